This is an optimization exercise on Yosys and OpenROAD, whose aim is small area, not a production implementation. Only simulation tests tie the RTL to the original design; equivalence was not proved. Order is by start time. A run may have started before the one above it ended, and the first run may already hold edits. Some runs may be left out. An edit can pass the tests and still lose a function that they never use. Power is estimated from default activity; no workload was simulated. The clock port is modelled as an ideal driver; clocking choices that lean on that would not hold on a real chip.

===== design/flow/run.sh =====
#!/bin/bash
# synth_recipe.tcl (not shown) runs the flow's synth.tcl, then flattens the netlist and writes it again
# the make line also repeats each setting of config.mk as NAME=value (left out here)
make -C /OpenROAD-flow-scripts/flow DESIGN_CONFIG=/design/flow/config.mk WORK_HOME=/design/flow/orfs CLKGATE_MAP_FILE= SYNTH_SCRIPT=/design/flow/synth_recipe.tcl finish

===== design/flow/config.mk =====
export PLATFORM = sky130hd
export DESIGN_NAME = dmem_responder
export DESIGN_NICKNAME = dmem_responder
export VERILOG_FILES = /design/flow/design.v
export SDC_FILE = /design/flow/constraint.sdc
export NUM_CORES = 4
export LEC_CHECK = 0
export CAP_MARGIN = 20
export CORE_MARGIN = 2
export CORE_UTILIZATION = 40
export SLEW_MARGIN = 20

===== design/flow/design.v =====
package dmem_pkg;
    localparam logic [3:0] OFF_TXDATA = 4'h0;
    localparam logic [3:0] OFF_RXDATA = 4'h4;
    localparam logic [3:0] OFF_STATUS = 4'h8;
    localparam logic [3:0] OFF_COUNT  = 4'hC;
    localparam int ST_TX_FULL  = 0;
    localparam int ST_TX_EMPTY = 1;
    localparam int ST_RX_FULL  = 2;
    localparam int ST_RX_EMPTY = 3;
    localparam int ST_TX_OVF   = 4;
    localparam logic [1:0] REG_TXDATA = OFF_TXDATA[3:2];
    localparam logic [1:0] REG_RXDATA = OFF_RXDATA[3:2];
    localparam logic [1:0] REG_STATUS = OFF_STATUS[3:2];
    localparam logic [1:0] REG_COUNT  = OFF_COUNT[3:2];
    function automatic logic [1:0] decode_reg(input logic [1:0] word_off);
        decode_reg = word_off;
    endfunction
endpackage
module sync_fifo #(
    parameter int WIDTH = 8,
    parameter int DEPTH = 8
) (
    input  logic                       clk,
    input  logic                       reset,
    input  logic                       push,
    input  logic [WIDTH-1:0]           push_data,
    input  logic                       pop,
    output logic [WIDTH-1:0]           head,
    output logic                       full,
    output logic                       empty,
    output logic [$clog2(DEPTH):0]     count
);
    localparam int PW = $clog2(DEPTH);
    logic [WIDTH-1:0] mem_q [DEPTH];
    logic [PW-1:0]    wr_ptr_q, wr_ptr_d;
    logic [PW-1:0]    rd_ptr_q, rd_ptr_d;
    logic [PW:0]      count_q, count_d;
    logic             do_push, do_pop;
    assign empty = (count_q == '0);
    assign full  = (count_q == (PW+1)'(DEPTH));
    assign count = count_q;
    assign head  = empty ? '0 : mem_q[rd_ptr_q];
    always_comb begin
        do_pop   = pop && !empty;
        do_push  = push && (!full || do_pop);
        wr_ptr_d = wr_ptr_q;
        rd_ptr_d = rd_ptr_q;
        count_d  = count_q;
        if (do_push) begin
            wr_ptr_d = wr_ptr_q + PW'(1);
        end
        if (do_pop) begin
            rd_ptr_d = rd_ptr_q + PW'(1);
        end
        if (do_push && !do_pop) begin
            count_d = count_q + (PW+1)'(1);
        end else if (do_pop && !do_push) begin
            count_d = count_q - (PW+1)'(1);
        end
    end
    always_ff @(posedge clk) begin
        if (reset) begin
            wr_ptr_q <= '0;
            rd_ptr_q <= '0;
            count_q  <= '0;
        end else begin
            wr_ptr_q <= wr_ptr_d;
            rd_ptr_q <= rd_ptr_d;
            count_q  <= count_d;
        end
    end
    always_ff @(posedge clk) begin
        if (do_push && !reset) begin
            mem_q[wr_ptr_q] <= push_data;
        end
    end
endmodule
module dmem_responder #(
    parameter int          RAM_WORDS   = 64,
    parameter int          FIFO_DEPTH  = 8,
    parameter logic [31:0] PERIPH_BASE = 32'h0000_1000
) (
    input  logic        clk,
    input  logic        reset,
    input  logic [31:0] addr,
    input  logic [31:0] wdata,
    input  logic        memwrite,
    input  logic        memread,
    output logic [31:0] rdata,
    output logic [7:0]  tx_data,
    output logic        tx_valid,
    input  logic        tx_ready,
    input  logic [7:0]  rx_data,
    input  logic        rx_valid,
    output logic        rx_ready
);
    localparam int RAM_AW = $clog2(RAM_WORDS);
    localparam int CW     = $clog2(FIFO_DEPTH) + 1;
    logic [31:0]       ram_q [RAM_WORDS];
    logic [RAM_AW-1:0] ram_idx;
    logic              ram_hit, mbox_hit;
    logic [1:0]        reg_sel;
    logic              tx_push, tx_full, tx_empty;
    logic [7:0]        tx_head;
    logic [CW-1:0]     tx_count;
    logic              rx_push, rx_pop, rx_full, rx_empty;
    logic [7:0]        rx_head;
    logic [CW-1:0]     rx_count;
    logic              tx_ovf_q, tx_ovf_d;
    logic [31:0]       status;
    assign ram_hit  = (addr < 32'(RAM_WORDS * 4));
    assign ram_idx  = addr[RAM_AW+1:2];
    assign mbox_hit = (addr[31:4] == PERIPH_BASE[31:4]);
    assign reg_sel  = dmem_pkg::decode_reg(addr[3:2]);
    assign tx_valid = !tx_empty;
    assign tx_data  = tx_head;
    assign rx_ready = !rx_full;
    always_comb begin
        tx_push  = memwrite && mbox_hit && (reg_sel == dmem_pkg::REG_TXDATA);
        rx_push  = rx_valid && !rx_full;
        rx_pop   = memread && !memwrite && mbox_hit && (reg_sel == dmem_pkg::REG_RXDATA) && !rx_empty;
        tx_ovf_d = tx_ovf_q;
        if (tx_push && tx_full && !(tx_ready && !tx_empty)) begin
            tx_ovf_d = 1'b1;
        end
        if (memwrite && mbox_hit && (reg_sel == dmem_pkg::REG_STATUS) && wdata[dmem_pkg::ST_TX_OVF]) begin
            tx_ovf_d = 1'b0;
        end
    end
    always_ff @(posedge clk) begin
        if (reset) begin
            tx_ovf_q <= 1'b0;
        end else begin
            tx_ovf_q <= tx_ovf_d;
        end
    end
    sync_fifo #(.WIDTH(8), .DEPTH(FIFO_DEPTH)) u_tx_fifo (
        .clk       (clk),
        .reset     (reset),
        .push      (tx_push),
        .push_data (wdata[7:0]),
        .pop       (tx_ready),
        .head      (tx_head),
        .full      (tx_full),
        .empty     (tx_empty),
        .count     (tx_count)
    );
    sync_fifo #(.WIDTH(8), .DEPTH(FIFO_DEPTH)) u_rx_fifo (
        .clk       (clk),
        .reset     (reset),
        .push      (rx_push),
        .push_data (rx_data),
        .pop       (rx_pop),
        .head      (rx_head),
        .full      (rx_full),
        .empty     (rx_empty),
        .count     (rx_count)
    );
    always_ff @(posedge clk) begin
        if (memwrite && ram_hit) begin
            ram_q[ram_idx] <= wdata;
        end
    end
    always_comb begin
        status              = '0;
        status[dmem_pkg::ST_TX_FULL]  = tx_full;
        status[dmem_pkg::ST_TX_EMPTY] = tx_empty;
        status[dmem_pkg::ST_RX_FULL]  = rx_full;
        status[dmem_pkg::ST_RX_EMPTY] = rx_empty;
        status[dmem_pkg::ST_TX_OVF]   = tx_ovf_q;
        rdata               = '0;
        if (ram_hit) begin
            rdata = ram_q[ram_idx];
        end else if (mbox_hit) begin
            case (reg_sel)
                dmem_pkg::REG_RXDATA: rdata = {24'b0, rx_head};
                dmem_pkg::REG_STATUS: rdata = status;
                dmem_pkg::REG_COUNT:  rdata = {16'b0, 8'(rx_count), 8'(tx_count)};
                default:    rdata = '0;
            endcase
        end
    end
endmodule

===== design/flow/constraint.sdc =====
create_clock -name core_clock -period 8.0 [get_ports {clk}]
set_input_delay 1.6000 -clock core_clock [delete_from_list [all_inputs] [get_ports {clk}]]
set_output_delay 1.6000 -clock core_clock [all_outputs]
set_load 0.01 [all_outputs]

==> qor.txt, run 1 <==
status - no timing/DRC/antenna violations
DRT Pass-1 Iters - 6
WHS Path Cells - 2
Seq/Total Area, Yosys - 0.7721
worst skew pair latency - 860 ps
RSZ-0062 raised after global routing - false
fin crit period - 7544 ps
port buffer count - 117
DRT iter0 DRCs - 5517
commonest non-fill, non-tap cell in the layout - edfxtp_1
Final Max Slew Viols - 0
CTS tree - built
clk buf depth - 3
CORE AREA - 0.2121 mm2
CTS Buf Count - 217
Critical Path RT - 6400 ps
Post-synth EDFFs - 2176
Synth async-reset ratio - 0
sum of negative setup slack - 0 ps
Ys Warns - 2
Setup Viol. Count Final - 0
Clock Skews - 10.58 ps
slew margin rel. - 0.1958
vias per inst - 5.850
worst path arrival time - 5940 ps
Synth Flop Type - edfxtp_1
H-tree depth - 4
Remaining Overflow, GRT - 0
share of post-route cells with drive strength above 1 - 0.2736
Post-Place Cell Area - 0.09104 mm2
Routed Antenna Nets - 0
Static Leak - 30.52 nW
final count of hold timing violations - 0
vias in the first global route - 41620
Mean Syn Cell Area - 22.25 um2
Synth Instances - 3835
P per Cell Area - 242.6 mW/mm2
maximum vdd drop - 223.3 uV
post-synth cell types - 70
Reg clk slew, reported paths - 60 ps
initial antenna violation count - 9
FF-to-FF path depth - 11
dpl hpwl - 138.3 mm
Final Worst Setup Slack - 456.2 ps
Post-CTS Setup Inserts - 0
die span in y - 465.9 um
worst hold path class - register to register
initial core utilization - 0.4023
clock sinks - 2203
R2R Setup Slk - 4810 ps
Critical Path Sink Type - output pin
#FFs+latches synth - 2203
Crit Path Max Fanout - 23
Routed WL - 234.1 mm
critical path class - primary input to output pin
worst slew pin tran - 1202 ps
final period utilization - 0.9430
fmax - 132.6 MHz
first-pass GRT wire length - 326.3 mm
# rows - 169
post-route cell area - 0.09808 mm2
largest net degree at the start of global routing - 87
Post-CTS Hold Buffers - 0
MaxCap Viol Count - 0
most frequent cells in the layout - 2176 x edfxtp_1, 509 x mux4_2, 220 x clkbuf_16, 209 x mux2i_1, 183 x buf_4
width of the die - 465.9 um
Post-CTS Resized - 0
die area - 0.2170 mm2
Synth Cell Area - 0.08533 mm2
GP Congestion - 0.8136
Startpoint Class - primary input
All-Layer GR Usage - 0.2140
area grow syn2layout - 14.94%
Ports - 120
Post-route DRC - 0
root buf cell - clkbuf_16
per-cell routed wire length - 32.62 um
Vias - 41980
worst slack, placed - 301.7 ps
Final nets - 4260
## report_power, final
| part | internal (mW) | switching, mW | leakage [nW] |
|---|---|---|---|
| logic | 0.401 | 0.669 | 7.34 |
| clock network | 5.63 | 4.39 | 3.40 |
| registers | 12.7 | 0.0132 | 19.8 |
## cell families (layout without fill, tap and decap cells)
family                   Yosys count  in the layout  share of synthesized area
buffers and inverters            217            735                    0.01724
XOR/XNOR                          13             13                   0.001334
AND/OR/NAND/NOR                  331            331                    0.01798
adder cells (fa/ha/maj)           12             12                   0.001936
other                              0              2                          0
AO/OA/AOI/OAI                    298            298                    0.02488
flip-flops                      2203           2203                     0.7721
multiplexers                     761            761                     0.1645
## worst max-delay path, cell delays in order
cell and delay (ps):
clkdlybuf4s50_1 580, nor4_1 370, nand4_1 370, or3_2 680, buf_4 360, nor4_1 930, nand3_1 140, o21ai_1 260
clkdlybuf4s50_1 600
## metrics by stage
stage | utilization | std cells | power [mW] | hold WS, ps
floorplan | - | 3835 | 13.55 | 454.1
global placement | 0.4288 | 6768 | 14.01 | 471.6
detailed placement | 0.4293 | 6772 | 14.03 | 484.9
CTS | 0.4622 | 7174 | 23.95 | 493.0
global route | 0.4624 | 7175 | 24.44 | 512.3
finish | 0.4624 | 7176 | 23.79 | 494.4
## path summary, 6_finish.rpt
path | start | end
setup / recovery | addr[20] | rdata[6]
hold / removal | u_tx_fifo.rd_ptr_q[1] | register
setup reg to reg | u_tx_fifo.count_q[0] | u_tx_fifo.count_q[3]
hold reg to reg | u_tx_fifo.rd_ptr_q[1] | register
## routing by layer
| metal | share of wire | up-vias | GRT usage |
|---|---|---|---|
| li1 | - | 16980 | - |
| met1 | 0.41 | 22750 | 0.2984 |
| met2 | 0.48 | 1865 | 0.3437 |
| met3 | 0.077 | 381 | 0.03723 |
| met4 | 0.033 | 6 | 0.06848 |
| met5 | 0.00017 | - | 0 |
## state kept, by name, summed over array words and instances, names as in the netlist, named ones only
register,flops
u_tx_fifo.count_q,4
u_rx_fifo.wr_ptr_q,3
u_rx_fifo.mem_q,64
u_rx_fifo.rd_ptr_q,3
u_rx_fifo.count_q,4
u_tx_fifo.rd_ptr_q,3
u_tx_fifo.mem_q,64
ram_q,2048
tx_ovf_q,1
u_tx_fifo.wr_ptr_q,3
## final cells by class
type                    instances  area, um2
repair buffers                322       3138
flip-flops and latches       2203      65880
multi-input cells            1415      18490
clock inverters               135       1281
fillers                     17420     114000
inverters                      11      41.29
well taps                    2821       3530
diodes                          2      5.005
clock buffers                 267       5702
## cells in the mapped netlist, drive strengths merged, types with 11 or more instances
cell	number	share of area
a211oi	17	0.0015
a21oi	55	0.0032
a221oi	23	0.0027
a22o	12	0.0012
a22oi	65	0.0057
buf	159	0.015
clkbuf	47	0.0021
dfxtp	27	0.0063
edfxtp	2176	0.77
inv	11	0.00048
mux2	43	0.0057
mux2i	209	0.025
mux4	509	0.13
nand2	67	0.0029
nand3	38	0.0022
nand4	12	0.00088
nor2	130	0.0057
nor2b	15	0.0011
nor3	20	0.0012
nor4	15	0.0012
o21ai	36	0.0021
o22ai	31	0.0023
==> inputs of run 2 (changes only) <==
--- a/design/flow/design.v
+++ b/design/flow/design.v
@@ -32,26 +32,21 @@
 );
     localparam int PW = $clog2(DEPTH);
     logic [WIDTH-1:0] mem_q [DEPTH];
-    logic [PW-1:0]    wr_ptr_q, wr_ptr_d;
-    logic [PW-1:0]    rd_ptr_q, rd_ptr_d;
     logic [PW:0]      count_q, count_d;
     logic             do_push, do_pop;
     assign empty = (count_q == '0);
     assign full  = (count_q == (PW+1)'(DEPTH));
     assign count = count_q;
-    assign head  = empty ? '0 : mem_q[rd_ptr_q];
-    always_comb begin
-        do_pop   = pop && !empty;
-        do_push  = push && (!full || do_pop);
-        wr_ptr_d = wr_ptr_q;
-        rd_ptr_d = rd_ptr_q;
-        count_d  = count_q;
-        if (do_push) begin
-            wr_ptr_d = wr_ptr_q + PW'(1);
-        end
-        if (do_pop) begin
-            rd_ptr_d = rd_ptr_q + PW'(1);
-        end
+    always_comb begin
+        head = '0;
+        for (int i = 0; i < DEPTH; i++) begin
+            head = head | ({WIDTH{count_q == (PW+1)'(i + 1)}} & mem_q[i]);
+        end
+    end
+    always_comb begin
+        do_pop  = pop && !empty;
+        do_push = push && (!full || do_pop);
+        count_d = count_q;
         if (do_push && !do_pop) begin
             count_d = count_q + (PW+1)'(1);
         end else if (do_pop && !do_push) begin
@@ -60,18 +55,17 @@
     end
     always_ff @(posedge clk) begin
         if (reset) begin
-            wr_ptr_q <= '0;
-            rd_ptr_q <= '0;
-            count_q  <= '0;
+            count_q <= '0;
         end else begin
-            wr_ptr_q <= wr_ptr_d;
-            rd_ptr_q <= rd_ptr_d;
-            count_q  <= count_d;
-        end
-    end
-    always_ff @(posedge clk) begin
-        if (do_push && !reset) begin
-            mem_q[wr_ptr_q] <= push_data;
+            count_q <= count_d;
+        end
+    end
+    always_ff @(posedge clk) begin
+        if (do_push) begin
+            mem_q[0] <= push_data;
+            for (int i = 1; i < DEPTH; i++) begin
+                mem_q[i] <= mem_q[i-1];
+            end
         end
     end
 endmodule
@@ -100,6 +94,8 @@
     logic [RAM_AW-1:0] ram_idx;
     logic              ram_hit, mbox_hit;
     logic [1:0]        reg_sel;
+    logic [RAM_WORDS-1:0] ram_sel;
+    logic [31:0]       mbox_rd;
     logic              tx_push, tx_full, tx_empty;
     logic [7:0]        tx_head;
     logic [CW-1:0]     tx_count;
@@ -120,7 +116,7 @@
         rx_push  = rx_valid && !rx_full;
         rx_pop   = memread && !memwrite && mbox_hit && (reg_sel == dmem_pkg::REG_RXDATA) && !rx_empty;
         tx_ovf_d = tx_ovf_q;
-        if (tx_push && tx_full && !(tx_ready && !tx_empty)) begin
+        if (tx_push && tx_full && !tx_ready) begin
             tx_ovf_d = 1'b1;
         end
         if (memwrite && mbox_hit && (reg_sel == dmem_pkg::REG_STATUS) && wdata[dmem_pkg::ST_TX_OVF]) begin
@@ -162,22 +158,76 @@
         end
     end
     always_comb begin
+        for (int i = 0; i < RAM_WORDS; i++) begin
+            ram_sel[i] = ram_hit && (ram_idx == RAM_AW'(i));
+        end
+    end
+    for (genvar b = 0; b < 32; b++) begin : g_rd
+        logic [21:0] n;
+        logic [5:0]  p;
+        logic [1:0]  q;
+        for (genvar g = 0; g < 21; g++) begin : g_aoi
+            dmem_aoi222 u_aoi (
+                .a0(ram_q[3*g][b]),   .s0(ram_sel[3*g]),
+                .a1(ram_q[3*g+1][b]), .s1(ram_sel[3*g+1]),
+                .a2(ram_q[3*g+2][b]), .s2(ram_sel[3*g+2]),
+                .y(n[g])
+            );
+        end
+        dmem_aoi21 u_last (.a(ram_q[63][b]), .s(ram_sel[63]), .c(mbox_rd[b]), .y(n[21]));
+        for (genvar k = 0; k < 5; k++) begin : g_nand
+            dmem_nand4 u_nand (.a(n[4*k]), .b(n[4*k+1]), .c(n[4*k+2]), .d(n[4*k+3]), .y(p[k]));
+        end
+        dmem_nand2 u_nand5 (.a(n[20]), .b(n[21]), .y(p[5]));
+        dmem_nor3  u_nor0  (.a(p[0]), .b(p[1]), .c(p[2]), .y(q[0]));
+        dmem_nor3  u_nor1  (.a(p[3]), .b(p[4]), .c(p[5]), .y(q[1]));
+        dmem_nand2 u_out   (.a(q[0]), .b(q[1]), .y(rdata[b]));
+    end
+    always_comb begin
         status              = '0;
         status[dmem_pkg::ST_TX_FULL]  = tx_full;
         status[dmem_pkg::ST_TX_EMPTY] = tx_empty;
         status[dmem_pkg::ST_RX_FULL]  = rx_full;
         status[dmem_pkg::ST_RX_EMPTY] = rx_empty;
         status[dmem_pkg::ST_TX_OVF]   = tx_ovf_q;
-        rdata               = '0;
-        if (ram_hit) begin
-            rdata = ram_q[ram_idx];
-        end else if (mbox_hit) begin
+        mbox_rd             = '0;
+        if (mbox_hit) begin
             case (reg_sel)
-                dmem_pkg::REG_RXDATA: rdata = {24'b0, rx_head};
-                dmem_pkg::REG_STATUS: rdata = status;
-                dmem_pkg::REG_COUNT:  rdata = {16'b0, 8'(rx_count), 8'(tx_count)};
-                default:    rdata = '0;
+                dmem_pkg::REG_RXDATA: mbox_rd = {24'b0, rx_head};
+                dmem_pkg::REG_STATUS: mbox_rd = status;
+                dmem_pkg::REG_COUNT:  mbox_rd = {16'b0, 8'(rx_count), 8'(tx_count)};
+                default:    mbox_rd = '0;
             endcase
         end
     end
 endmodule
+module dmem_aoi222 (
+    input  logic a0, s0, a1, s1, a2, s2,
+    output logic y
+);
+    assign y = ~((a0 & s0) | (a1 & s1) | (a2 & s2));
+endmodule
+module dmem_aoi21 (
+    input  logic a, s, c,
+    output logic y
+);
+    assign y = ~((a & s) | c);
+endmodule
+module dmem_nand4 (
+    input  logic a, b, c, d,
+    output logic y
+);
+    assign y = ~(a & b & c & d);
+endmodule
+module dmem_nand2 (
+    input  logic a, b,
+    output logic y
+);
+    assign y = ~(a & b);
+endmodule
+module dmem_nor3 (
+    input  logic a, b, c,
+    output logic y
+);
+    assign y = ~(a | b | c);
+endmodule
--- a/design/flow/config.mk
+++ b/design/flow/config.mk
@@ -7,5 +7,8 @@
 export LEC_CHECK = 0
 export CAP_MARGIN = 20
 export CORE_MARGIN = 2
-export CORE_UTILIZATION = 40
+export CORE_UTILIZATION = 60
+export CTS_BUF_LIST = sky130_fd_sc_hd__clkbuf_8
+export CTS_CLUSTER_SIZE = 20
 export SLEW_MARGIN = 20
+export SYNTH_HIERARCHICAL = 1
==> run 2 against run 1 <==
Compared with the run above:
- largest power group unchanged
- via count up 5.1%
- synthesized cell count is 5.7% lower
- hold slack worse by 50 ps
- setup slack got worse by 260 ps
- clock skew increased by 29 ps
- critical path type unchanged
==> qor.txt, run 2 <==
H-tree depth - 5 (+1)
Static Leak - 28.28 nW (-7.3%)
worst skew pair latency - 1000 ps (+140 ps)
Post-synth EDFFs - 2176 (unchanged)
hold_ws - 444.0 ps (-50.34 ps)
Synth async-reset ratio - 0 (unchanged)
#FFs+latches synth - 2185 (-0.82%)
slew margin rel. - 0.2744 (+0.07864)
P per Cell Area - 248.6 mW/mm2 (+2.5%)
Ports - 120 (unchanged)
Routed WL - 221.4 mm (-5.4%)
Critical Path Max Stage Delay - 690 ps (-240 ps)
Hold Crit Endpoint - u_rx_fifo.mem_q[2][6]
port buffer count - 117 (unchanged)
Mean Syn Cell Area - 21.32 um2 (-4.2%)
commonest cells in the synthesized netlist - 2176 x edfxtp_1, 676 x a222oi_1, 168 x nand4_1
maximum vdd drop - 187.3 uV (-16%)
initial antenna violation count - 7 (-2)
largest net degree at the start of global routing - 67 (-23%)
Vias - 44130 (+5.1%)
most frequent cells in the layout - 2176 x edfxtp_1, 676 x a222oi_1, 357 x clkbuf_8, 179 x buf_4, 168 x nand4_1
Routed Antenna Nets - 0 (unchanged)
fin crit period - 7805 ps (+260.8 ps)
r2r startpoint - u_rx_fifo.count_q[1]
Setup Viol. Count Final - 0 (unchanged)
Final nets - 4386 (+3.0%)
Startpoint Class - primary input
filler instances - 7970 (-54%)
worst hold path class - register to register
FF-to-FF path depth - 9 (-2)
largest family of logic cells by synthesized area - compound AO/OA/AOI/OAI gates
Seq/Total Area, Yosys - 0.8499 (+0.07776)
Post-CTS Setup Inserts - 0 (unchanged)
Top Registers - ram_q (2048), u_rx_fifo.mem_q (64), u_tx_fifo.mem_q (64)
Synth Instances - 3617 (-5.7%)
area grow syn2layout - 15.55%
vias in the first global route - 43760 (+5.1%)
dpl cells - 5605 (-17%)
final count of hold timing violations - 0 (unchanged)
Area contributors post-synth - edfxtp_1 85%, a222oi_1 8.8%, nand4_1 1.4%
R2R Setup Slk - 4930 ps (+120 ps)
die area - 0.1314 mm2 (-39%)
Setup crit start - addr[16]
Synth area leader - edfxtp_1
sum of negative setup slack - 0 ps (unchanged)
Synth Cell Area - 0.07710 mm2 (-9.6%)
critical path class - primary input to output pin
FF/Latch Area - 0.06552 mm2 (-0.55%)
share of post-route cells with drive strength above 1 - 0.1985 (-0.07510)
GP Congestion - 0.8645 (+6.3%)
Post-Place Cell Area - 0.08311 mm2 (-8.7%)
clock sinks - 2185 (-0.82%)
Clock Skews - 39.76 ps (+29.17 ps)
area share of fa/ha/maj cells after synthesis - 0.001623 (-0.0003127)
Multi-input gate area - 0.01211 mm2 (-34%)
Final Max Slew Viols - 0 (unchanged)
most frequent cell after synthesis - edfxtp_1
Reg2Reg Capture Point - u_rx_fifo.count_q[3]
# rows - 131 (-22%)
hold wc startpoint - u_rx_fifo.mem_q[1][6]
Post-CTS Hold Buffers - 0 (unchanged)
Crit Path Max Fanout - 12 (-48%)
max FFs per register - 2048 (unchanged)
Synth top area share - 0.8475 (+0.08176)
Remaining Overflow, GRT - 0 (unchanged)
fmax - 128.1 MHz (-3.3%)
status - no timing/DRC/antenna violations
DRT iter0 DRCs - 8400 (+52%)
worst slew pin tran - 1086 ps (-116.1 ps)
per-cell routed wire length - 35.64 um (+9.2%)
final period utilization - 0.9756 (+0.03260)
vias per inst - 7.102 (+21%)
die span in y - 362.5 um (-22%)
first-pass GRT wire length - 309.4 mm (-5.2%)
worst path arrival time - 6200 ps (+260 ps)
post-synth cell types - 55 (-21%)
Ys Warns - 9 (+7)
post-route cell area - 0.08909 mm2 (-9.2%)
WHS Path Cells - 0 (-2)
initial core utilization - 0.6046 (+0.2023)
mux cell area share after synthesis - 0.003992 (-0.1605)
Critical Path RT - 6400 ps (about the same)
cells along the critical path - clkdlybuf4s50_1 > nor4_1 > and4_1 > nand4_1 > buf_4 > nor2_2 > buf_4 > a222oi_1 > nand4_1 > nor3_2 > nand2_1 > clkdlybuf4s50_1
dpl hpwl - 124.8 mm (-9.8%)
MaxCap Viol Count - 0 (unchanged)
Critical Path Sink Type - output pin
width of the die - 362.5 um (-22%)
commonest non-fill, non-tap cell in the layout - edfxtp_1
RSZ-0062 raised after global routing - false
Biggest register - ram_q
complex-gate fraction of the synthesized area - 0.09979 (+0.07491)
final core occ - 0.6986 (+0.2362)
Synth Flop Type - edfxtp_1
CORE AREA - 0.1275 mm2 (-40%)
clk buf depth - 4 (+1)
CTS Buf Count - 352 (+62%)
final cell count without fillers - 6213 (-13%)
post-synthesis xor/xnor area fraction - 0.0004544 (-0.0008799)
All-Layer GR Usage - 0.3351 (+0.1211)
root buf cell - clkbuf_8
DRT Pass-1 Iters - 13 (+7)
slowest CP cell - nor2_2
CTS tree - built
Reg clk slew, reported paths - 60 ps (about the same)
Simple-Gate Fraction of Synth Area - 0.04109 (+0.02311)
Post-route DRC - 0 (unchanged)
Post-CTS Resized - 0 (unchanged)
-- run 2: per-module statistics from Yosys (local to each module, per instance), a selection --
module          times used  flops+latches
dmem_nor3               64              0
dmem_aoi222            672              0
dmem_responder           1           2049
dmem_nand2              64              0
dmem_nand4             160              0
dmem_aoi21              32              0
-- run 2: metal layers --
| metal | vias to the layer above | GRT usage | routed length [um] |
|---|---|---|---|
| li1 | 18090 | - | - |
| met2 | 3012 | 0.5414 | 108100 |
| met1 | 22560 | 0.4417 | 77770 |
| met4 | 0 | 0.1696 | 11170 |
| met5 | - | 0 | 0 |
| met3 | 471 | 0.06304 | 24360 |
-- run 2: worst max-delay path by stage --
stage | end | slack (ps) | depth (start not counted)
6_report | rdata[28] | 200 | 12
4_1_cts | rdata[0] | 130 | 11
2_1_floorplan | u_tx_fifo.count_q[3] | 700 | 10
5_1_grt | rdata[28] | 90 | 12
3_5_place_dp | rdata[0] | 160 | 11
3_3_place_gp | rdata[0] | 250 | 11
-- run 2: metrics by stage --
step | setup WS, ps | power [mW]
floorplan | 700.8 | 13.53
global placement | 254.6 | 14.03
detailed placement | 159.6 | 14.07
CTS | 130.4 | 22.24
global route | 88.62 | 22.80
finish | 195.4 | 22.15
-- run 2: power breakdown --
| group | leakage, nW | switching [mW] | internal [mW] |
|---|---|---|---|
| clock network | 3.42 | 4.15 | 4.15 |
| logic | 5.18 | 0.664 | 0.350 |
| registers | 19.7 | 0.0897 | 12.7 |
| total | 28.3 | 4.90 | 17.2 |
-- run 2: layout make-up --
| cell class | count | share of cell area |
|---|---|---|
| antenna | 7 | 0.0001966 |
| clock buffer | 357 | 0.05515 |
| clock inverter | 243 | 0.01142 |
| inverter | 15 | 0.0006320 |
| multi-input combinational | 1400 | 0.1360 |
| sequential | 2185 | 0.7355 |
| tap | 1662 | 0.02334 |
| timing repair buffer | 344 | 0.03781 |
-- run 2: worst max-delay path, delay by kind of cell --
kind	cells	cell delay, ps
simple gates	7	2800
buf+inv	4	1680
compound gates	1	90
-- run 2: cell families (layout without fill, tap and decap cells) --
| family | Yosys count | after routing |
|---|---|---|
| simple gates | 545 | 545 |
| compound gates | 791 | 791 |
| buf+inv | 51 | 959 |
| flops | 2185 | 2185 |
| fa+ha+maj | 10 | 10 |
| mux | 30 | 30 |
| xor+xnor | 4 | 4 |
| other cells | 1 | 27 |
==> inputs of run 3 (changes only) <==
==> design/flow/flow/run.sh (new file) <==
#!/bin/bash
# Standard ORFS layout with two changes: port buffers use the smallest
# buffer cell, and clock tree synthesis clusters more sinks per buffer and
# inserts no dummy loads. Each tool's full output goes to its own log here
# (ORFS also keeps per-step logs under orfs/logs/).
set -euo pipefail
export BUFFER_PORTS_ARGS="-buffer_cell sky130_fd_sc_hd__buf_1"
export CTS_ARGS="-sink_clustering_enable -repair_clock_nets -dont_use_dummy_load -buf_list {sky130_fd_sc_hd__clkbuf_16} -sink_clustering_size 25 -sink_clustering_max_diameter 80 -sink_buffer_max_cap_derate 1.0"
bash standard.sh synth > synth.log 2>&1
bash standard.sh floorplan > floorplan.log 2>&1
bash standard.sh place > place.log 2>&1
bash standard.sh cts > cts.log 2>&1
bash standard.sh finish > route_finish.log 2>&1
==> design/flow/standard.sh (new file) <==
#!/bin/bash
# synth_recipe.tcl (not shown) runs the flow's synth.tcl, then flattens the netlist and writes it again
# the make line also repeats each setting of config.mk as NAME=value (left out here)
make -C /OpenROAD-flow-scripts/flow DESIGN_CONFIG=/design/flow/config.mk WORK_HOME=/design/flow/orfs CLKGATE_MAP_FILE= SYNTH_SCRIPT=/design/flow/synth_recipe.tcl "${@:-finish}"
==> design/flow/config.mk (replaced) <==
export PLATFORM = sky130hd
export DESIGN_NAME = dmem_responder
export DESIGN_NICKNAME = dmem_responder
export VERILOG_FILES = /design/flow/design.v
export SDC_FILE = /design/flow/constraint.sdc
export NUM_CORES = 4
export LEC_CHECK = 0
export CAP_MARGIN = 10
export CORE_MARGIN = 2
export CORE_UTILIZATION = 60
export SLEW_MARGIN = 10
export SYNTH_HIERARCHICAL = 1
removed: design/flow/run.sh
==> run 3 against run 2 <==
Compared with the run above:
- non-clock buffer count decreased by 23
- first-iteration DRC count decreased by 0.52%
- setup slack improved by 570 ps
- largest power group unchanged
- hold slack got worse by 11 ps
- highest routed layer is now met5
==> qor.txt, run 3 <==
status - no timing/DRC/antenna violations
Post-Place Cell Area - 0.08192 mm2 (-1.4%)
Post-route DRC - 0 (unchanged)
#FFs+latches synth - 2185 (unchanged)
largest net degree at the start of global routing - 67 (unchanged)
Seq/Total Area, Yosys - 0.8499 (unchanged)
CTS Buf Count - 100 (-72%)
MaxCap Viol Count - 0 (unchanged)
post-route cell area - 0.08442 mm2 (-5.2%)
Synth Cell Area - 0.07710 mm2 (unchanged)
DRT iter0 DRCs - 8356 (-0.52%)
root buf cell - clkbuf_16
Top delay family on crit path - simple AND/OR/NAND/NOR gates
commonest cells in the synthesized netlist - 2176 x edfxtp_1, 676 x a222oi_1, 168 x nand4_1
Ports - 120 (unchanged)
Post-CTS Hold Buffers - 0 (unchanged)
CORE AREA - 0.1275 mm2 (unchanged)
CTS tree - built
DRT Pass-1 Iters - 12 (-1)
WHS Path Cells - 0 (unchanged)
slew margin rel. - 0.1890 (-0.08543)
die span in y - 362.5 um (unchanged)
post-synth cell types - 55 (unchanged)
initial core utilization - 0.6046 (unchanged)
worst hold path class - register to register
maximum vdd drop - 218.5 uV (+17%)
slowest CP cell - nand4_4
final count of hold timing violations - 0 (unchanged)
H-tree depth - 3 (-2)
Routed WL - 216.3 mm (-2.3%)
Setup Viol. Count Final - 0 (unchanged)
max FFs per register - 2048 (unchanged)
commonest non-fill, non-tap cell in the layout - edfxtp_1
Synth top area share - 0.8475 (unchanged)
Synth area leader - edfxtp_1
port buffer count - 117 (unchanged)
Critical Path Max Stage Delay - 770 ps (+80 ps)
die area - 0.1314 mm2 (unchanged)
fin crit period - 7232 ps (-572.3 ps)
Routed Antenna Nets - 0 (unchanged)
Post-CTS Setup Inserts - 0 (unchanged)
Critical Path RT - 6400 ps (about the same)
final core occ - 0.6620 (-0.03661)
Synth Instances - 3617 (unchanged)
FF-to-FF path depth - 10 (+1)
Static Leak - 25.64 nW (-9.3%)
fmax - 138.3 MHz (+7.9%)
Reg clk slew, reported paths - 90 ps (+30 ps)
initial antenna violation count - 6 (-1)
first-pass GRT wire length - 298.8 mm (-3.4%)
# rows - 131 (unchanged)
worst slew pin tran - 1214 ps (+128.2 ps)
Final Max Slew Viols - 0 (unchanged)
area grow syn2layout - 9.497%
width of the die - 362.5 um (unchanged)
Area contributors post-synth - edfxtp_1 85%, a222oi_1 8.8%, nand4_1 1.4%
Overall Power - 19.24 mW (-13%)
Ys Warns - 9 (unchanged)
filler instances - 8268 (+3.7%)
cells along the critical path - buf_1 > nor4_1 > and4_1 > nand4_4 > buf_4 > nor2_2 > buf_4 > a222oi_1 > nand4_1 > nor3_2 > nand2_1 > buf_1
per-cell routed wire length - 38.06 um (+6.8%)
Clock Skews - 26.77 ps (-12.99 ps)
hold_ws - 433.1 ps (-10.90 ps)
most frequent cell after synthesis - edfxtp_1
share of post-route cells with drive strength above 1 - 0.1445 (-0.05401)
clock sinks - 2185 (unchanged)
vias in the first global route - 40840 (-6.7%)
Post-CTS Resized - 0 (unchanged)
Remaining Overflow, GRT - 0 (unchanged)
critical path class - primary input to output pin
worst skew pair latency - 720 ps (-280 ps)
Crit Path Max Fanout - 32 (+20)
Worst path depth - 12 (unchanged)
RSZ-0062 raised after global routing - false
P per Cell Area - 227.9 mW/mm2 (-8.3%)
Startpoint Class - primary input
final period utilization - 0.9040 (-0.07154)
All-Layer GR Usage - 0.3256 (-0.009592)
Top Registers - ram_q (2048), u_rx_fifo.mem_q (64), u_tx_fifo.mem_q (64)
# diodes - 0 (-7)
Critical Path Sink Type - output pin
Final nets - 4111 (-6.3%)
GP Congestion - 0.8182 (-5.4%)
most frequent cells in the layout - 2176 x edfxtp_1, 676 x a222oi_1, 195 x buf_4, 168 x nand4_1, 100 x clkbuf_16
dpl hpwl - 119.7 mm (-4.0%)
Synth Flop Type - edfxtp_1
Biggest register - ram_q
Critical path buffers and inverters - 4 (unchanged)
sum of negative setup slack - 0 ps (unchanged)
Vias - 42220 (-4.3%)
vias per inst - 7.429 (+4.6%)
Synth async-reset ratio - 0 (unchanged)
Post-synth EDFFs - 2176 (unchanged)
worst path arrival time - 5630 ps (-570 ps)
Mean Syn Cell Area - 21.32 um2 (unchanged)
clk buf depth - 3 (-1)
## run 3: cell count changes in the layout (fill, tap and decap cells not counted), moves of 29 or more
| cell | before | now |
|---|---|---|
| buf_1 | 0 | 83 |
| clkinv_2 | 33 | 0 |
| clkbuf_2 | 0 | 32 |
| clkbuf_8 | 357 | 0 |
| inv_1 | 118 | 15 |
| clkbuf_16 | 0 | 100 |
| clkinv_1 | 97 | 0 |
| clkdlybuf4s50_1 | 85 | 0 |
| buf_2 | 29 | 0 |
| buf_12 | 50 | 11 |
## run 3: through the flow
step | std cells | setup WS [ps]
2_1_floorplan | 3636 | 700.8
3_3_place_gp | 5583 | 980.3
3_5_place_dp | 5583 | 874.1
4_1_cts | 5683 | 857.7
5_1_grt | 5683 | 697.0
6_report | 5683 | 767.7
## run 3: final cells by class
| cell class | instances | area (um2) | area share |
|---|---|---|---|
| Multi-Input combinational cell | 1400 | 12100 | 0.1434 |
| Clock buffer | 100 | 2502 | 0.02964 |
| Inverter | 15 | 56.30 | 0.0006669 |
| Timing Repair Buffer | 321 | 2156 | 0.02554 |
| Tap cell | 1662 | 2079 | 0.02463 |
| Sequential cell | 2185 | 65520 | 0.7761 |
## run 3: report_power, final
part	internal, mW	total, mW	switching, mW	leakage (nW)
clock network	2.23	5.47	3.24	1.23
registers	12.7	12.8	0.0910	19.7
logic	0.282	0.955	0.673	4.74
total	15.2	19.2	4.01	25.6
## run 3: cell families after synthesis
group,after synthesis,share of synthesized area
other,1,0.00004864
adder cells (fa/ha/maj),10,0.001623
flip-flops,2185,0.8499
buffers and inverters,51,0.003148
multiplexers,30,0.003992
AO/OA/AOI/OAI,791,0.09979
XOR/XNOR,4,0.0004545
AND/OR/NAND/NOR,545,0.04109
## run 3: worst paths after layout
path / start / end / slack [ps]
setup / recovery: addr[11] / rdata[10] / 770
hold reg to reg: u_rx_fifo.mem_q[1][3] / u_rx_fifo.mem_q[2][3] / 430
hold / removal: u_rx_fifo.mem_q[1][3] / u_rx_fifo.mem_q[2][3] / 430
setup reg to reg: u_rx_fifo.count_q[0] / u_rx_fifo.count_q[3] / 4240
## run 3: modules after synthesis, one instance, submodules excluded, excerpt
module / cell area, um2 / cells inside / flops+latches / times used
dmem_nand2: 3.754 / 1 / 0 / 64
dmem_aoi21: 8.758 / 1 / 0 / 32
dmem_responder: 62790 / 2297 / 2049 / 1
dmem_nor3: 10.01 / 1 / 0 / 64
dmem_aoi222: 10.01 / 1 / 0 / 672
dmem_nand4: 6.256 / 1 / 0 / 160
## run 3: per-layer routing
layer / vias to the layer above / part of all wire / wire [um] / GRT usage
li1: 17270 / - / - / -
met1: 21880 / 0.36 / 78210 / 0.4474
met2: 2722 / 0.49 / 105600 / 0.5297
met3: 343 / 0.10 / 22670 / 0.05059
met4: 2 / 0.045 / 9803 / 0.1328
met5: - / 0.000060 / 13 / 0
==> inputs of run 4 (changes only) <==
--- a/design/flow/design.v
+++ b/design/flow/design.v
@@ -37,11 +37,18 @@
     assign empty = (count_q == '0);
     assign full  = (count_q == (PW+1)'(DEPTH));
     assign count = count_q;
-    always_comb begin
-        head = '0;
+    logic [DEPTH-1:0] hsel;
+    always_comb begin
         for (int i = 0; i < DEPTH; i++) begin
-            head = head | ({WIDTH{count_q == (PW+1)'(i + 1)}} & mem_q[i]);
-        end
+            hsel[i] = (count_q == (PW+1)'(i + 1));
+        end
+    end
+    for (genvar b = 0; b < WIDTH; b++) begin : g_head
+        logic [DEPTH-1:0] col;
+        for (genvar i = 0; i < DEPTH; i++) begin : g_col
+            assign col[i] = mem_q[i][b];
+        end
+        dmem_andor8 u_rd (.d(col), .s(hsel), .y(head[b]));
     end
     always_comb begin
         do_pop  = pop && !empty;
@@ -163,9 +170,7 @@
         end
     end
     for (genvar b = 0; b < 32; b++) begin : g_rd
-        logic [21:0] n;
-        logic [5:0]  p;
-        logic [1:0]  q;
+        logic [20:0] n;
         for (genvar g = 0; g < 21; g++) begin : g_aoi
             dmem_aoi222 u_aoi (
                 .a0(ram_q[3*g][b]),   .s0(ram_sel[3*g]),
@@ -174,14 +179,11 @@
                 .y(n[g])
             );
         end
-        dmem_aoi21 u_last (.a(ram_q[63][b]), .s(ram_sel[63]), .c(mbox_rd[b]), .y(n[21]));
-        for (genvar k = 0; k < 5; k++) begin : g_nand
-            dmem_nand4 u_nand (.a(n[4*k]), .b(n[4*k+1]), .c(n[4*k+2]), .d(n[4*k+3]), .y(p[k]));
-        end
-        dmem_nand2 u_nand5 (.a(n[20]), .b(n[21]), .y(p[5]));
-        dmem_nor3  u_nor0  (.a(p[0]), .b(p[1]), .c(p[2]), .y(q[0]));
-        dmem_nor3  u_nor1  (.a(p[3]), .b(p[4]), .c(p[5]), .y(q[1]));
-        dmem_nand2 u_out   (.a(q[0]), .b(q[1]), .y(rdata[b]));
+        if (b < 12) begin : g_mb
+            dmem_or_tree_c u_tree (.n(n), .a(ram_q[63][b]), .s(ram_sel[63]), .c(mbox_rd[b]), .y(rdata[b]));
+        end else begin : g_nomb
+            dmem_or_tree u_tree (.n(n), .a(ram_q[63][b]), .s(ram_sel[63]), .y(rdata[b]));
+        end
     end
     always_comb begin
         status              = '0;
@@ -207,12 +209,6 @@
 );
     assign y = ~((a0 & s0) | (a1 & s1) | (a2 & s2));
 endmodule
-module dmem_aoi21 (
-    input  logic a, s, c,
-    output logic y
-);
-    assign y = ~((a & s) | c);
-endmodule
 module dmem_nand4 (
     input  logic a, b, c, d,
     output logic y
@@ -231,3 +227,24 @@
 );
     assign y = ~(a | b | c);
 endmodule
+module dmem_or_tree_c (
+    input  logic [20:0] n,
+    input  logic        a, s, c,
+    output logic        y
+);
+    assign y = ~(&n) | (a & s) | c;
+endmodule
+module dmem_or_tree (
+    input  logic [20:0] n,
+    input  logic        a, s,
+    output logic        y
+);
+    assign y = ~(&n) | (a & s);
+endmodule
+module dmem_andor8 (
+    input  logic [7:0] d,
+    input  logic [7:0] s,
+    output logic       y
+);
+    assign y = |(d & s);
+endmodule
--- a/design/flow/flow/run.sh
+++ b/design/flow/flow/run.sh
@@ -5,7 +5,7 @@
 # (ORFS also keeps per-step logs under orfs/logs/).
 set -euo pipefail
 export BUFFER_PORTS_ARGS="-buffer_cell sky130_fd_sc_hd__buf_1"
-export CTS_ARGS="-sink_clustering_enable -repair_clock_nets -dont_use_dummy_load -buf_list {sky130_fd_sc_hd__clkbuf_16} -sink_clustering_size 25 -sink_clustering_max_diameter 80 -sink_buffer_max_cap_derate 1.0"
+export CTS_ARGS="-sink_clustering_enable -repair_clock_nets -dont_use_dummy_load -buf_list {sky130_fd_sc_hd__clkbuf_16} -sink_clustering_size 30 -sink_clustering_max_diameter 80 -sink_buffer_max_cap_derate 1.0"
 bash standard.sh synth > synth.log 2>&1
 bash standard.sh floorplan > floorplan.log 2>&1
 bash standard.sh place > place.log 2>&1
--- a/design/flow/config.mk
+++ b/design/flow/config.mk
@@ -7,6 +7,7 @@
 export LEC_CHECK = 0
 export CAP_MARGIN = 10
 export CORE_MARGIN = 2
-export CORE_UTILIZATION = 60
+export CORE_UTILIZATION = 75
+export PLACE_DENSITY = 0.82
 export SLEW_MARGIN = 10
 export SYNTH_HIERARCHICAL = 1
==> run 4 against run 3 <==
Compared with the run above:
- non-clock buffer count decreased by 30
- now fails the layout checks on capacitance limit, slew limit
- synthesized area decreased by 1.0%
- critical endpoint is now rdata[27]
- first-iteration DRC count rose by 41%
- total power decreased by 4.0%
- largest power group unchanged
- hold slack improved by 26 ps
==> qor.txt, run 4 <==
Synth async-reset ratio - 0 (unchanged)
CORE AREA - 0.1004 mm2 (-21%)
hold_ws - 459.2 ps (+26.11 ps)
initial core utilization - 0.7597 (+0.1551)
Clk network pwr share - 0.268 (-0.016)
fmax - 134.5 MHz (-2.7%)
Post-synth EDFFs - 2176 (unchanged)
most frequent cell after synthesis - edfxtp_1
Synth Flop Type - edfxtp_1
Setup crit start - addr[28]
area grow syn2layout - 8.185%
width of the die - 323.0 um (-11%)
CTS tree - built
DRT iter0 DRCs - 11810 (+41%)
clock sinks - 2185 (unchanged)
commonest non-fill, non-tap cell in the layout - edfxtp_1
worst skew pair latency - 680 ps (-40 ps)
vias per inst - 8.254 (+11%)
Final nets - 3986 (-3.0%)
Startpoint Class - primary input
Comb power frac - 0.038 (-0.012)
FF-to-FF path depth - 9 (-1)
die area - 0.1043 mm2 (-21%)
H-tree depth - 3 (unchanged)
status - failed layout checks
Synth Instances - 3544 (-2.0%)
worst path arrival time - 5830 ps (+200 ps)
Top Registers - ram_q (2048), u_rx_fifo.mem_q (64), u_tx_fifo.mem_q (64)
Seq/Total Area, Yosys - 0.8588 (+0.008905)
final period utilization - 0.9291 (+0.02502)
maximum vdd drop - 204.0 uV (-6.6%)
post-synth cell types - 43 (-22%)
All-Layer GR Usage - 0.3992 (+0.07366)
Post-route DRC - 0 (unchanged)
# rows - 116 (-11%)
port buffer count - 117 (unchanged)
Ys Warns - 9 (unchanged)
Synth top area share - 0.8564 (+0.008881)
largest net degree at the start of global routing - 67 (unchanged)
P per Cell Area - 223.8 mW/mm2 (-1.8%)
Post-CTS Resized - 0 (unchanged)
Routed Antenna Nets - 0 (unchanged)
CTS Buf Count - 83 (-17%)
fin crit period - 7432 ps (+200.2 ps)
Post-CTS Hold Buffers - 0 (unchanged)
slew margin rel. - -0.004318 (-0.1933)
most frequent cells in the layout - 2176 x edfxtp_1, 672 x a222oi_1, 168 x buf_4, 152 x nand4_1, 85 x buf_1
per-cell routed wire length - 39.32 um (+3.3%)
r2r startpoint - u_tx_fifo.count_q[0]
final count of hold timing violations - 0 (unchanged)
Sw Ratio - 0.1995 (-0.008703)
commonest cells in the synthesized netlist - 2176 x edfxtp_1, 672 x a222oi_1, 152 x nand4_1
clk buf depth - 3 (unchanged)
critical path class - primary input to output pin
share of post-route cells with drive strength above 1 - 0.1129 (-0.03156)
Blocking Checks - capacitance limit, slew limit
Ports - 120 (unchanged)
Critical Path Sink Type - output pin
Biggest register - ram_q
first-pass GRT wire length - 290.4 mm (-2.8%)
Static Leak - 25.09 nW (-2.2%)
vias in the first global route - 41510 (+1.6%)
die span in y - 323.0 um (-11%)
Setup Viol. Count Final - 0 (unchanged)
initial antenna violation count - 11 (+5)
max FFs per register - 2048 (unchanged)
Reg2Reg Capture Point - u_tx_fifo.count_q[3]
dpl hpwl - 116.0 mm (-3.1%)
GP Congestion - 0.8933 (+9.2%)
Remaining Overflow, GRT - 0 (unchanged)
MaxCap Viol Count - 1 (+1)
#FFs+latches synth - 2185 (unchanged)
Final Max Slew Viols - 1 (+1)
Area contributors post-synth - edfxtp_1 86%, a222oi_1 8.8%, nand4_1 1.2%
NetSw - 3.685 mW (-8.0%)
Synth Cell Area - 0.07630 mm2 (-1.0%)
Reg power frac - 0.693 (+0.027)
RSZ-0062 raised after global routing - false
worst hold path class - register to register
P_int - 14.79 mW (-2.9%)
R2R Setup Slk - 4710 ps (+470 ps)
Worst Setup EP - rdata[27]
root buf cell - clkbuf_16
Critical Path RT - 6400 ps (about the same)
Reg clk slew, reported paths - 100 ps (about the same)
Synth area leader - edfxtp_1
sum of negative setup slack - 0 ps (unchanged)
filler instances - 4510 (-45%)
Mean Syn Cell Area - 21.53 um2 (+1.0%)
Vias - 43400 (+2.8%)
Routed WL - 206.7 mm (-4.4%)
hold wc startpoint - u_rx_fifo.mem_q[4][6]
DRT Pass-1 Iters - 15 (+3)
Crit Path Max Fanout - 32 (unchanged)
worst slew pin tran - 1497 ps (+283.4 ps)
Post-CTS Setup Inserts - 0 (unchanged)
Clock Skews - 22.73 ps (-4.038 ps)
[run 4: critical path, stage by stage]
cell,delay [ps]
buf_1,100
nor3_1,60
and4_1,420
nand4_4,430
buf_4,420
nor2_2,80
buf_4,290
a222oi_1,450
nand4_1,320
nor4_1,1220
nand2_1,180
buf_1,200
[run 4: metal layers]
| layer | track usage | vias to the layer above | part of all wire |
|---|---|---|---|
| met5 | 0 | - | 0.00022 |
| met4 | 0.2011 | 8 | 0.064 |
| met3 | 0.1087 | 645 | 0.17 |
| met2 | 0.6103 | 4552 | 0.46 |
| met1 | 0.5436 | 21240 | 0.30 |
| li1 | - | 16960 | - |
[run 4: worst min path at each step]
stage / endpoint / depth (start not counted)
after CTS: u_rx_fifo.mem_q[5][7] / 0
after global routing: u_rx_fifo.mem_q[5][6] / 0
after global placement: u_rx_fifo.mem_q[7][5] / 0
after floorplan: u_rx_fifo.mem_q[2][0] / 0
final: u_rx_fifo.mem_q[5][6] / 0
after detailed placement: u_rx_fifo.mem_q[2][4] / 0
[run 4: through the flow]
step | instance area, um2 | instances | util | setup WS (ps) | power, mW
CTS | 82450 | 5249 | 0.8210 | 857.6 | 18.40
global route | 82540 | 5255 | 0.8218 | 605.5 | 18.79
finish | 82540 | 5258 | 0.8219 | 567.6 | 18.47
global placement | 80380 | 5166 | 0.8003 | 954.5 | 13.69
detailed placement | 80380 | 5166 | 0.8003 | 836.1 | 13.75
floorplan | 76300 | 3544 | - | 678.9 | 13.35
[run 4: area by class of cell]
| type | count | area [um2] | area share |
|---|---|---|---|
| Antenna cell | 5 | 12.51 | 0.0001516 |
| Inverter | 9 | 33.78 | 0.0004093 |
| Tap cell | 1357 | 1698 | 0.02057 |
| Clock buffer | 83 | 2077 | 0.02516 |
| Multi-Input combinational cell | 1328 | 11350 | 0.1375 |
| Timing Repair Buffer | 291 | 1853 | 0.02245 |
| Sequential cell | 2185 | 65520 | 0.7938 |
[run 4: logic make-up (layout without fill, tap and decap cells)]
| group | count (synthesis) | count (layout) | share of synthesized area |
|---|---|---|---|
| simple gates | 521 | 521 | 0.03686 |
| flops | 2185 | 2185 | 0.8588 |
| compound gates | 783 | 783 | 0.09887 |
| fa+ha+maj | 10 | 10 | 0.001640 |
| buf+inv | 31 | 383 | 0.002001 |
| other cells | 0 | 5 | 0 |
| xor+xnor | 4 | 4 | 0.0004592 |
| mux | 10 | 10 | 0.001410 |
[run 4: power groups by stage]
| stage | combinational, mW | sequential, mW | clock, mW |
|---|---|---|---|
| after global routing | 0.758 | 12.8 | 5.21 |
| after global placement | 0.641 | 13.0 | 0 |
| after floorplan | 0.315 | 13.0 | 0 |
| after detailed placement | 0.692 | 13.1 | 0 |
| after CTS | 0.695 | 12.8 | 4.90 |
| final | 0.711 | 12.8 | 4.95 |
[run 4: per-module statistics from Yosys, one instance, submodules excluded, excerpt]
module / area [um2] / copies in the design / cells inside
dmem_andor8: 36.28 / 16 / 5
dmem_responder: 62780 / 1 / 2296
dmem_aoi222: 10.01 / 672 / 1
dmem_or_tree_c: 55.05 / 12 / 9
dmem_or_tree: 51.30 / 20 / 9
==> inputs of run 5 (changes only) <==
--- a/design/flow/config.mk
+++ b/design/flow/config.mk
@@ -5,9 +5,9 @@
 export SDC_FILE = /design/flow/constraint.sdc
 export NUM_CORES = 4
 export LEC_CHECK = 0
-export CAP_MARGIN = 10
+export CAP_MARGIN = 20
 export CORE_MARGIN = 2
 export CORE_UTILIZATION = 75
 export PLACE_DENSITY = 0.82
-export SLEW_MARGIN = 10
+export SLEW_MARGIN = 20
 export SYNTH_HIERARCHICAL = 1
==> run 5 against run 4 <==
Compared with the run above:
- the run now finishes clean
- clock skew up 5.0 ps
- critical path depth rose by 1
- setup slack better by 59 ps
- cell area up 1.1%
- die area is the same
- non-clock buffer count up 34
- maximum frequency rose by 0.80%
- utilization rose by 0.93 points
- count of clock-buffer cells in the layout unchanged
- synthesized area unchanged
- sequential share of layout area fell by 0.88 points
- global-route usage grew 0.18 points
- critical endpoint is now rdata[31]
- highest routed layer unchanged
==> qor.txt, run 5 <==
Mean Syn Cell Area - 21.53 um2 (unchanged)
Ys Warns - 9 (unchanged)
per-cell routed wire length - 39.73 um (+1.0%)
Area contributors post-synth - edfxtp_1 86%, a222oi_1 8.8%, nand4_1 1.2%
Post-Place Cell Area - 0.08089 mm2 (+0.64%)
max FFs per register - 2048 (unchanged)
Reg clk slew, reported paths - 100 ps (about the same)
Critical Path RT - 6400 ps (about the same)
most frequent cells in the layout - 2176 x edfxtp_1, 672 x a222oi_1, 168 x buf_4, 152 x nand4_1, 85 x buf_1
Post-CTS Hold Buffers - 0 (unchanged)
# rows - 116 (unchanged)
#FFs+latches synth - 2185 (unchanged)
Overall Power - 18.51 mW (+0.22%)
cells along the critical path - buf_1 > nor4_1 > and4_1 > nand4_4 > buf_4 > nor2_2 > buf_4 > buf_4 > a222oi_1 > nand4_1 > nor4_2 > nand2_1 > buf_1
Synth Cell Area - 0.07630 mm2 (unchanged)
status - no timing/DRC/antenna violations
first-pass GRT wire length - 292.2 mm (+0.64%)
Final nets - 4020 (+0.85%)
cell mode on critical path - buf_4
Remaining Overflow, GRT - 0 (unchanged)
largest net degree at the start of global routing - 67 (unchanged)
Post-CTS Setup Inserts - 0 (unchanged)
Synth top area share - 0.8564 (unchanged)
Post-route DRC - 0 (unchanged)
most frequent cell after synthesis - edfxtp_1
H-tree depth - 3 (unchanged)
worst slew pin tran - 1295 ps (-202.6 ps)
Vias - 44060 (+1.5%)
Setup Viol. Count Final - 0 (unchanged)
commonest non-fill, non-tap cell in the layout - edfxtp_1
final period utilization - 0.9216 (-0.007409)
slew margin rel. - 0.1316 (+0.1359)
port buffer count - 117 (unchanged)
share of post-route cells with drive strength above 1 - 0.1214 (+0.008438)
Critical Path Sink Type - output pin
slowest CP cell - nor4_2
Seq/Total Area, Yosys - 0.8588 (unchanged)
DRT iter0 DRCs - 12430 (+5.2%)
Final Max Slew Viols - 0 (-1)
fmax - 135.6 MHz (+0.80%)
final core occ - 0.8311 (+0.009256)
vias in the first global route - 41720 (+0.50%)
die span in y - 323.0 um (unchanged)
initial core utilization - 0.7597 (unchanged)
commonest cells in the synthesized netlist - 2176 x edfxtp_1, 672 x a222oi_1, 152 x nand4_1
RSZ-0062 raised after global routing - false
Post-synth EDFFs - 2176 (unchanged)
Synth Instances - 3544 (unchanged)
dpl hpwl - 118.9 mm (+2.5%)
CTS tree - built
DRT Pass-1 Iters - 15 (unchanged)
All-Layer GR Usage - 0.4010 (+0.001827)
clk buf depth - 3 (unchanged)
area grow syn2layout - 9.403%
dpl cells - 5185 (+0.37%)
sum of negative setup slack - 0 ps (unchanged)
Synth Flop Type - edfxtp_1
Top Registers - ram_q (2048), u_rx_fifo.mem_q (64), u_tx_fifo.mem_q (64)
initial antenna violation count - 12 (+1)
worst skew pair latency - 710 ps (+30 ps)
CORE AREA - 0.1004 mm2 (unchanged)
Static Leak - 25.47 nW (+1.5%)
Startpoint Class - primary input
Post-CTS Resized - 0 (unchanged)
Crit Path Max Fanout - 14 (-56%)
Clock Skews - 27.78 ps (+5.049 ps)
worst path arrival time - 5770 ps (-60 ps)
final count of hold timing violations - 0 (unchanged)
worst hold path class - register to register
MaxCap Viol Count - 0 (-1)
maximum vdd drop - 277.4 uV (+36%)
Routed WL - 210.3 mm (+1.7%)
Ports - 120 (unchanged)
final cell count without fillers - 5293 (+0.67%)
post-route cell area - 0.08347 mm2 (+1.1%)
post-synth cell types - 43 (unchanged)
P per Cell Area - 221.8 mW/mm2 (-0.90%)
Final Worst Setup Slack - 626.9 ps (+59.28 ps)
Synth async-reset ratio - 0 (unchanged)
hold_ws - 452.6 ps (-6.657 ps)
die area - 0.1043 mm2 (unchanged)
Routed Antenna Nets - 0 (unchanged)
width of the die - 323.0 um (unchanged)
GP Congestion - 0.8933 (unchanged)
CTS Buf Count - 83 (unchanged)
Critical Path Max Stage Delay - 1100 ps (-120 ps)
critical path class - primary input to output pin
clock sinks - 2185 (unchanged)
Biggest register - ram_q
Synth area leader - edfxtp_1
vias per inst - 8.324 (+0.85%)
root buf cell - clkbuf_16
worst slack, placed - 966.4 ps (+130.2 ps)
fin crit period - 7373 ps (-59.28 ps)
-- run 5: final cells by class --
type	count	area, um2
antenna	6	15.01
clock buffer	83	2077
timing repair buffer	325	2744
tap	1357	1698
inverter	9	33.78
multi-input combinational	1328	11380
fill	4347	16960
sequential	2185	65520
-- run 5: worst paths after layout --
path                               from               endpoint  slack [ps]  depth (start not counted)
setup reg to reg   u_tx_fifo.count_q[0]   u_tx_fifo.count_q[3]        4710                          9
hold reg to reg   u_tx_fifo.mem_q[3][7]  u_tx_fifo.mem_q[4][7]         450                          0
hold / removal    u_tx_fifo.mem_q[3][7]  u_tx_fifo.mem_q[4][7]         450                          0
setup / recovery                addr[9]              rdata[31]         630                         13
-- run 5: cell families (layout without fill, tap and decap cells) --
family / after synthesis / in the layout / synth area share
flip-flops: 2185 / 2185 / 0.8588
AO/OA/AOI/OAI: 783 / 783 / 0.09887
AND/OR/NAND/NOR: 521 / 521 / 0.03686
buffers and inverters: 31 / 417 / 0.002001
adder cells (fa/ha/maj): 10 / 10 / 0.001640
multiplexers: 10 / 10 / 0.001410
XOR/XNOR: 4 / 4 / 0.0004592
other: 0 / 6 / 0
-- run 5: layer usage --
metal,wire (um),GRT usage
met1,62800,0.5471
met2,97790,0.6159
met3,37100,0.1116
met4,12490,0.1897
met5,93,0
-- run 5: worst max-delay path, delay by kind of cell --
family | cells | cell delay [ps]
buffers and inverters | 5 | 990
and+or+nand+nor | 7 | 2760
AOI/OAI and AO/OA | 1 | 380
-- run 5: where the power goes --
part	total, mW	switching, mW	leakage (nW)	internal, mW
Combinational	0.719	0.531	4.78	0.187
Clock	4.98	3.11	1.02	1.88
Sequential	12.8	0.0850	19.7	12.7
-- run 5: modules after synthesis (local to each module, per instance), excerpt --
module,area (um2),cells
dmem_andor8,36.28,5
dmem_responder,62780,2296
dmem_aoi222,10.01,1
dmem_or_tree,51.30,9
dmem_or_tree_c,55.05,9
==> inputs of run 6 (changes only) <==
--- a/design/flow/design.v
+++ b/design/flow/design.v
@@ -67,12 +67,20 @@
             count_q <= count_d;
         end
     end
-    always_ff @(posedge clk) begin
-        if (do_push) begin
-            mem_q[0] <= push_data;
-            for (int i = 1; i < DEPTH; i++) begin
-                mem_q[i] <= mem_q[i-1];
-            end
+    logic push_hold;
+    assign push_hold = !do_push;
+    for (genvar i = 0; i < DEPTH; i++) begin : g_ent
+        logic [WIDTH-1:0] nxt, src;
+        if (i == 0) begin : g_first
+            assign src = push_data;
+        end else begin : g_next
+            assign src = mem_q[i-1];
+        end
+        for (genvar b = 0; b < WIDTH; b++) begin : g_bit
+            dmem_hold u_hold (.q(mem_q[i][b]), .hold(push_hold), .d(src[b]), .load(do_push), .y(nxt[b]));
+        end
+        always_ff @(posedge clk) begin
+            mem_q[i] <= nxt;
         end
     end
 endmodule
@@ -101,7 +109,7 @@
     logic [RAM_AW-1:0] ram_idx;
     logic              ram_hit, mbox_hit;
     logic [1:0]        reg_sel;
-    logic [RAM_WORDS-1:0] ram_sel;
+    logic [RAM_WORDS-1:0] ram_sel, ram_we, ram_hold;
     logic [31:0]       mbox_rd;
     logic              tx_push, tx_full, tx_empty;
     logic [7:0]        tx_head;
@@ -159,15 +167,22 @@
         .empty     (rx_empty),
         .count     (rx_count)
     );
-    always_ff @(posedge clk) begin
-        if (memwrite && ram_hit) begin
-            ram_q[ram_idx] <= wdata;
-        end
-    end
     always_comb begin
         for (int i = 0; i < RAM_WORDS; i++) begin
-            ram_sel[i] = ram_hit && (ram_idx == RAM_AW'(i));
-        end
+            ram_sel[i]  = ram_hit && (ram_idx == RAM_AW'(i));
+            ram_we[i]   = memwrite && ram_sel[i];
+            ram_hold[i] = !ram_we[i];
+        end
+    end
+    for (genvar i = 0; i < RAM_WORDS; i++) begin : g_word
+        logic [31:0] q, d;
+        for (genvar b = 0; b < 32; b++) begin : g_bit
+            dmem_hold u_hold (.q(q[b]), .hold(ram_hold[i]), .d(wdata[b]), .load(ram_we[i]), .y(d[b]));
+        end
+        always_ff @(posedge clk) begin
+            q <= d;
+        end
+        assign ram_q[i] = q;
     end
     for (genvar b = 0; b < 32; b++) begin : g_rd
         logic [20:0] n;
@@ -248,3 +263,9 @@
 );
     assign y = |(d & s);
 endmodule
+module dmem_hold (
+    input  logic q, hold, d, load,
+    output logic y
+);
+    assign y = (q & hold) | (d & load);
+endmodule
==> run 6 against run 5 <==
Compared with the run above:
- now fails the layout checks on setup timing
- clock skew shrank 19 ps
- sequential share of layout area is 24 points lower
- first-iteration DRC count up 20%
- clock power grew 2%
- combinational power rose by 23%
- cell area decreased by 3.1%
- critical path depth down 3
- wire length is 30% higher
- register-to-register slack got worse by 160 ps
==> qor.txt, run 6 <==
status - failed layout checks
Blocking Checks - setup timing
Synth area leader - dfxtp_1
filler instances - 5821 (+34%)
most frequent cells in the layout - 2185 x dfxtp_1, 2176 x a22o_1, 672 x a222oi_1, 294 x buf_4, 148 x nand4_1
Multi-input gate area - 0.03060 mm2 (+170%)
Post-route DRC - 0 (unchanged)
area grow syn2layout - 9.258%
Mean Syn Cell Area - 12.73 um2 (-41%)
Ys Warns - 11 (+2)
GP Congestion - 1.037 (+16%)
Reg clk slew, reported paths - 110 ps (about the same)
Seq/Total Area, Yosys - 0.5906 (-0.2681)
# rows - 115 (-0.86%)
Post-CTS Hold Buffers - 0 (unchanged)
final count of hold timing violations - 0 (unchanged)
All-Layer GR Usage - 0.5143 (+0.1132)
fmax - 121.1 MHz (-11%)
Synth Flop Type - dfxtp_1
Routed WL - 273.2 mm (+30%)
Vias - 64960 (+47%)
final core occ - 0.8246 (-0.006555)
Post-synth EDFFs - 0 (-100%)
width of the die - 318.2 um (-1.5%)
Startpoint Class - primary input
dpl cells - 7475 (+44%)
Routed Antenna Nets - 0 (unchanged)
worst path arrival time - 6660 ps (+890 ps)
DRT Pass-1 Iters - 14 (-1)
post-route cell area - 0.08092 mm2 (-3.1%)
max FFs per register - 2048 (unchanged)
Critical Path RT - 6400 ps (about the same)
most frequent cell after synthesis - dfxtp_1
Post-CTS Setup Inserts - 0 (unchanged)
vias per inst - 8.574 (+3.0%)
commonest non-fill, non-tap cell in the layout - dfxtp_1
Area contributors post-synth - dfxtp_1 59%, a22o_1 26%, a222oi_1 9.1%
final cell count without fillers - 7576 (+43%)
Biggest register - g_word.q
worst slack, placed - 590.7 ps (-375.7 ps)
RSZ-0062 raised after global routing - false
CTS Buf Count - 82 (-1.2%)
Critical Path Max Stage Delay - 1240 ps (+140 ps)
worst slew pin tran - 1410 ps (+115.0 ps)
Top Registers - g_word.q (2048), u_rx_fifo.mem_q (64), u_tx_fifo.mem_q (64)
fin crit period - 8255 ps (+882.2 ps)
Setup Viol. Count Final - 3 (+3)
Synth async-reset ratio - 0 (unchanged)
commonest cells in the synthesized netlist - 2185 x dfxtp_1, 2176 x a22o_1, 672 x a222oi_1
vias in the first global route - 60090 (+44%)
share of post-route cells with drive strength above 1 - 0.08974 (-0.03164)
#FFs+latches synth - 2185 (unchanged)
slowest CP cell - nor4_1
maximum vdd drop - 225.4 uV (-19%)
Final nets - 6364 (+58%)
R2R Setup Slk - 4550 ps (-160 ps)
Crit Path Max Fanout - 32 (+18)
root buf cell - clkbuf_16
Post-Place Cell Area - 0.07873 mm2 (-2.7%)
H-tree depth - 3 (unchanged)
Post-CTS Resized - 0 (unchanged)
Final Worst Setup Slack - -255.3 ps (-882.2 ps)
Remaining Overflow, GRT - 0 (unchanged)
die span in y - 318.2 um (-1.5%)
DRT iter0 DRCs - 14860 (+20%)
Ports - 120 (unchanged)
dpl hpwl - 161.8 mm (+36%)
MaxCap Viol Count - 0 (unchanged)
CORE AREA - 0.09813 mm2 (-2.3%)
per-cell routed wire length - 36.07 um (-9.2%)
Synth Instances - 5816 (+64%)
clock sinks - 2185 (unchanged)
port buffer count - 117 (unchanged)
Critical Path Sink Type - output pin
first-pass GRT wire length - 397.0 mm (+36%)
die area - 0.1013 mm2 (-2.9%)
largest net degree at the start of global routing - 67 (unchanged)
final period utilization - 1.032 (+0.1103)
slew margin rel. - 0.05290 (-0.07867)
initial core utilization - 0.7547 (-0.004994)
Synth Cell Area - 0.07406 mm2 (-2.9%)
Overall Power - 17.15 mW (-7.3%)
Synth top area share - 0.5906 (-0.2658)
initial antenna violation count - 29 (+17)
worst hold path class - register to register
Final Max Slew Viols - 0 (unchanged)
clk buf depth - 3 (unchanged)
CTS tree - built
critical path class - primary input to output pin
Static Leak - 30.13 nW (+18%)
cells along the critical path - buf_1 > nor2b_1 > nand2_1 > nor2_2 > buf_4 > a222oi_1 > nand4_1 > nor4_1 > nand2_1 > buf_1
worst skew pair latency - 720 ps (about the same)
P per Cell Area - 212.0 mW/mm2 (-4.4%)
Clock Skews - 8.470 ps (-19.31 ps)
FF/Latch Area - 0.04374 mm2 (-33%)
post-synth cell types - 41 (-4.7%)
[run 6: cell types whose count changed in the layout (fill, tap and decap cells not counted), moves of 19 or more]
cell	before	now
a22o_1	0	2176
buf_16	27	2
buf_2	0	19
buf_4	168	294
clkbuf_2	32	0
dfxtp_1	9	2185
edfxtp_1	2176	0
nand3_1	31	85
nor2_4	64	4
nor3_2	0	64
[run 6: critical path, delay by kind of cell]
kind,cells,cell delay [ps]
AO/OA/AOI/OAI,1,660
buffers and inverters,3,1000
AND/OR/NAND/NOR,6,3360
[run 6: layout make-up]
class	count	share of cell area
flip-flops and latches	2185	0.5406
multi-input cells	3580	0.3782
repair buffers	416	0.03502
clock buffers	82	0.02536
well taps	1287	0.01990
inverters	11	0.0005103
diodes	15	0.0004639
[run 6: per-layer routing]
metal / up-vias / global-route usage / share of wire
met1: 31600 / 0.6711 / 0.34
met4: 24 / 0.3606 / 0.089
met2: 5782 / 0.7059 / 0.40
li1: 26380 / - / -
met5: - / 0.0009456 / 0.00053
met3: 1168 / 0.1882 / 0.17
[run 6: path summary, 6_finish.rpt]
| path | cells past startpoint | startpoint | end |
|---|---|---|---|
| setup / recovery | 10 | addr[5] | rdata[12] |
| hold / removal | 1 | g_word[63].q[19] | g_word[63].q[19] |
| setup reg to reg | 12 | u_rx_fifo.count_q[0] | u_rx_fifo.count_q[3] |
| hold reg to reg | 1 | g_word[63].q[19] | g_word[63].q[19] |
[run 6: cell families after synthesis]
logic type / after synthesis / share of synthesized area
compound gates: 2959 / 0.3592
simple gates: 597 / 0.04298
mux: 10 / 0.001453
fa+ha+maj: 10 / 0.001689
xor+xnor: 4 / 0.0004731
buf+inv: 51 / 0.003599
flops: 2185 / 0.5906
[run 6: Yosys stat by module, one instance, submodules excluded, excerpt]
module	area, um2	cells	times used
dmem_aoi222	10.01	1	672
dmem_andor8	36.28	5	16
dmem_or_tree	51.30	9	20
dmem_responder	42770	2390	1
dmem_hold	8.758	1	2176
dmem_or_tree_c	55.05	9	12
[run 6: per-stage QoR]
step	hold WS [ps]	setup TNS, ps
floorplan	455.3	0
global placement	465.0	0
detailed placement	469.8	0
CTS	497.5	0
global route	505.7	0
finish	496.6	-291.3
[run 6: where the power goes]
part | leakage (nW) | switching, mW | internal [mW]
sequential | 17.6 | 0.145 | 11.0
combinational | 11.5 | 0.613 | 0.270
clock | 1.01 | 3.23 | 1.86
==> inputs of run 7 (changes only) <==
==> design/flow/run.sh (new file) <==
#!/bin/bash
# synth_recipe.tcl (not shown) runs the flow's synth.tcl, then flattens the netlist and writes it again
# the make line also repeats each setting of config.mk as NAME=value (left out here)
make -C /OpenROAD-flow-scripts/flow DESIGN_CONFIG=/design/flow/config.mk WORK_HOME=/design/flow/orfs CLKGATE_MAP_FILE= SYNTH_SCRIPT=/design/flow/synth_recipe.tcl finish
--- a/design/flow/config.mk
+++ b/design/flow/config.mk
@@ -7,7 +7,10 @@
 export LEC_CHECK = 0
 export CAP_MARGIN = 20
 export CORE_MARGIN = 2
-export CORE_UTILIZATION = 75
-export PLACE_DENSITY = 0.82
+export CORE_UTILIZATION = 70
+export CTS_BUF_LIST = sky130_fd_sc_hd__clkbuf_16
+export CTS_CLUSTER_DIAMETER = 80
+export CTS_CLUSTER_SIZE = 30
+export PLACE_DENSITY = 0.78
 export SLEW_MARGIN = 20
 export SYNTH_HIERARCHICAL = 1
removed: design/flow/flow/run.sh
removed: design/flow/standard.sh
==> run 7 against run 6 <==
Compared with the run above:
- first-iteration DRC count is 15% lower
- the layout still fails its checks (setup timing)
- sequential power is essentially flat
- cell area is 2.1% higher
- utilization is 3.9 points lower
- flip-flop and latch count did not move
==> qor.txt, run 7 <==
fmax - 122.0 MHz (+0.69%)
cell mode on critical path - clkdlybuf4s50_1
Biggest register - g_word.q
worst path arrival time - 6600 ps (-60 ps)
width of the die - 329.3 um (+3.5%)
Post-synth EDFFs - 0 (unchanged)
Critical Path RT - 6400 ps (about the same)
slowest CP cell - nor2b_1
maximum vdd drop - 235.1 uV (+4.3%)
Synth Instances - 5816 (unchanged)
most frequent cell after synthesis - dfxtp_1
per-cell routed wire length - 35.20 um (-2.4%)
final cell count without fillers - 7730 (+2.0%)
Routed WL - 272.1 mm (-0.42%)
Routed Antenna Nets - 0 (unchanged)
final core occ - 0.7858 (-0.03880)
Top delay family on crit path - simple AND/OR/NAND/NOR gates
Remaining Overflow, GRT - 0 (unchanged)
CTS Buf Count - 82 (unchanged)
final period utilization - 1.025 (-0.007048)
die area - 0.1084 mm2 (+7.1%)
initial antenna violation count - 21 (-28%)
H-tree depth - 3 (unchanged)
port buffer count - 117 (unchanged)
Top Registers - g_word.q (2048), u_rx_fifo.mem_q (64), u_tx_fifo.mem_q (64)
Startpoint Class - primary input
fin crit period - 8199 ps (-56.39 ps)
commonest non-fill, non-tap cell in the layout - dfxtp_1
Synth Cell Area - 0.07406 mm2 (unchanged)
All-Layer GR Usage - 0.4813 (-0.03294)
largest net degree at the start of global routing - 67 (unchanged)
clk buf depth - 3 (unchanged)
Critical Path Sink Type - output pin
Post-route DRC - 0 (unchanged)
Final Max Slew Viols - 0 (unchanged)
Clock Skews - 21.75 ps (+13.28 ps)
Final Worst Setup Slack - -199.0 ps (+56.39 ps)
dpl cells - 7633 (+2.1%)
Post-CTS Hold Buffers - 0 (unchanged)
Synth Flop Type - dfxtp_1
GP Congestion - 1.046 (+0.85%)
slew margin rel. - 0.1753 (+0.1224)
P per Cell Area - 209.3 mW/mm2 (-1.3%)
Final nets - 6414 (+0.79%)
MaxCap Viol Count - 0 (unchanged)
first-pass GRT wire length - 395.8 mm (-0.30%)
clock sinks - 2185 (unchanged)
max FFs per register - 2048 (unchanged)
Synth async-reset ratio - 0 (unchanged)
vias per inst - 8.366 (-2.4%)
most frequent cells in the layout - 2185 x dfxtp_1, 2176 x a22o_1, 672 x a222oi_1, 321 x buf_4, 148 x nand4_1
# rows - 119 (+3.5%)
Ports - 120 (unchanged)
commonest cells in the synthesized netlist - 2185 x dfxtp_1, 2176 x a22o_1, 672 x a222oi_1
DRT Pass-1 Iters - 13 (-1)
Setup Viol. Count Final - 19 (+16)
Ys Warns - 11 (unchanged)
post-synth cell types - 41 (unchanged)
die span in y - 329.3 um (+3.5%)
Synth top area share - 0.5906 (unchanged)
worst hold path class - register to register
Vias - 64670 (-0.44%)
area grow syn2layout - 11.53%
Blocking Checks - setup timing
final count of hold timing violations - 0 (unchanged)
CTS tree - built
Mean Syn Cell Area - 12.73 um2 (unchanged)
Static Leak - 30.77 nW (+2.1%)
cells along the critical path - clkdlybuf4s50_1 > nor2b_1 > nand3_1 > nor2_2 > buf_12 > buf_4 > a222oi_1 > nand4_1 > nor4_1 > nand2_1 > clkdlybuf4s50_1
Reg clk slew, reported paths - 110 ps (about the same)
critical path class - primary input to output pin
share of post-route cells with drive strength above 1 - 0.09951 (+0.009775)
Area contributors post-synth - dfxtp_1 59%, a22o_1 26%, a222oi_1 9.1%
DRT iter0 DRCs - 12690 (-15%)
root buf cell - clkbuf_16
RSZ-0062 raised after global routing - false
Seq/Total Area, Yosys - 0.5906 (unchanged)
dpl hpwl - 158.4 mm (-2.1%)
status - failed layout checks
worst slew pin tran - 1237 ps (-172.8 ps)
Synth area leader - dfxtp_1
CORE AREA - 0.1051 mm2 (+7.1%)
#FFs+latches synth - 2185 (unchanged)
Critical path buffers and inverters - 4 (+1)
Critical Path Max Stage Delay - 920 ps (-320 ps)
worst skew pair latency - 740 ps (+20 ps)
Crit Path Max Fanout - 18 (-44%)
initial core utilization - 0.7045 (-0.05016)
vias in the first global route - 60840 (+1.3%)
## run 7: cell counts after synthesis
Identical to the previous run, type by type.
## run 7: cell families after synthesis
| family | synth area share |
|---|---|
| buf+inv | 0.003599 |
| compound gates | 0.3592 |
| mux | 0.001453 |
| flops | 0.5906 |
| fa+ha+maj | 0.001689 |
| xor+xnor | 0.0004731 |
| simple gates | 0.04298 |
## run 7: power by group
group	leakage [nW]	switching [mW]	total, mW	internal [mW]
combinational	12.1	0.583	0.871	0.288
clock	1.08	3.27	5.24	1.97
sequential	17.6	0.145	11.2	11.0
total	30.8	4.00	17.3	13.3
## run 7: modules after synthesis (local to each module, per instance), a selection
module,times used,cells inside
dmem_andor8,16,5
dmem_aoi222,672,1
dmem_hold,2176,1
dmem_or_tree,20,9
dmem_or_tree_c,12,9
dmem_responder,1,2390
## run 7: final timing paths
| path | slack (ps) | startpoint | to | depth (start not counted) |
|---|---|---|---|---|
| max | -200 | addr[2] | rdata[30] | 11 |
| min | 500 | g_word[1].q[28] | g_word[1].q[28] | 1 |
| max reg2reg | 4570 | u_rx_fifo.count_q[0] | u_rx_fifo.count_q[3] | 12 |
| min reg2reg | 500 | g_word[1].q[28] | g_word[1].q[28] | 1 |
## run 7: metrics by stage
stage	cell area [um2]	setup slack, ps	power (mW)	hold slack, ps	TNS (ps)
after floorplan	74060	584.3	11.79	455.3	0
after global placement	80300	170.3	12.22	465.2	0
after detailed placement	80340	87.16	12.25	469.8	0
after CTS	82530	73.32	17.21	497.4	0
after global routing	82580	20.49	17.68	503.0	0
final	82600	-199.0	17.29	496.5	-1527
## run 7: cell type report
type / instances / area, um2
Clock buffer: 87 / 2177
Timing Repair Buffer: 466 / 4214
Inverter: 11 / 41.29
Multi-Input combinational cell: 3580 / 30650
Fill cell: 6822 / 22520
Tap cell: 1391 / 1740
Antenna cell: 8 / 20.02
Clock inverter: 2 / 16.27
Sequential cell: 2185 / 43740
## run 7: layer usage
metal | GRT usage | share of wire
met1 | 0.6189 | 0.35
met2 | 0.6795 | 0.41
met4 | 0.3311 | 0.084
met5 | 0.002609 | 0.00059
met3 | 0.1680 | 0.15
## run 7: what timing repair did
action,CTS,global route
setup buffers,0,0
endpoints found under the setup margin,0,4
resized for setup,0,2
==> inputs of run 8 (changes only) <==
==> design/flow/flow/run.sh (new file) <==
#!/bin/bash
# Standard ORFS layout with two changes: port buffers use the smallest
# buffer cell, and clock tree synthesis clusters more sinks per buffer and
# inserts no dummy loads. Each tool's full output goes to its own log here
# (ORFS also keeps per-step logs under orfs/logs/).
set -euo pipefail
export BUFFER_PORTS_ARGS="-buffer_cell sky130_fd_sc_hd__buf_1"
export CTS_ARGS="-sink_clustering_enable -repair_clock_nets -dont_use_dummy_load -buf_list {sky130_fd_sc_hd__clkbuf_16} -sink_clustering_size 30 -sink_clustering_max_diameter 80 -sink_buffer_max_cap_derate 1.0"
bash standard.sh synth > synth.log 2>&1
bash standard.sh floorplan > floorplan.log 2>&1
bash standard.sh place > place.log 2>&1
bash standard.sh cts > cts.log 2>&1
bash standard.sh finish > route_finish.log 2>&1
==> design/flow/standard.sh (new file) <==
#!/bin/bash
# synth_recipe.tcl (not shown) runs the flow's synth.tcl, then flattens the netlist and writes it again
# the make line also repeats each setting of config.mk as NAME=value (left out here)
make -C /OpenROAD-flow-scripts/flow DESIGN_CONFIG=/design/flow/config.mk WORK_HOME=/design/flow/orfs CLKGATE_MAP_FILE= SYNTH_SCRIPT=/design/flow/synth_recipe.tcl "${@:-finish}"
--- a/design/flow/config.mk
+++ b/design/flow/config.mk
@@ -8,9 +8,7 @@
 export CAP_MARGIN = 20
 export CORE_MARGIN = 2
 export CORE_UTILIZATION = 70
-export CTS_BUF_LIST = sky130_fd_sc_hd__clkbuf_16
-export CTS_CLUSTER_DIAMETER = 80
-export CTS_CLUSTER_SIZE = 30
 export PLACE_DENSITY = 0.78
+export SETUP_SLACK_MARGIN = 1.0
 export SLEW_MARGIN = 20
 export SYNTH_HIERARCHICAL = 1
removed: design/flow/run.sh
==> run 8 against run 7 <==
Compared with the run above:
- die area stayed put
- critical path type unchanged
- now clean on timing, DRC and antenna
- wire length is 1.1% higher
- register-to-register slack worse by 40 ps
- setup slack better by 860 ps
- critical path depth is 1 lower
- non-clock buffer count is 18 lower
==> qor.txt, run 8 <==
Routed WL - 275.0 mm (+1.1%)
Comb power frac - 0.051 (about the same)
Clock Skews - 25.53 ps (+3.774 ps)
Sw Ratio - 0.2341 (+0.002609)
vias in the first global route - 58260 (-4.2%)
fin crit period - 7336 ps (-862.9 ps)
share of post-route cells with drive strength above 1 - 0.1001 (+0.0005531)
status - no timing/DRC/antenna violations
Synth Cell Area - 0.07406 mm2 (unchanged)
GP Congestion - 1.037 (-0.86%)
dpl hpwl - 162.2 mm (+2.4%)
Remaining Overflow, GRT - 0 (unchanged)
Reg power frac - 0.651 (+0.004)
critical path class - primary input to output pin
Startpoint Class - primary input
worst path arrival time - 5740 ps (-860 ps)
Synth async-reset ratio - 0 (unchanged)
dpl cells - 7613 (-0.26%)
FF-to-FF path depth - 12 (unchanged)
clock sinks - 2185 (unchanged)
hold wc startpoint - g_word[11].q[5]
r2r startpoint - u_rx_fifo.count_q[0]
most frequent cells in the layout - 2185 x dfxtp_1, 2176 x a22o_1, 672 x a222oi_1, 319 x buf_4, 148 x nand4_1
Critical Path RT - 6400 ps (about the same)
worst hold path class - register to register
Final nets - 6396 (-0.28%)
final count of hold timing violations - 0 (unchanged)
P_int - 13.16 mW (-0.95%)
Critical Path Max Stage Delay - 740 ps (-180 ps)
Top Registers - g_word.q (2048), u_rx_fifo.mem_q (64), u_tx_fifo.mem_q (64)
clk buf depth - 3 (unchanged)
MaxCap Viol Count - 0 (unchanged)
Worst path depth - 10 (-1)
port buffer count - 117 (unchanged)
vias per inst - 8.357 (-0.11%)
first-pass GRT wire length - 396.6 mm (+0.18%)
final cell count without fillers - 7703 (-0.35%)
worst skew pair latency - 750 ps (about the same)
Critical path buffers and inverters - 3 (-1)
Synth area leader - dfxtp_1
CTS tree - built
Critical Path Sink Type - output pin
sum of negative setup slack - 0 ps (+1527 ps)
per-cell routed wire length - 35.70 um (+1.4%)
DRT iter0 DRCs - 13550 (+6.8%)
RSZ-0062 raised after global routing - true
Synth Flop Type - dfxtp_1
Seq/Total Area, Yosys - 0.5906 (unchanged)
CTS Buf Count - 82 (unchanged)
Ys Warns - 11 (unchanged)
Ports - 120 (unchanged)
# rows - 119 (unchanged)
Crit Path Max Fanout - 17 (-1)
maximum vdd drop - 263.2 uV (+12%)
Top delay family on crit path - simple AND/OR/NAND/NOR gates
Routed Antenna Nets - 0 (unchanged)
max FFs per register - 2048 (unchanged)
commonest cells in the synthesized netlist - 2185 x dfxtp_1, 2176 x a22o_1, 672 x a222oi_1
All-Layer GR Usage - 0.4867 (+0.005362)
NetSw - 4.022 mW (+0.51%)
Mean Syn Cell Area - 12.73 um2 (unchanged)
width of the die - 329.3 um (unchanged)
Static Leak - 30.31 nW (-1.5%)
most frequent cell after synthesis - dfxtp_1
Post-synth EDFFs - 0 (unchanged)
Synth Instances - 5816 (unchanged)
worst slew pin tran - 1257 ps (+20.44 ps)
slew margin rel. - 0.1617 (-0.01363)
WHS Path Cells - 1 (unchanged)
Setup Viol. Count Final - 0 (-19)
Post-CTS Hold Buffers - 0 (unchanged)
#FFs+latches synth - 2185 (unchanged)
Vias - 64380 (-0.46%)
Hold Crit Endpoint - g_word[11].q[5]
cells along the critical path - buf_1 > nor2_1 > nand3_1 > nor2_2 > buf_4 > a222oi_1 > nand4_1 > nor4_2 > nand2_1 > buf_1
Reg clk slew, reported paths - 100 ps (about the same)
initial core utilization - 0.7045 (unchanged)
post-synth cell types - 41 (unchanged)
H-tree depth - 3 (unchanged)
die span in y - 329.3 um (unchanged)
Area contributors post-synth - dfxtp_1 59%, a22o_1 26%, a222oi_1 9.1%
largest net degree at the start of global routing - 66 (-1.5%)
Final Max Slew Viols - 0 (unchanged)
initial antenna violation count - 20 (-4.8%)
post-route cell area - 0.08156 mm2 (-1.3%)
Synth top area share - 0.5906 (unchanged)
Post-Place Cell Area - 0.07928 mm2 (-1.3%)
Reg2Reg Capture Point - u_rx_fifo.count_q[3]
hold_ws - 495.0 ps (-1.534 ps)
CORE AREA - 0.1051 mm2 (unchanged)
root buf cell - clkbuf_16
area grow syn2layout - 10.13%
R2R Setup Slk - 4530 ps (-40 ps)
fmax - 136.3 MHz (+12%)
DRT Pass-1 Iters - 14 (+1)
P per Cell Area - 210.7 mW/mm2 (+0.66%)
Biggest register - g_word.q
cell mode on critical path - buf_1
final period utilization - 0.9170 (-0.1079)
commonest non-fill, non-tap cell in the layout - dfxtp_1
Post-route DRC - 0 (unchanged)
Clk network pwr share - 0.298 (-0.005)
die area - 0.1084 mm2 (unchanged)
slowest CP cell - nor4_2
-- run 8: cells by family (layout without fill, tap and decap cells) --
kind of cell,count (synthesis),count (layout),synth area share
other,0,6,0
DFF,2185,2185,0.5906
and+or+nand+nor,597,597,0.04298
buffers and inverters,51,541,0.003599
AOI/OAI and AO/OA,2959,2959,0.3592
muxes,10,10,0.001453
adders and majority gates,10,10,0.001689
xor gates and xnor gates,4,4,0.0004731
-- run 8: worst reg2reg max path, cell delays in order, from the launching register on --
cell and delay, ps:
dfxtp_1 420, inv_1 120, ha_1 200, nand3b_1 150
inv_1 410, nor2b_1 160, o21ai_4 80, buf_4 560
inv_2 90, ha_1 260, or4_1 420, a21oi_1 170
mux2_1 330
-- run 8: area by class of cell --
type | count | area [um2]
Antenna cell | 6 | 15.01
Tap cell | 1391 | 1740
Fill cell | 6863 | 23560
Clock buffer | 82 | 2052
Inverter | 11 | 41.29
Timing Repair Buffer | 448 | 3110
Sequential cell | 2185 | 43740
Multi-Input combinational cell | 3580 | 30860
-- run 8: modules after synthesis (local to each module, per instance), a selection --
| module | cells | copies in the design | flops+latches | area, um2 |
|---|---|---|---|---|
| dmem_or_tree | 9 | 20 | 0 | 51.30 |
| dmem_hold | 1 | 2176 | 0 | 8.758 |
| dmem_or_tree_c | 9 | 12 | 0 | 55.05 |
| dmem_responder | 2390 | 1 | 2049 | 42770 |
| dmem_aoi222 | 1 | 672 | 0 | 10.01 |
| dmem_andor8 | 5 | 16 | 0 | 36.28 |
-- run 8: worst max path at each step --
stage / from / end / slack, ps
after detailed placement: addr[26] / rdata[27] / 850
after floorplan: tx_ready / u_tx_fifo.count_q[3] / 1170
after global placement: addr[26] / rdata[31] / 790
after global routing: addr[3] / rdata[22] / 830
final: addr[3] / rdata[22] / 660
after CTS: addr[2] / rdata[15] / 960
-- run 8: power by group through the flow --
stage / Combinational, mW / Clock [mW] / Sequential [mW]
after floorplan: 0.412 / 0 / 11.4
after global placement: 0.815 / 0 / 11.4
after detailed placement: 0.838 / 0 / 11.4
after CTS: 0.843 / 5.08 / 11.2
after global routing: 0.914 / 5.44 / 11.2
final: 0.884 / 5.12 / 11.2
-- run 8: metrics by stage --
step	power [mW]	util	setup slack, ps
floorplan	11.79	-	1174
global placement	12.23	0.7540	792.2
detailed placement	12.26	0.7542	848.3
CTS	17.09	0.7742	959.6
global route	17.56	0.7758	831.8
finish	17.18	0.7759	664.0
-- run 8: layer usage --
layer	vias to the layer above	GRT usage	wire length, um
met5	-	0.004348	211
met2	5268	0.6780	112000
met4	24	0.3000	21460
li1	26380	-	-
met1	31720	0.6466	98450
met3	990	0.1711	42820
-- run 8: timing repair --
item | CTS | global route
endpoints found under the setup margin | 25 | 32
pin swaps | 0 | 7
resized for setup | 11 | 28
setup buffers | 0 | 0

what the ideal ports hide:
No port has a modelled driver above. Below, the same layouts with a new extraction and two added sets of constraints. Step 1, drivers: a clkbuf_16 drives clk and a buf_2 each remaining input, both assumed. Step 2 also shifts input and output timing later by t, the mid clock arrival at the registers, as if the neighbouring blocks saw the same clock. Three values: ideal ports, drivers, drivers and shift; two values: the first two.
run | shift t [ns] | setup WS [ns] | latest minus earliest clock arrival (ns)
run 1 | 0.929 | 0.456 / 0.389 / 0.389 | 0.070 / 0.070
run 2 | 1.063 | 0.195 / 0.169 / 0.169 | 0.066 / 0.066
run 3 | 0.813 | 0.768 / 0.743 / 0.743 | 0.068 / 0.068
run 4 | 0.752 | 0.568 / 0.509 / 0.509 | 0.098 / 0.099
run 5 | 0.764 | 0.627 / 0.532 / 0.532 | 0.059 / 0.059
run 6 | 0.800 | -0.255 / -0.349 / -0.349 | 0.026 / 0.026
run 7 | 0.814 | -0.199 / -0.223 / -0.223 | 0.045 / 0.045
run 8 | 0.815 | 0.664 / 0.598 / 0.598 | 0.028 / 0.029
For run 5, which loses most, drivers alone change the setup slack by -0.095 ns; drivers and shift together by -0.095 ns.
